From an optimization exercise on the open Yosys and OpenROAD flow, aimed at small area; shortcuts taken in it are not production practice.
Function was checked by simulation only, so behaviour that the tests miss may differ from the original.
Order is by start time. A run may have started before the one above it ended, and the first run may already hold edits.
The series may have gaps, and a smaller design here may also do less where the tests do not look.
No activity file was given, so power comes from the tool's default toggle rates.

==> flow/design.v <==
`default_nettype none
package branch_prediction_pkg;
  localparam int RegBus      = 32;
  localparam int InstAddrBus = 32;
  localparam int BtbIndexW   = 4;
  localparam logic [1:0] CntStrongNT = 2'b00;
  localparam logic [1:0] CntWeakNT   = 2'b01;
  localparam logic [1:0] CntWeakT    = 2'b10;
  localparam logic [1:0] CntStrongT  = 2'b11;
  localparam logic       PredTaken   = 1'b1;
  typedef logic [InstAddrBus-1:0] inst_addr_t;
  function automatic logic is_mispredict(input logic       pred_taken,
                                         input inst_addr_t pred_target,
                                         input logic       taken,
                                         input inst_addr_t target);
    logic dir_wrong;
    logic tgt_wrong;
    dir_wrong = (pred_taken != taken);
    tgt_wrong = (taken == PredTaken) && (pred_taken == PredTaken) && (pred_target != target);
    is_mispredict = dir_wrong | tgt_wrong;
  endfunction
endpackage
`default_nettype wire
`default_nettype none
module branch_prediction_sat_counter2 (
  input  logic [1:0] cnt,
  input  logic       up,
  output logic [1:0] cnt_next
);
  always_comb begin
    cnt_next = cnt;
    unique case (cnt)
      branch_prediction_pkg::CntStrongNT: cnt_next = up ? branch_prediction_pkg::CntWeakNT  : branch_prediction_pkg::CntStrongNT;
      branch_prediction_pkg::CntWeakNT:   cnt_next = up ? branch_prediction_pkg::CntWeakT   : branch_prediction_pkg::CntStrongNT;
      branch_prediction_pkg::CntWeakT:    cnt_next = up ? branch_prediction_pkg::CntStrongT : branch_prediction_pkg::CntWeakNT;
      branch_prediction_pkg::CntStrongT:  cnt_next = up ? branch_prediction_pkg::CntStrongT : branch_prediction_pkg::CntWeakT;
      default:     cnt_next = cnt;
    endcase
  end
endmodule
`default_nettype wire
`default_nettype none
module branch_prediction #(
  parameter int INDEX_W = branch_prediction_pkg::BtbIndexW,
  parameter int CNT_W   = branch_prediction_pkg::RegBus
) (
  input  logic               clk,
  input  logic               rst,
  input  logic               ce,
  input  logic [31:0]        pc_i,
  input  logic               stall_i,
  output logic               pre_branch_flag_o,
  output logic [31:0]        pre_branch_target_address_o,
  input  logic               upd_valid_i,
  input  logic [31:0]        upd_pc_i,
  input  logic               upd_taken_i,
  input  logic [31:0]        upd_target_i,
  input  logic               upd_pred_taken_i,
  input  logic [31:0]        upd_pred_target_i,
  input  logic               perf_clr_i,
  output logic [CNT_W-1:0]   lookup_cnt_o,
  output logic [CNT_W-1:0]   hit_cnt_o,
  output logic [CNT_W-1:0]   mispred_cnt_o
);
  localparam int ENTRIES = 2 ** INDEX_W;
  localparam int TAG_W   = branch_prediction_pkg::InstAddrBus - INDEX_W - 2;
  logic             r_valid  [ENTRIES];
  logic [TAG_W-1:0] r_tag    [ENTRIES];
  branch_prediction_pkg::inst_addr_t       r_target [ENTRIES];
  logic [1:0]       r_cnt    [ENTRIES];
  logic [CNT_W-1:0] r_lookup_cnt;
  logic [CNT_W-1:0] r_hit_cnt;
  logic [CNT_W-1:0] r_mispred_cnt;
  logic [INDEX_W-1:0] w_lk_idx;
  logic [TAG_W-1:0]   w_lk_tag;
  logic               w_lk_hit;
  logic               w_pred_taken;
  logic               w_lookup_fire;
  logic [INDEX_W-1:0] w_upd_idx;
  logic [TAG_W-1:0]   w_upd_tag;
  logic               w_upd_hit;
  logic [1:0]         w_upd_cnt_next;
  logic               w_mispred;
  logic               w_unused;
  assign w_lk_idx      = pc_i[INDEX_W+1:2];
  assign w_lk_tag      = pc_i[branch_prediction_pkg::InstAddrBus-1:INDEX_W+2];
  assign w_lk_hit      = ce & r_valid[w_lk_idx] & (r_tag[w_lk_idx] == w_lk_tag);
  assign w_pred_taken  = w_lk_hit & r_cnt[w_lk_idx][1];
  assign w_lookup_fire = ce & ~stall_i;
  assign pre_branch_flag_o           = w_pred_taken;
  assign pre_branch_target_address_o = w_pred_taken ? r_target[w_lk_idx] : '0;
  assign w_upd_idx = upd_pc_i[INDEX_W+1:2];
  assign w_upd_tag = upd_pc_i[branch_prediction_pkg::InstAddrBus-1:INDEX_W+2];
  assign w_upd_hit = r_valid[w_upd_idx] & (r_tag[w_upd_idx] == w_upd_tag);
  assign w_mispred = upd_valid_i &
                     branch_prediction_pkg::is_mispredict(upd_pred_taken_i, upd_pred_target_i,
                                   upd_taken_i, upd_target_i);
  assign w_unused = ^{pc_i[1:0], upd_pc_i[1:0]};
  branch_prediction_sat_counter2 u_sat_counter2 (
    .cnt      (r_cnt[w_upd_idx]),
    .up       (upd_taken_i),
    .cnt_next (w_upd_cnt_next)
  );
  always_ff @(posedge clk or negedge rst) begin
    if (!rst) begin
      for (int i = 0; i < ENTRIES; i++) begin
        r_valid[i]  <= 1'b0;
        r_tag[i]    <= '0;
        r_target[i] <= '0;
        r_cnt[i]    <= branch_prediction_pkg::CntStrongNT;
      end
    end else if (upd_valid_i) begin
      if (w_upd_hit) begin
        r_cnt[w_upd_idx] <= w_upd_cnt_next;
        if (upd_taken_i) begin
          r_target[w_upd_idx] <= upd_target_i;
        end
      end else if (upd_taken_i) begin
        r_valid[w_upd_idx]  <= 1'b1;
        r_tag[w_upd_idx]    <= w_upd_tag;
        r_target[w_upd_idx] <= upd_target_i;
        r_cnt[w_upd_idx]    <= branch_prediction_pkg::CntWeakT;
      end
    end
  end
  always_ff @(posedge clk or negedge rst) begin
    if (!rst) begin
      r_lookup_cnt  <= '0;
      r_hit_cnt     <= '0;
      r_mispred_cnt <= '0;
    end else if (perf_clr_i) begin
      r_lookup_cnt  <= '0;
      r_hit_cnt     <= '0;
      r_mispred_cnt <= '0;
    end else begin
      if (w_lookup_fire) begin
        r_lookup_cnt <= r_lookup_cnt + 1'b1;
      end
      if (w_lookup_fire & w_lk_hit) begin
        r_hit_cnt <= r_hit_cnt + 1'b1;
      end
      if (w_mispred) begin
        r_mispred_cnt <= r_mispred_cnt + 1'b1;
      end
    end
  end
  assign lookup_cnt_o  = r_lookup_cnt;
  assign hit_cnt_o     = r_hit_cnt;
  assign mispred_cnt_o = r_mispred_cnt;
endmodule
`default_nettype wire
==> flow/run.sh <==
#!/bin/bash
# synth_recipe.tcl (not shown) runs the flow's synth.tcl, then flattens the netlist and writes it again
# the make line also repeats each setting of config.mk as NAME=value (left out here)
make -C /OpenROAD-flow-scripts/flow DESIGN_CONFIG=/design/flow/config.mk WORK_HOME=/design/flow/orfs CLKGATE_MAP_FILE= SYNTH_SCRIPT=/design/flow/synth_recipe.tcl finish
==> flow/config.mk <==
export PLATFORM = sky130hd
export DESIGN_NAME = branch_prediction
export DESIGN_NICKNAME = branch_prediction
export VERILOG_FILES = /design/flow/design.v
export SDC_FILE = /design/flow/constraint.sdc
export NUM_CORES = 4
export LEC_CHECK = 0
export CAP_MARGIN = 20
export CORE_MARGIN = 2
export CORE_UTILIZATION = 40
export SLEW_MARGIN = 20
==> flow/constraint.sdc <==
create_clock -name core_clock -period 10.0 [get_ports {clk}]
set_input_delay 2.0000 -clock core_clock [delete_from_list [all_inputs] [get_ports {clk}]]
set_output_delay 2.0000 -clock core_clock [all_outputs]
set_load 0.01 [all_outputs]
==> results of run 1 <==
## per-layer routing
layer  share of wire [%]  vias up
li1                    -    19270
met3                  11      924
met2                  43     3244
met5               0.066        -
met4                 6.6       10
met1                  39    23720
## power groups by stage
| stage | registers [mW] | clock network [mW] | logic, mW |
|---|---|---|---|
| 4_1_cts | 5.67 | 4.59 | 1.89 |
| 5_1_grt | 5.76 | 4.79 | 2.07 |
| 2_1_floorplan | 5.50 | 0 | 1.28 |
| 6_report | 5.71 | 4.56 | 1.94 |
| 3_5_place_dp | 5.73 | 0 | 1.88 |
| 3_3_place_gp | 5.72 | 0 | 1.84 |
## state kept, by name (all words and copies together) (netlist names)
| register | count |
|---|---|
| r_lookup_cnt | 32 |
| r_target | 512 |
| r_mispred_cnt | 32 |
| r_valid | 16 |
| r_hit_cnt | 32 |
| r_tag | 416 |
| r_cnt | 32 |
## kinds of logic after synthesis
logic type      Yosys count  synth area share (%)
flops                  1072                 49.05
simple gates           2037                 16.95
mux                     682                 14.97
fa+ha+maj                 6                0.1281
buf+inv                 489                 4.045
compound gates          942                 12.80
xor+xnor                128                 2.050
## worst min-delay path, cell delays in order (launching register included)
cell and delay (ns):
sky130_fd_sc_hd__dfrtp_1 0.34, sky130_fd_sc_hd__nand2_1 0.05, sky130_fd_sc_hd__nand2_1 0.05
## worst max path at each step
stage / start / end / slack [ns]
3_3_place_gp: pc_i[5] / pre_branch_target_address_o[7] / 1.07
4_1_cts: pc_i[5] / pre_branch_target_address_o[7] / 0.99
2_1_floorplan: pc_i[5] / pre_branch_target_address_o[10] / 3.17
5_1_grt: pc_i[5] / pre_branch_target_address_o[7] / 0.78
6_report: pc_i[5] / pre_branch_target_address_o[7] / 0.90
3_5_place_dp: pc_i[5] / pre_branch_target_address_o[7] / 0.99
## metrics by stage
| stage | hold WS [ns] | worst slack [ns] | cell area (sq um) | power, mW |
|---|---|---|---|---|
| floorplan | 0.4456 | 3.171 | 54690 | 6.787 |
| global placement | 0.4595 | 1.073 | 59200 | 7.563 |
| detailed placement | 0.4632 | 0.9940 | 59210 | 7.615 |
| CTS | 0.4775 | 0.9945 | 63240 | 12.15 |
| global route | 0.4960 | 0.7805 | 63270 | 12.62 |
| finish | 0.4766 | 0.8964 | 63290 | 12.20 |
## synth_stat cells (28+ instances only)
master	number	area share [%]
sky130_fd_sc_hd__nand2_1	1288	8.8
sky130_fd_sc_hd__dfrtp_1	1072	49
sky130_fd_sc_hd__mux2_2	465	9.6
sky130_fd_sc_hd__clkbuf_1	307	2.1
sky130_fd_sc_hd__a22oi_1	207	2.8
sky130_fd_sc_hd__nor2_1	196	1.3
sky130_fd_sc_hd__mux2_4	151	4.1
sky130_fd_sc_hd__nand3_1	147	1.3
sky130_fd_sc_hd__a21oi_1	127	1.2
sky130_fd_sc_hd__a22o_1	112	1.8
sky130_fd_sc_hd__a221oi_1	101	1.6
sky130_fd_sc_hd__buf_2	92	0.84
sky130_fd_sc_hd__o21ai_0	81	0.74
sky130_fd_sc_hd__xor2_1	69	1.1
sky130_fd_sc_hd__mux2i_1	64	1.2
sky130_fd_sc_hd__o22ai_1	62	0.71
sky130_fd_sc_hd__xnor2_1	59	0.94
sky130_fd_sc_hd__nand4_1	44	0.50
sky130_fd_sc_hd__and3_1	39	0.45
sky130_fd_sc_hd__a32oi_1	37	0.59
sky130_fd_sc_hd__nor2b_1	35	0.40
sky130_fd_sc_hd__inv_1	28	0.19
## layout make-up
| class | instances | area (sq um) |
|---|---|---|
| Antenna cell | 16 | 40.04 |
| Clock buffer | 173 | 3431 |
| Clock inverter | 47 | 603.1 |
| Fill cell | 12560 | 72340 |
| Inverter | 31 | 116.4 |
| Multi-Input combinational cell | 3795 | 26080 |
| Sequential cell | 1072 | 26830 |
| Tap cell | 1781 | 2228 |
| Timing Repair Buffer | 430 | 3974 |
==> reports/summary.txt, run 1 <==
CTS
------------------------------------------------------------------------------------------
Hold buffer count at cts                                                                 0
Clock root buffer master                                                      sky130_fd_sc_hd__clkbuf_16
Number of setup buffers added after CTS                                                  0
Number of clock buffers inserted by TritonCTS                                          119
Clock edge transition at the registers on the reported setup and hold paths        0.06 ns
Insertion delay to the later sink of the worst-skew pair                           0.79 ns
Maximum number of buffers from clock root to sink                                        3
CTS tree                                                                              done
Htree depth                                                                              3
TritonCTS sink count                                                                 1,072
Post-cts gate resize count                                                               0

PWR
------------------------------------------------------------------------------------------
P_sw                                                                              3.595 mW
Static Leakage                                                                    28.20 nW
IR Drop Worst-Case VDD                                                           0.1738 mV
Power density relative to cell area                                           192.7 mW/mm^2
Combinational share of power                                                         15.9%
Part of the total power dissipated in the clock network                              37.4%
Fraction of power consumed by sequential logic                                       46.8%
Internal                                                                          8.604 mW
Switching part of the total                                                         29.47%

WORST SETUP PATH
------------------------------------------------------------------------------------------
Largest delay contributor family on the critical path                         simple AND/OR/NAND/NOR gates
Data required, critical path                                                       8.00 ns
Cell count along the critical path                                                      12
Critical path endpoint category                                                output port
Peak per-stage delay on the critical path                                          0.92 ns
Flop-to-flop setup slack                                                           5.08 ns
Most prevalent standard cell on the critical path                             sky130_fd_sc_hd__buf_4
Worst reg2reg path startpoint                                                 r_tag[15][18]$_DFFE_PN0P_
Endpoint of the worst register-to-register path                               r_tag[5][3]$_DFFE_PN0P_
Max Fanout on Critical Path                                                             50
Kind of critical path                                                         primary input to output port
Count of cells along the worst register-to-register path                                12
Arr. time, crit path                                                               7.10 ns
Critical-path top delay cell                                                  sky130_fd_sc_hd__and4b_2
Chain of cells forming the critical path                                      buf_4 -> buf_4 -> and4b_2 -> a211oi_1 -> a31oi_1 -> xnor2_1 -> nand3_1 -> nor4_1 -> nand3_2 -> buf_4 -> nor2_1 -> clkdlybuf4s50_1
Critical path launch point type                                               primary input
Buffers plus inverters on the worst setup path                                           4

FINISH
------------------------------------------------------------------------------------------
Layout overhead on the synthesized area                                             15.73%
Layout cell share with drive strength beyond 1                                      20.01%
Most common cell after layout, fill and taps aside                            sky130_fd_sc_hd__nand2_1
Highest-count cells in the layout ignoring fill and taps                      sky130_fd_sc_hd__nand2_1, sky130_fd_sc_hd__dfrtp_1, sky130_fd_sc_hd__mux2_2, sky130_fd_sc_hd__clkdlybuf4s50_1, sky130_fd_sc_hd__a22oi_1
Util after Layout                                                                   46.66%
Layout Cells excl Fill                                                               7,345
Net total in the final layout                                                        5,589

GLOBAL ROUTE
------------------------------------------------------------------------------------------
Pin count of the biggest net entering global routing                                   186
Wire length of the first global-routing pass                                    335,100 um
Busiest metal layer after global routing                                              met2
Global-route met1 utilization                                                       43.23%
Met2 capacity usage during global routing                                           48.16%
Overflow left after global routing                                                       0
Global routing usage summed across all routing layers                               32.83%
Initial antenna violation count                                                         14
Vias in the first global route                                                      45,340
Met3 usage in global routing                                                        9.588%

TIMING
------------------------------------------------------------------------------------------
Final Slew Violations                                                                    0
Total negative slack for setup checks                                                 0 ns
Max_slew headroom                                                                   15.75%
Shortest period the worst path allows                                             9.104 ns
Final Hold Fails                                                                         0
Max Clock Freq                                                                  0.1098 GHz
Setup repair after global routing missed its margin                                  false
Setup skew after layout                                                         0.05126 ns
Final setup violation count                                                              0
Worst Tran Pin Value                                                              1.262 ns
Final cycle utilization of the critical path                                        91.04%

DIE
------------------------------------------------------------------------------------------
Vertical extent of the die                                                        373.8 um
Starting density of the core                                                        40.32%
Ports                                                                                  265
Die area                                                                      0.1397 sq mm
Placeable Area                                                                0.1356 sq mm
Num rows                                                                               135
Die W                                                                             373.8 um

MIN PATH
------------------------------------------------------------------------------------------
Endpoint with the worst hold slack                                            r_target[6][29]$_DFFE_PN0P_
Hold path startpoint                                                          r_target[6][29]$_DFFE_PN0P_
Path type of the worst min-delay path                                         flip-flop to flip-flop
Hold Path Cell Cnt                                                                       2

LOGIC SYNTHESIS
------------------------------------------------------------------------------------------
Cell area after synthesis                                                     0.05469 sq mm
Sequential share of the synthesized area                                            49.05%
Number of flops mapped to enable cells by yosys                                          0
Mean instance size in the synthesized netlist                                  10.21 sq um
Post-Synthesis Net Count                                                             5,496
Register bit count reported by yosys                                                 1,072
Top FF cell, synth                                                            sky130_fd_sc_hd__dfrtp_1
Number of different library cells in the post-synthesis netlist                         95
Synthesis warning total                                                                 10
Async set or reset register ratio after synthesis                                   100.0%
Synthesized instance count                                                           5,356

ROUTING
------------------------------------------------------------------------------------------
Number of vias in the routed layout                                                 47,170
Wirelength per Cell                                                               31.99 um
Number of vias per cell after detailed routing                                       6.422
Number of DRC markers in iteration 0                                                 6,789
Final wirelength                                                                234,900 um
First-pass DRT Iterations                                                                7
Routed Antenna Nets                                                                      0
DRC violations left                                                                      0

PLACEMENT
------------------------------------------------------------------------------------------
Routability-driven placement congestion ratio                                        1.048
Cell count after placement                                                           7,109
DPL Wire Length                                                                 141,700 um
Count of input and output buffers                                                      260

OUTCOME
------------------------------------------------------------------------------------------
Outcome                                                           timing/DRC/antenna clean

JOB
------------------------------------------------------------------------------------------
Maximum Capacitance Violations                                                           0

==> run 2, diff against run 1 <==
--- a/flow/design.v
+++ b/flow/design.v
@@ -40,2 +40,55 @@
 endmodule
+module branch_prediction_hold (
+  input  logic we,
+  input  logic wen,
+  input  logic d,
+  input  logic q,
+  output logic o
+);
+  assign o = (we & d) | (wen & q);
+endmodule
+module branch_prediction_rd16 (
+  input  logic [15:0] sel,
+  input  logic [15:0] d,
+  output logic        o
+);
+  logic [5:0] w_n;
+  logic [1:0] w_p;
+  for (genvar g = 0; g < 5; g++) begin : g_aoi
+    branch_prediction_aoi222 u_aoi (
+      .a0(sel[3*g]),   .b0(d[3*g]),
+      .a1(sel[3*g+1]), .b1(d[3*g+1]),
+      .a2(sel[3*g+2]), .b2(d[3*g+2]),
+      .o (w_n[g])
+    );
+  end
+  branch_prediction_nand2 u_last (.a(sel[15]), .b(d[15]), .o(w_n[5]));
+  branch_prediction_nand3 u_p0 (.a(w_n[0]), .b(w_n[1]), .c(w_n[2]), .o(w_p[0]));
+  branch_prediction_nand3 u_p1 (.a(w_n[3]), .b(w_n[4]), .c(w_n[5]), .o(w_p[1]));
+  branch_prediction_or2   u_o  (.a(w_p[0]), .b(w_p[1]), .o(o));
+endmodule
+module branch_prediction_aoi222 (
+  input  logic a0, b0, a1, b1, a2, b2,
+  output logic o
+);
+  assign o = ~((a0 & b0) | (a1 & b1) | (a2 & b2));
+endmodule
+module branch_prediction_nand2 (
+  input  logic a, b,
+  output logic o
+);
+  assign o = ~(a & b);
+endmodule
+module branch_prediction_nand3 (
+  input  logic a, b, c,
+  output logic o
+);
+  assign o = ~(a & b & c);
+endmodule
+module branch_prediction_or2 (
+  input  logic a, b,
+  output logic o
+);
+  assign o = a | b;
+endmodule
 `default_nettype wire
@@ -66,6 +119,6 @@
   localparam int TAG_W   = branch_prediction_pkg::InstAddrBus - INDEX_W - 2;
-  logic             r_valid  [ENTRIES];
-  logic [TAG_W-1:0] r_tag    [ENTRIES];
-  branch_prediction_pkg::inst_addr_t       r_target [ENTRIES];
-  logic [1:0]       r_cnt    [ENTRIES];
+  logic [ENTRIES-1:0] r_valid;
+  logic [TAG_W-1:0]   r_tag    [ENTRIES];
+  logic [31:0]        r_target [ENTRIES];
+  logic [1:0]         r_cnt    [ENTRIES];
   logic [CNT_W-1:0] r_lookup_cnt;
@@ -82,14 +135,58 @@
   logic [1:0]         w_upd_cnt_next;
+  logic [1:0]         w_cnt_wdata;
   logic               w_mispred;
+  logic               w_alloc;
+  logic               w_cnt_we;
   logic               w_unused;
+  logic [ENTRIES-1:0] w_lk_sel;
+  logic [ENTRIES-1:0] w_upd_sel;
+  logic [ENTRIES-1:0] w_tgt_sel;
+  logic [TAG_W-1:0]   w_lk_rtag;
+  logic [TAG_W-1:0]   w_upd_rtag;
+  logic [31:0]        w_lk_rtarget;
+  logic [1:0]         w_upd_rcnt;
+  logic               w_lk_rvalid;
+  logic               w_lk_rcnt1;
+  logic               w_upd_rvalid;
+  logic [ENTRIES-1:0] w_we;
+  logic [ENTRIES-1:0] w_cwe;
   assign w_lk_idx      = pc_i[INDEX_W+1:2];
-  assign w_lk_tag      = pc_i[branch_prediction_pkg::InstAddrBus-1:INDEX_W+2];
-  assign w_lk_hit      = ce & r_valid[w_lk_idx] & (r_tag[w_lk_idx] == w_lk_tag);
-  assign w_pred_taken  = w_lk_hit & r_cnt[w_lk_idx][1];
+  assign w_lk_tag      = pc_i[31:INDEX_W+2];
+  assign w_upd_idx     = upd_pc_i[INDEX_W+1:2];
+  assign w_upd_tag     = upd_pc_i[31:INDEX_W+2];
+  assign w_lk_sel      = ENTRIES'(1) << w_lk_idx;
+  assign w_upd_sel     = ENTRIES'(1) << w_upd_idx;
+  for (genvar b = 0; b < TAG_W; b++) begin : g_rtag
+    logic [ENTRIES-1:0] w_col;
+    for (genvar i = 0; i < ENTRIES; i++) begin : g_col
+      assign w_col[i] = r_tag[i][b];
+    end
+    branch_prediction_rd16 u_lk  (.sel(w_lk_sel),  .d(w_col), .o(w_lk_rtag[b]));
+    branch_prediction_rd16 u_upd (.sel(w_upd_sel), .d(w_col), .o(w_upd_rtag[b]));
+  end
+  for (genvar b = 0; b < 32; b++) begin : g_rtgt
+    logic [ENTRIES-1:0] w_col;
+    for (genvar i = 0; i < ENTRIES; i++) begin : g_col
+      assign w_col[i] = r_target[i][b];
+    end
+    branch_prediction_rd16 u_lk (.sel(w_tgt_sel), .d(w_col), .o(w_lk_rtarget[b]));
+  end
+  logic [ENTRIES-1:0] w_cnt0_col;
+  logic [ENTRIES-1:0] w_cnt1_col;
+  for (genvar i = 0; i < ENTRIES; i++) begin : g_ccol
+    assign w_cnt0_col[i] = r_cnt[i][0];
+    assign w_cnt1_col[i] = r_cnt[i][1];
+  end
+  branch_prediction_rd16 u_lk_valid  (.sel(w_lk_sel),  .d(r_valid),    .o(w_lk_rvalid));
+  branch_prediction_rd16 u_lk_cnt1   (.sel(w_lk_sel),  .d(w_cnt1_col), .o(w_lk_rcnt1));
+  branch_prediction_rd16 u_upd_valid (.sel(w_upd_sel), .d(r_valid),    .o(w_upd_rvalid));
+  branch_prediction_rd16 u_upd_cnt0  (.sel(w_upd_sel), .d(w_cnt0_col), .o(w_upd_rcnt[0]));
+  branch_prediction_rd16 u_upd_cnt1  (.sel(w_upd_sel), .d(w_cnt1_col), .o(w_upd_rcnt[1]));
+  assign w_lk_hit      = ce & w_lk_rvalid & (w_lk_rtag == w_lk_tag);
+  assign w_pred_taken  = w_lk_hit & w_lk_rcnt1;
   assign w_lookup_fire = ce & ~stall_i;
+  assign w_tgt_sel     = w_lk_sel & {ENTRIES{w_pred_taken}};
   assign pre_branch_flag_o           = w_pred_taken;
-  assign pre_branch_target_address_o = w_pred_taken ? r_target[w_lk_idx] : '0;
-  assign w_upd_idx = upd_pc_i[INDEX_W+1:2];
-  assign w_upd_tag = upd_pc_i[branch_prediction_pkg::InstAddrBus-1:INDEX_W+2];
-  assign w_upd_hit = r_valid[w_upd_idx] & (r_tag[w_upd_idx] == w_upd_tag);
+  assign pre_branch_target_address_o = w_lk_rtarget;
+  assign w_upd_hit = w_upd_rvalid & (w_upd_rtag == w_upd_tag);
   assign w_mispred = upd_valid_i &
@@ -99,3 +196,3 @@
   branch_prediction_sat_counter2 u_sat_counter2 (
-    .cnt      (r_cnt[w_upd_idx]),
+    .cnt      (w_upd_rcnt),
     .up       (upd_taken_i),
@@ -103,22 +200,35 @@
   );
+  assign w_alloc     = upd_valid_i & upd_taken_i;
+  assign w_cnt_we    = upd_valid_i & (upd_taken_i | w_upd_hit);
+  assign w_cnt_wdata = w_upd_hit ? w_upd_cnt_next : branch_prediction_pkg::CntWeakT;
+  assign w_we        = {ENTRIES{w_alloc}} & w_upd_sel;
+  assign w_cwe       = {ENTRIES{w_cnt_we}} & w_upd_sel;
   always_ff @(posedge clk or negedge rst) begin
     if (!rst) begin
-      for (int i = 0; i < ENTRIES; i++) begin
-        r_valid[i]  <= 1'b0;
-        r_tag[i]    <= '0;
-        r_target[i] <= '0;
-        r_cnt[i]    <= branch_prediction_pkg::CntStrongNT;
-      end
-    end else if (upd_valid_i) begin
-      if (w_upd_hit) begin
-        r_cnt[w_upd_idx] <= w_upd_cnt_next;
-        if (upd_taken_i) begin
-          r_target[w_upd_idx] <= upd_target_i;
-        end
-      end else if (upd_taken_i) begin
-        r_valid[w_upd_idx]  <= 1'b1;
-        r_tag[w_upd_idx]    <= w_upd_tag;
-        r_target[w_upd_idx] <= upd_target_i;
-        r_cnt[w_upd_idx]    <= branch_prediction_pkg::CntWeakT;
-      end
+      r_valid <= '0;
+    end else begin
+      r_valid <= r_valid | w_we;
+    end
+  end
+  for (genvar i = 0; i < ENTRIES; i++) begin : g_ent
+    logic               w_wen;
+    logic               w_cwen;
+    logic [TAG_W-1:0]   w_tag_d;
+    logic [31:0]        w_tgt_d;
+    logic [1:0]         w_cnt_d;
+    assign w_wen  = ~w_we[i];
+    assign w_cwen = ~w_cwe[i];
+    for (genvar b = 0; b < TAG_W; b++) begin : g_tag
+      branch_prediction_hold u_h (.we(w_we[i]), .wen(w_wen), .d(w_upd_tag[b]), .q(r_tag[i][b]), .o(w_tag_d[b]));
+    end
+    for (genvar b = 0; b < 32; b++) begin : g_tgt
+      branch_prediction_hold u_h (.we(w_we[i]), .wen(w_wen), .d(upd_target_i[b]), .q(r_target[i][b]), .o(w_tgt_d[b]));
+    end
+    for (genvar b = 0; b < 2; b++) begin : g_cnt
+      branch_prediction_hold u_h (.we(w_cwe[i]), .wen(w_cwen), .d(w_cnt_wdata[b]), .q(r_cnt[i][b]), .o(w_cnt_d[b]));
+    end
+    always_ff @(posedge clk) begin
+      r_tag[i]    <= w_tag_d;
+      r_target[i] <= w_tgt_d;
+      r_cnt[i]    <= w_cnt_d;
     end
--- a/flow/config.mk
+++ b/flow/config.mk
@@ -9,3 +9,4 @@
 export CORE_MARGIN = 2
-export CORE_UTILIZATION = 40
+export CORE_UTILIZATION = 60
 export SLEW_MARGIN = 20
+export SYNTH_HIERARCHICAL = 1
==> run 2 against run 1 <==
Setup slack got worse by 0.62 ns. Cell area down 20%. Sequential share of layout area rose by 1.1 points. Maximum frequency down 6.4%. Largest cell class unchanged. Clock skew down 0.026 ns. Synthesized cell count down 32%.
==> reports/summary.txt, run 2 <==
ROUTING
------------------------------------------------------------------------------------------
Routed Antenna Nets                                                                      0   unchanged
First-pass DRT Iterations                                                               13   was 7
DRC violations left                                                                      0   unchanged
Amount of wire on met2 after detailed routing                                    70,940 um   was 101,100 um
Number of DRC markers in iteration 0                                                 8,549   was 6,789
Highest metal layer used by the detailed router                                       met5   unchanged
Wirelength per Cell                                                               32.05 um   was 31.99 um
Final wirelength                                                                164,200 um   was 234,900 um
Met3 routed WL                                                                   24,840 um   was 26,490 um
Number of vias per cell after detailed routing                                       7.908   was 6.422
Number of vias in the routed layout                                                 40,500   was 47,170
Wire length on met1                                                              58,150 um   was 91,780 um

WORST SETUP PATH
------------------------------------------------------------------------------------------
Flop-to-flop setup slack                                                           5.68 ns   was 5.08 ns
Max Fanout on Critical Path                                                             28   was 50
Count of cells along the worst register-to-register path                                10   was 12
Kind of critical path                                                         primary input to output port   unchanged
Endpoint of the worst register-to-register path                               r_cnt[9][1]$_DFF_P_   was r_tag[5][3]$_DFFE_PN0P_
Critical path endpoint category                                                output port   unchanged
Data required, critical path                                                       8.00 ns   about the same
Critical path launch point type                                               primary input   unchanged
Arr. time, crit path                                                               7.72 ns   was 7.10 ns
Worst reg2reg path startpoint                                                 r_tag[9][24]$_DFF_P_   was r_tag[15][18]$_DFFE_PN0P_

DIE
------------------------------------------------------------------------------------------
Placeable Area                                                                0.06871 sq mm   was 0.1356 sq mm
Die area                                                                      0.07160 sq mm   was 0.1397 sq mm
Ports                                                                                  265   unchanged
Starting density of the core                                                        60.68%   was 40.32%
Num rows                                                                                96   was 135
Vertical extent of the die                                                        267.6 um   was 373.8 um
Die W                                                                             267.6 um   was 373.8 um

LOGIC SYNTHESIS
------------------------------------------------------------------------------------------
Mean instance size in the synthesized netlist                                  11.37 sq um   was 10.21 sq um
Number of different library cells in the post-synthesis netlist                         58   was 95
Post-Synthesis Net Count                                                             3,805   was 5,496
Cell area after synthesis                                                     0.04169 sq mm   was 0.05469 sq mm
Cell type contributing the most total cell area after synthesis               sky130_fd_sc_hd__dfxtp_1   was sky130_fd_sc_hd__dfrtp_1
Share of Yosys cell area claimed by the top area cell type                          46.10%   was 49.05%
Async set or reset register ratio after synthesis                                   10.45%   was 100.0%
Register bit count reported by yosys                                                 1,072   unchanged
Main area contributors after synthesis                                        sky130_fd_sc_hd__dfxtp_1, sky130_fd_sc_hd__a22o_1, sky130_fd_sc_hd__a222oi_1   was sky130_fd_sc_hd__dfrtp_1, sky130_fd_sc_hd__mux2_2, sky130_fd_sc_hd__nand2_1
Synthesized instance count                                                           3,665   was 5,356
Top cells by count, synth                                                     sky130_fd_sc_hd__a22o_1, sky130_fd_sc_hd__dfxtp_1, sky130_fd_sc_hd__a222oi_1, sky130_fd_sc_hd__nand3_1, sky130_fd_sc_hd__nand2_1   was sky130_fd_sc_hd__nand2_1, sky130_fd_sc_hd__dfrtp_1, sky130_fd_sc_hd__mux2_2, sky130_fd_sc_hd__clkbuf_1, sky130_fd_sc_hd__a22oi_1
Top FF cell, synth                                                            sky130_fd_sc_hd__dfxtp_1   was sky130_fd_sc_hd__dfrtp_1
Sequential share of the synthesized area                                            52.82%   was 49.05%
Number of flops mapped to enable cells by yosys                                          0   unchanged
Synthesis warning total                                                                 14   was 10

TIMING
------------------------------------------------------------------------------------------
Final setup violation count                                                              0   unchanged
Final Hold Fails                                                                         0   unchanged
Max_slew headroom                                                                   20.30%   was 15.75%
Worst Tran Pin Value                                                              1.195 ns   was 1.262 ns
Post-route worst hold slack                                                      0.4686 ns   was 0.4766 ns
Setup repair after global routing missed its margin                                  false   unchanged
Final Slew Violations                                                                    0   unchanged
Total negative slack for setup checks                                                 0 ns   unchanged
Setup skew after layout                                                         0.02541 ns   was 0.05126 ns
Final cycle utilization of the critical path                                        97.22%   was 91.04%
Max Clock Freq                                                                  0.1029 GHz   was 0.1098 GHz
Shortest period the worst path allows                                             9.722 ns   was 9.104 ns

FINISH
------------------------------------------------------------------------------------------
Fill cells                                                                           4,702   was 12,560
Util after Layout                                                                   73.74%   was 46.66%
Highest-count cells in the layout ignoring fill and taps                      sky130_fd_sc_hd__a22o_1, sky130_fd_sc_hd__dfxtp_1, sky130_fd_sc_hd__a222oi_1, sky130_fd_sc_hd__clkdlybuf4s50_1, sky130_fd_sc_hd__nand3_1   was sky130_fd_sc_hd__nand2_1, sky130_fd_sc_hd__dfrtp_1, sky130_fd_sc_hd__mux2_2, sky130_fd_sc_hd__clkdlybuf4s50_1, sky130_fd_sc_hd__a22oi_1
Layout overhead on the synthesized area                                             21.53%   was 15.73%
Register containing the most flip-flops in the final layout                       r_target   unchanged
Layout cell share with drive strength beyond 1                                      10.05%   was 20.01%
Flip-flop count of the largest register, all copies and words added                    512   unchanged
Biggest regs                                                                  r_target: 512 flops, r_tag: 416 flops   unchanged
Net total in the final layout                                                        4,239   was 5,589

MIN PATH
------------------------------------------------------------------------------------------
Path type of the worst min-delay path                                         flip-flop to flip-flop   unchanged
Endpoint with the worst hold slack                                            r_target[12][25]$_DFF_P_   was r_target[6][29]$_DFFE_PN0P_
Hold path startpoint                                                          r_target[12][25]$_DFF_P_   was r_target[6][29]$_DFFE_PN0P_
Hold Path Cell Cnt                                                                       1   was 2

CTS
------------------------------------------------------------------------------------------
Number of clock buffers inserted by TritonCTS                                          106   was 119
TritonCTS sink count                                                                 1,072   unchanged
Clock root buffer master                                                      sky130_fd_sc_hd__clkbuf_16   unchanged
Maximum number of buffers from clock root to sink                                        3   unchanged
Insertion delay to the later sink of the worst-skew pair                           0.70 ns   was 0.79 ns
Clock edge transition at the registers on the reported setup and hold paths        0.06 ns   about the same
Htree depth                                                                              3   unchanged
CTS tree                                                                              done   unchanged
Hold buffer count at cts                                                                 0   unchanged

PLACEMENT
------------------------------------------------------------------------------------------
DPL Wire Length                                                                  89,960 um   was 141,700 um
Count of input and output buffers                                                      260   unchanged
Routability-driven placement congestion ratio                                       0.9090   was 1.048

GLOBAL ROUTE
------------------------------------------------------------------------------------------
Initial antenna violation count                                                          6   was 14
Overflow left after global routing                                                       0   unchanged
Wire length of the first global-routing pass                                    242,000 um   was 335,100 um
Global routing usage summed across all routing layers                               44.18%   was 32.83%
Vias in the first global route                                                      38,840   was 45,340
Pin count of the biggest net entering global routing                                   120   was 186

PWR
------------------------------------------------------------------------------------------
Power density relative to cell area                                           222.3 mW/mm^2   was 192.7 mW/mm^2
IR Drop Worst-Case VDD                                                           0.1722 mV   was 0.1738 mV
Static Leakage                                                                    21.12 nW   was 28.20 nW

JOB
------------------------------------------------------------------------------------------
Maximum Capacitance Violations                                                           0   unchanged

OUTCOME
------------------------------------------------------------------------------------------
Outcome                                                           timing/DRC/antenna clean   unchanged

-- run 2: timing repair --
item | CTS | global route
setup buffers | 0 | 4
setup endpoints to repair | 0 | 6
gates resized for setup | 0 | 1
-- run 2: modules after synthesis, one instance, submodules excluded, excerpt --
module	times used	flip-flops and latches	cells	cell area [sq um]
branch_prediction_nand3	178	0	1	5.005
branch_prediction_or2	89	0	1	6.256
branch_prediction	1	1072	1901	27020
branch_prediction_sat_counter2	1	0	3	26.28
branch_prediction_nand2	89	0	1	3.754
branch_prediction_hold	960	0	1	8.758
branch_prediction_aoi222	445	0	1	10.01
-- run 2: power by group --
part,switching (mW),total (mW),internal (mW)
combinational,0.552,1.23,0.673
sequential,0.531,5.58,5.05
clock,1.77,4.45,2.68
total,2.86,11.3,8.40
-- run 2: worst max path at each step --
| stage | cells after the start | from | end | slack [ns] |
|---|---|---|---|---|
| after floorplan | 15 | pc_i[3] | pre_branch_target_address_o[0] | 0.04 |
| after global placement | 17 | pc_i[2] | pre_branch_target_address_o[10] | 0.36 |
| after detailed placement | 17 | pc_i[2] | pre_branch_target_address_o[1] | 0.23 |
| after CTS | 18 | pc_i[5] | pre_branch_target_address_o[1] | 0.20 |
| after global routing | 17 | pc_i[2] | pre_branch_target_address_o[1] | 0.22 |
| final | 19 | pc_i[5] | pre_branch_target_address_o[1] | 0.28 |
-- run 2: stage by stage --
| step | instance area, sq um | cells | worst slack [ns] | total power, mW |
|---|---|---|---|---|
| final | 50660 | 5122 | 0.2776 | 11.26 |
| after CTS | 50600 | 5116 | 0.1972 | 11.19 |
| after global routing | 50660 | 5122 | 0.2175 | 11.58 |
| after global placement | 46670 | 4918 | 0.3555 | 6.686 |
| after detailed placement | 46680 | 4918 | 0.2311 | 6.803 |
| after floorplan | 41750 | 3665 | 0.03823 | 6.297 |
-- run 2: layout make-up --
cell class | count | area (sq um) | share of cell area (%)
Inverter | 38 | 142.6 | 0.2815
Timing Repair Buffer | 377 | 3721 | 7.345
Multi-Input combinational cell | 2504 | 19690 | 38.86
Clock inverter | 46 | 829.5 | 1.637
Clock buffer | 152 | 3089 | 6.098
Tap cell | 931 | 1165 | 2.299
Sequential cell | 1072 | 22020 | 43.47
Antenna cell | 2 | 5.005 | 0.009879
-- run 2: logic make-up (layout without fill, tap and decap cells) --
logic type	Yosys count	in the layout	share of synthesized area (%)
simple gates	861	861	10.74
fa+ha+maj	6	6	0.1741
mux	22	22	0.5883
buf+inv	89	613	0.8103
xor+xnor	120	120	2.521
compound gates	1495	1495	32.34
other cells	0	2	0
flops	1072	1072	52.82
-- run 2: per-layer routing --
metal / GRT usage, % / up-vias
li1: - / 16440
met1: 56.91 / 19680
met2: 66.56 / 3560
met3: 13.35 / 813
met4: 23.89 / 8
met5: 0 / -
-- run 2: worst max-delay path: stages --
cell and delay, ns:
sky130_fd_sc_hd__clkdlybuf4s50_1 0.53, sky130_fd_sc_hd__nand2b_1 0.36, sky130_fd_sc_hd__nor3_2 0.06, sky130_fd_sc_hd__buf_4 0.21
sky130_fd_sc_hd__buf_4 0.29, sky130_fd_sc_hd__a222oi_1 0.42, sky130_fd_sc_hd__nand3_1 0.14, sky130_fd_sc_hd__or2_1 0.24
sky130_fd_sc_hd__xor2_1 0.21, sky130_fd_sc_hd__or4_1 0.62, sky130_fd_sc_hd__nor3_4 0.20, sky130_fd_sc_hd__nand3_2 0.28
sky130_fd_sc_hd__buf_4 0.34, sky130_fd_sc_hd__nor4_4 0.21, sky130_fd_sc_hd__buf_4 0.50, sky130_fd_sc_hd__a222oi_1 0.16
sky130_fd_sc_hd__nand3_1 0.12, sky130_fd_sc_hd__or2_1 0.21, sky130_fd_sc_hd__clkdlybuf4s50_1 0.58
==> run 3, diff against run 2 <==
--- a/flow/design.v
+++ b/flow/design.v
@@ -69,2 +69,49 @@
 endmodule
+module branch_prediction_rd16n (
+  input  logic [15:0] sel,
+  input  logic [15:0] d,
+  output logic        o_n
+);
+  logic [5:0] w_n;
+  logic [1:0] w_p;
+  for (genvar g = 0; g < 5; g++) begin : g_aoi
+    branch_prediction_aoi222 u_aoi (
+      .a0(sel[3*g]),   .b0(d[3*g]),
+      .a1(sel[3*g+1]), .b1(d[3*g+1]),
+      .a2(sel[3*g+2]), .b2(d[3*g+2]),
+      .o (w_n[g])
+    );
+  end
+  branch_prediction_nand2 u_last (.a(sel[15]), .b(d[15]), .o(w_n[5]));
+  branch_prediction_nand3 u_p0 (.a(w_n[0]), .b(w_n[1]), .c(w_n[2]), .o(w_p[0]));
+  branch_prediction_nand3 u_p1 (.a(w_n[3]), .b(w_n[4]), .c(w_n[5]), .o(w_p[1]));
+  branch_prediction_nor2  u_o  (.a(w_p[0]), .b(w_p[1]), .o(o_n));
+endmodule
+module branch_prediction_rd16g (
+  input  logic [15:0] sel,
+  input  logic [15:0] d,
+  input  logic        en,
+  output logic        o
+);
+  logic [5:0] w_n;
+  logic [1:0] w_p;
+  for (genvar g = 0; g < 5; g++) begin : g_aoi
+    branch_prediction_aoi222 u_aoi (
+      .a0(sel[3*g]),   .b0(d[3*g]),
+      .a1(sel[3*g+1]), .b1(d[3*g+1]),
+      .a2(sel[3*g+2]), .b2(d[3*g+2]),
+      .o (w_n[g])
+    );
+  end
+  branch_prediction_nand2 u_last (.a(sel[15]), .b(d[15]), .o(w_n[5]));
+  branch_prediction_nand3 u_p0 (.a(w_n[0]), .b(w_n[1]), .c(w_n[2]), .o(w_p[0]));
+  branch_prediction_nand3 u_p1 (.a(w_n[3]), .b(w_n[4]), .c(w_n[5]), .o(w_p[1]));
+  branch_prediction_oa21  u_o  (.a(w_p[0]), .b(w_p[1]), .en(en), .o(o));
+endmodule
+module branch_prediction_oa21 (
+  input  logic a, b, en,
+  output logic o
+);
+  assign o = (a | b) & en;
+endmodule
 module branch_prediction_aoi222 (
@@ -93,2 +140,32 @@
 endmodule
+module branch_prediction_inc_bit (
+  input  logic q,
+  input  logic c,
+  input  logic clr,
+  output logic d,
+  output logic co
+);
+  logic w_sn;
+  branch_prediction_xnor2 u_x (.a(q), .b(c), .o(w_sn));
+  branch_prediction_nor2  u_d (.a(clr), .b(w_sn), .o(d));
+  branch_prediction_and2  u_c (.a(q), .b(c), .o(co));
+endmodule
+module branch_prediction_xnor2 (
+  input  logic a, b,
+  output logic o
+);
+  assign o = ~(a ^ b);
+endmodule
+module branch_prediction_nor2 (
+  input  logic a, b,
+  output logic o
+);
+  assign o = ~(a | b);
+endmodule
+module branch_prediction_and2 (
+  input  logic a, b,
+  output logic o
+);
+  assign o = a & b;
+endmodule
 `default_nettype wire
@@ -142,5 +219,4 @@
   logic [ENTRIES-1:0] w_upd_sel;
-  logic [ENTRIES-1:0] w_tgt_sel;
-  logic [TAG_W-1:0]   w_lk_rtag;
-  logic [TAG_W-1:0]   w_upd_rtag;
+  logic [TAG_W-1:0]   w_lk_rtag_n;
+  logic [TAG_W-1:0]   w_upd_rtag_n;
   logic [31:0]        w_lk_rtarget;
@@ -163,4 +239,4 @@
     end
-    branch_prediction_rd16 u_lk  (.sel(w_lk_sel),  .d(w_col), .o(w_lk_rtag[b]));
-    branch_prediction_rd16 u_upd (.sel(w_upd_sel), .d(w_col), .o(w_upd_rtag[b]));
+    branch_prediction_rd16n u_lk  (.sel(w_lk_sel),  .d(w_col), .o_n(w_lk_rtag_n[b]));
+    branch_prediction_rd16n u_upd (.sel(w_upd_sel), .d(w_col), .o_n(w_upd_rtag_n[b]));
   end
@@ -171,3 +247,3 @@
     end
-    branch_prediction_rd16 u_lk (.sel(w_tgt_sel), .d(w_col), .o(w_lk_rtarget[b]));
+    branch_prediction_rd16g u_lk (.sel(w_lk_sel), .d(w_col), .en(w_pred_taken), .o(w_lk_rtarget[b]));
   end
@@ -184,9 +260,8 @@
   branch_prediction_rd16 u_upd_cnt1  (.sel(w_upd_sel), .d(w_cnt1_col), .o(w_upd_rcnt[1]));
-  assign w_lk_hit      = ce & w_lk_rvalid & (w_lk_rtag == w_lk_tag);
+  assign w_lk_hit      = ce & w_lk_rvalid & (w_lk_rtag_n == ~w_lk_tag);
   assign w_pred_taken  = w_lk_hit & w_lk_rcnt1;
   assign w_lookup_fire = ce & ~stall_i;
-  assign w_tgt_sel     = w_lk_sel & {ENTRIES{w_pred_taken}};
   assign pre_branch_flag_o           = w_pred_taken;
   assign pre_branch_target_address_o = w_lk_rtarget;
-  assign w_upd_hit = w_upd_rvalid & (w_upd_rtag == w_upd_tag);
+  assign w_upd_hit = w_upd_rvalid & (w_upd_rtag_n == ~w_upd_tag);
   assign w_mispred = upd_valid_i &
@@ -235,2 +310,21 @@
   end
+  logic [CNT_W-1:0] w_lookup_d, w_hit_d, w_mispred_d;
+  logic [CNT_W:0]   w_lookup_c, w_hit_c, w_mispred_c;
+  assign w_lookup_c[0]  = w_lookup_fire;
+  assign w_hit_c[0]     = w_lookup_fire & w_lk_hit;
+  assign w_mispred_c[0] = w_mispred;
+  for (genvar b = 0; b < CNT_W; b++) begin : g_perf
+    branch_prediction_inc_bit u_lookup (
+      .q(r_lookup_cnt[b]), .c(w_lookup_c[b]), .clr(perf_clr_i),
+      .d(w_lookup_d[b]), .co(w_lookup_c[b+1])
+    );
+    branch_prediction_inc_bit u_hit (
+      .q(r_hit_cnt[b]), .c(w_hit_c[b]), .clr(perf_clr_i),
+      .d(w_hit_d[b]), .co(w_hit_c[b+1])
+    );
+    branch_prediction_inc_bit u_mispred (
+      .q(r_mispred_cnt[b]), .c(w_mispred_c[b]), .clr(perf_clr_i),
+      .d(w_mispred_d[b]), .co(w_mispred_c[b+1])
+    );
+  end
   always_ff @(posedge clk or negedge rst) begin
@@ -240,16 +334,6 @@
       r_mispred_cnt <= '0;
-    end else if (perf_clr_i) begin
-      r_lookup_cnt  <= '0;
-      r_hit_cnt     <= '0;
-      r_mispred_cnt <= '0;
     end else begin
-      if (w_lookup_fire) begin
-        r_lookup_cnt <= r_lookup_cnt + 1'b1;
-      end
-      if (w_lookup_fire & w_lk_hit) begin
-        r_hit_cnt <= r_hit_cnt + 1'b1;
-      end
-      if (w_mispred) begin
-        r_mispred_cnt <= r_mispred_cnt + 1'b1;
-      end
+      r_lookup_cnt  <= w_lookup_d;
+      r_hit_cnt     <= w_hit_d;
+      r_mispred_cnt <= w_mispred_d;
     end
==> flow/flow/run.sh (new file) <==
#!/bin/bash
# Standard layout, with two changes: the port buffers are the smallest buffer
# (buf_1) instead of the default pick, and the clock tree is built from
# clkbuf_16 cells in sink clusters of up to 24, without dummy loads. ORFS
# writes each step's full log under orfs/logs; make's own output goes to
# standard_flow.log.
set -euo pipefail
export BUFFER_PORTS_ARGS="-buffer_cell sky130_fd_sc_hd__buf_1"
export CTS_ARGS="-sink_clustering_enable -repair_clock_nets -dont_use_dummy_load -buf_list sky130_fd_sc_hd__clkbuf_16 -sink_clustering_size 24 -sink_clustering_max_diameter 80"
bash standard.sh finish > standard_flow.log 2>&1
==> flow/standard.sh (new file) <==
#!/bin/bash
# synth_recipe.tcl (not shown) runs the flow's synth.tcl, then flattens the netlist and writes it again
# the make line also repeats each setting of config.mk as NAME=value (left out here)
make -C /OpenROAD-flow-scripts/flow DESIGN_CONFIG=/design/flow/config.mk WORK_HOME=/design/flow/orfs CLKGATE_MAP_FILE= SYNTH_SCRIPT=/design/flow/synth_recipe.tcl "${@:-finish}"
--- a/flow/config.mk
+++ b/flow/config.mk
@@ -7,6 +7,6 @@
 export LEC_CHECK = 0
-export CAP_MARGIN = 20
+export CAP_MARGIN = 0
 export CORE_MARGIN = 2
-export CORE_UTILIZATION = 60
-export SLEW_MARGIN = 20
+export CORE_UTILIZATION = 45
+export SLEW_MARGIN = 0
 export SYNTH_HIERARCHICAL = 1
removed: flow/run.sh
==> run 3 against run 2 <==
Combinational power about the same. Clock-buffer cell count decreased by 100. Via count decreased by 12%. Largest cell class unchanged. Still clean. Critical path depth increased by 31. Cell area decreased by 10%. Synthesized area decreased by 4.0%. Worst hold slack improved by 0.0056 ns.
==> reports/summary.txt, run 3 <==
GLOBAL ROUTE
------------------------------------------------------------------------------------------
Global routing usage summed across all routing layers                               32.52%   was 44.18%
Busiest metal layer after global routing                                              met2   unchanged
Overflow left after global routing                                                       0   unchanged
Global-route met1 utilization                                                       44.48%   was 56.91%
Initial antenna violation count                                                          1   was 6
Met2 capacity usage during global routing                                           50.27%   was 66.56%
Wire length of the first global-routing pass                                    224,100 um   was 242,000 um
Pin count of the biggest net entering global routing                                    97   was 120
Met3 usage in global routing                                                        6.198%   was 13.35%
Vias in the first global route                                                      33,010   was 38,840

WORST SETUP PATH
------------------------------------------------------------------------------------------
Most prevalent standard cell on the critical path                             sky130_fd_sc_hd__and2_1   was sky130_fd_sc_hd__buf_4
Buffers plus inverters on the worst setup path                                           7   was 6
Flop-to-flop setup slack                                                           2.51 ns   was 5.68 ns
Critical-path top delay cell                                                  sky130_fd_sc_hd__buf_4   was sky130_fd_sc_hd__or4_1
Critical path endpoint category                                                  flip-flop   was output port
Largest delay contributor family on the critical path                         simple AND/OR/NAND/NOR gates   was buffers and inverters
Data required, critical path                                                      10.47 ns   was 8.00 ns
Max Fanout on Critical Path                                                             17   was 28
Peak per-stage delay on the critical path                                          0.32 ns   was 0.62 ns
Critical path launch point type                                               primary input   unchanged
Kind of critical path                                                         primary input to flip-flop   was primary input to output port
Arr. time, crit path                                                               9.78 ns   was 7.72 ns

TIMING
------------------------------------------------------------------------------------------
Final cycle utilization of the critical path                                        93.07%   was 97.22%
Setup skew after layout                                                         0.06026 ns   was 0.02541 ns
Shortest period the worst path allows                                             9.307 ns   was 9.722 ns
Post-route worst hold slack                                                      0.4741 ns   was 0.4686 ns
Max_slew headroom                                                                   16.53%   was 20.30%
Final Slew Violations                                                                    0   unchanged
Max Clock Freq                                                                  0.1074 GHz   was 0.1029 GHz
Setup repair after global routing missed its margin                                  false   unchanged
Total negative slack for setup checks                                                 0 ns   unchanged
Worst Tran Pin Value                                                              1.252 ns   was 1.195 ns
Final Hold Fails                                                                         0   unchanged
Final setup violation count                                                              0   unchanged

FINISH
------------------------------------------------------------------------------------------
Biggest regs                                                                  r_target: 512 flops, r_tag: 416 flops   unchanged
Most common cell after layout, fill and taps aside                            sky130_fd_sc_hd__a22o_1
Register containing the most flip-flops in the final layout                       r_target   unchanged
FF+latch area                                                                 0.02202 sq mm   unchanged
Layout overhead on the synthesized area                                             13.75%   was 21.53%
Flip-flop count of the largest register, all copies and words added                    512   unchanged
Number of antenna cells inserted                                                         0   was 2
Highest-count cells in the layout ignoring fill and taps                      sky130_fd_sc_hd__a22o_1, sky130_fd_sc_hd__dfxtp_1, sky130_fd_sc_hd__a222oi_1, sky130_fd_sc_hd__buf_1, sky130_fd_sc_hd__nand3_1   was sky130_fd_sc_hd__a22o_1, sky130_fd_sc_hd__dfxtp_1, sky130_fd_sc_hd__a222oi_1, sky130_fd_sc_hd__clkdlybuf4s50_1, sky130_fd_sc_hd__nand3_1
Layout cell share with drive strength beyond 1                                      7.348%   was 10.05%
Multi-input gate area                                                         0.01831 sq mm   was 0.01969 sq mm
Net total in the final layout                                                        3,977   was 4,239
Fill cells                                                                           7,899   was 4,702
Layout Cells excl Fill                                                               5,003   was 5,122

CTS
------------------------------------------------------------------------------------------
Hold buffer count at cts                                                                 0   unchanged
CTS tree                                                                              done   unchanged
Htree depth                                                                              2   was 3
Maximum number of buffers from clock root to sink                                        3   unchanged
Number of clock buffers inserted by TritonCTS                                           52   was 106
Insertion delay to the later sink of the worst-skew pair                           0.67 ns   was 0.70 ns
Clock root buffer master                                                      sky130_fd_sc_hd__clkbuf_16   unchanged
TritonCTS sink count                                                                 1,072   unchanged
Clock edge transition at the registers on the reported setup and hold paths        0.09 ns   was 0.06 ns

DIE
------------------------------------------------------------------------------------------
Die W                                                                             302.3 um   was 267.6 um
Placeable Area                                                                0.08824 sq mm   was 0.06871 sq mm
Num rows                                                                               109   was 96
Ports                                                                                  265   unchanged
Starting density of the core                                                        45.36%   was 60.68%
Die area                                                                      0.09136 sq mm   was 0.07160 sq mm
Vertical extent of the die                                                        302.3 um   was 267.6 um

LOGIC SYNTHESIS
------------------------------------------------------------------------------------------
Synthesized instance count                                                           3,381   was 3,665
Cell area after synthesis                                                     0.04003 sq mm   was 0.04169 sq mm
Mean instance size in the synthesized netlist                                  11.84 sq um   was 11.37 sq um
Synthesis warning total                                                                 14   unchanged
Post-Synthesis Net Count                                                             3,518   was 3,805

JOB
------------------------------------------------------------------------------------------
Maximum Capacitance Violations                                                           0   unchanged

PLACEMENT
------------------------------------------------------------------------------------------
Count of input and output buffers                                                      260   unchanged
DPL Wire Length                                                                  85,030 um   was 89,960 um
Cell count after placement                                                           4,949   was 4,918
Routability-driven placement congestion ratio                                       0.8294   was 0.9090

PWR
------------------------------------------------------------------------------------------
Static Leakage                                                                    18.70 nW   was 21.12 nW
IR Drop Worst-Case VDD                                                           0.1258 mV   was 0.1722 mV
Power density relative to cell area                                           198.6 mW/mm^2   was 222.3 mW/mm^2

ROUTING
------------------------------------------------------------------------------------------
DRC violations left                                                                      0   unchanged
Wirelength per Cell                                                               31.20 um   was 32.05 um
First-pass DRT Iterations                                                               13   unchanged
Routed Antenna Nets                                                                      0   unchanged
Number of DRC markers in iteration 0                                                 6,379   was 8,549
Number of vias in the routed layout                                                 35,500   was 40,500
Number of vias per cell after detailed routing                                       7.096   was 7.908
Final wirelength                                                                156,100 um   was 164,200 um

MIN PATH
------------------------------------------------------------------------------------------
Path type of the worst min-delay path                                         flip-flop to flip-flop   unchanged

OUTCOME
------------------------------------------------------------------------------------------
Outcome                                                           timing/DRC/antenna clean   unchanged

==> run 3: cell type report <==
class                      count  area share (%)
sequential                  1072           48.36
multi-input combinational   2282           40.22
timing repair buffer         414           5.161
tap                         1165           3.201
clock buffer                  52           2.858
inverter                      18          0.1924
==> run 3: per-layer routing <==
| metal | wire length (um) | vias up |
|---|---|---|
| li1 | - | 15190 |
| met1 | 62020 | 17380 |
| met2 | 68470 | 2425 |
| met3 | 17900 | 509 |
| met4 | 7702 | 0 |
| met5 | 0 | - |
==> run 3: worst register-to-register path: cells and delay by family, from the launching register on <==
family | cells | cell delay [ns]
simple gates | 38 | 5.97
flops | 1 | 0.34
compound gates | 1 | 0.34
buf+inv | 2 | 0.33
xor+xnor | 2 | 0.32
==> run 3: through the flow <==
stage	cell area (sq um)	power (mW)	util (%)	setup WS [ns]
5_1_grt	45530	9.391	51.60	0.009940
2_1_floorplan	40120	6.308	-	0.01048
3_3_place_gp	44190	6.760	50.08	-0.1359
4_1_cts	45490	9.041	51.55	0.4543
3_5_place_dp	44190	6.791	50.08	-0.1836
6_report	45530	9.040	51.60	0.6931
==> run 3: path summary, 6_finish.rpt <==
kind,cells past startpoint,endpoint,startpoint
min in group asynchronous,1,r_lookup_cnt[26]$_DFF_PN0_,rst
worst max-delay path,50,r_hit_cnt[31]$_DFF_PN0_,pc_i[4]
max in group asynchronous,2,r_valid[9]$_DFF_PN0_,rst
worst min register to register,1,r_target[15][19]$_DFF_P_,r_target[15][19]$_DFF_P_
worst max register to register,43,r_hit_cnt[31]$_DFF_PN0_,r_tag[0][5]$_DFF_P_
worst min-delay path,1,r_target[15][19]$_DFF_P_,r_target[15][19]$_DFF_P_
==> run 3: report_power, final <==
part | switching (mW) | internal, mW | total, mW
combinational | 0.558 | 0.660 | 1.22
sequential | 0.496 | 5.04 | 5.54
clock | 1.36 | 0.929 | 2.28
==> run 3: repair_timing <==
action                     CTS  global route
resized for setup            0             7
setup endpoints to repair    0             3
setup buffers                0             2
==> run 4, diff against run 3 <==
==> flow/flow/run.sh (replaced) <==
#!/bin/bash
# Standard synthesis, then the standard layout with three changes: the port
# buffers are the smallest buffer (buf_1) instead of the default pick; the clock
# tree is built from clkbuf_16 cells in sink clusters of up to 24, without dummy
# loads; and after synthesis the resizer may not use the largest buffers and
# inverters (it repairs long, heavily loaded nets with several smaller ones).
# ORFS writes each step's full log under orfs/logs; make's own output goes to
# synth_flow.log and layout_flow.log.
set -euo pipefail
export BUFFER_PORTS_ARGS="-buffer_cell sky130_fd_sc_hd__buf_1"
export CTS_ARGS="-sink_clustering_enable -repair_clock_nets -dont_use_dummy_load -buf_list sky130_fd_sc_hd__clkbuf_16 -sink_clustering_size 24 -sink_clustering_max_diameter 80"
bash standard.sh synth > synth_flow.log 2>&1
PLATFORM_DONT_USE="sky130_fd_sc_hd__probe_p_8 sky130_fd_sc_hd__probec_p_8 sky130_fd_sc_hd__lpflow_bleeder_1 sky130_fd_sc_hd__lpflow_clkbufkapwr_1 sky130_fd_sc_hd__lpflow_clkbufkapwr_16 sky130_fd_sc_hd__lpflow_clkbufkapwr_2 sky130_fd_sc_hd__lpflow_clkbufkapwr_4 sky130_fd_sc_hd__lpflow_clkbufkapwr_8 sky130_fd_sc_hd__lpflow_clkinvkapwr_1 sky130_fd_sc_hd__lpflow_clkinvkapwr_16 sky130_fd_sc_hd__lpflow_clkinvkapwr_2 sky130_fd_sc_hd__lpflow_clkinvkapwr_4 sky130_fd_sc_hd__lpflow_clkinvkapwr_8 sky130_fd_sc_hd__lpflow_decapkapwr_12 sky130_fd_sc_hd__lpflow_decapkapwr_3 sky130_fd_sc_hd__lpflow_decapkapwr_4 sky130_fd_sc_hd__lpflow_decapkapwr_6 sky130_fd_sc_hd__lpflow_decapkapwr_8 sky130_fd_sc_hd__lpflow_inputiso0n_1 sky130_fd_sc_hd__lpflow_inputiso0p_1 sky130_fd_sc_hd__lpflow_inputiso1n_1 sky130_fd_sc_hd__lpflow_inputiso1p_1 sky130_fd_sc_hd__lpflow_inputisolatch_1 sky130_fd_sc_hd__lpflow_isobufsrc_1 sky130_fd_sc_hd__lpflow_isobufsrc_16 sky130_fd_sc_hd__lpflow_isobufsrc_2 sky130_fd_sc_hd__lpflow_isobufsrc_4 sky130_fd_sc_hd__lpflow_isobufsrc_8 sky130_fd_sc_hd__lpflow_isobufsrckapwr_16 sky130_fd_sc_hd__lpflow_lsbuf_lh_hl_isowell_tap_1 sky130_fd_sc_hd__lpflow_lsbuf_lh_hl_isowell_tap_2 sky130_fd_sc_hd__lpflow_lsbuf_lh_hl_isowell_tap_4 sky130_fd_sc_hd__lpflow_lsbuf_lh_isowell_4 sky130_fd_sc_hd__lpflow_lsbuf_lh_isowell_tap_1 sky130_fd_sc_hd__lpflow_lsbuf_lh_isowell_tap_2 sky130_fd_sc_hd__lpflow_lsbuf_lh_isowell_tap_4"
EXTRA_DONT_USE="sky130_fd_sc_hd__buf_8 sky130_fd_sc_hd__buf_12 sky130_fd_sc_hd__buf_16 sky130_fd_sc_hd__bufbuf_8 sky130_fd_sc_hd__bufbuf_16 sky130_fd_sc_hd__bufinv_8 sky130_fd_sc_hd__bufinv_16 sky130_fd_sc_hd__inv_12 sky130_fd_sc_hd__inv_16"
bash standard.sh "DONT_USE_CELLS=$PLATFORM_DONT_USE $EXTRA_DONT_USE" finish > layout_flow.log 2>&1
==> run 4 against run 3 <==
Wire length is 0.52% higher. Maximum frequency is 1.1% higher. Cell area is 0.56% lower. Sequential power hardly changed. Clock-buffer cell count is 1 higher. Sequential share of layout area is 0.27 points higher. Die area stayed put. Critical path type unchanged. Critical endpoint unchanged.
==> reports/summary.txt, run 4 <==
DIE
------------------------------------------------------------------------------------------
Num rows                                                                               109   unchanged
Ports                                                                                  265   unchanged
Starting density of the core                                                        45.36%   unchanged
Die area                                                                      0.09136 sq mm   unchanged
Placeable Area                                                                0.08824 sq mm   unchanged
Die W                                                                             302.3 um   unchanged
Vertical extent of the die                                                        302.3 um   unchanged

WORST SETUP PATH
------------------------------------------------------------------------------------------
Kind of critical path                                                         primary input to flip-flop   unchanged
Most prevalent standard cell on the critical path                             sky130_fd_sc_hd__and2_1   unchanged
Data required, critical path                                                      10.49 ns   was 10.47 ns
Critical-path top delay cell                                                  sky130_fd_sc_hd__nor2_4   was sky130_fd_sc_hd__buf_4
Arr. time, crit path                                                               9.70 ns   was 9.78 ns
Peak per-stage delay on the critical path                                          0.56 ns   was 0.32 ns
Max Fanout on Critical Path                                                             20   was 17
Critical path endpoint category                                                  flip-flop   unchanged
Critical path launch point type                                               primary input   unchanged

PWR
------------------------------------------------------------------------------------------
Static Leakage                                                                    18.82 nW   was 18.70 nW
Pwr Total                                                                         9.082 mW   was 9.040 mW
Power density relative to cell area                                           200.6 mW/mm^2   was 198.6 mW/mm^2
IR Drop Worst-Case VDD                                                           0.1430 mV   was 0.1258 mV

TIMING
------------------------------------------------------------------------------------------
Final Slew Violations                                                                    0   unchanged
Max_slew headroom                                                                   14.26%   was 16.53%
Setup repair after global routing missed its margin                                  false   unchanged
Max Clock Freq                                                                  0.1086 GHz   was 0.1074 GHz
Post-route worst hold slack                                                      0.4697 ns   was 0.4741 ns
Final cycle utilization of the critical path                                        92.08%   was 93.07%
Total negative slack for setup checks                                                 0 ns   unchanged
Worst Tran Pin Value                                                              1.286 ns   was 1.252 ns
Final Hold Fails                                                                         0   unchanged
Shortest period the worst path allows                                             9.208 ns   was 9.307 ns
Final setup violation count                                                              0   unchanged
Setup skew after layout                                                         0.05378 ns   was 0.06026 ns

ROUTING
------------------------------------------------------------------------------------------
Number of vias in the routed layout                                                 35,620   was 35,500
First-pass DRT Iterations                                                               12   was 13
Routed Antenna Nets                                                                      0   unchanged
Wirelength per Cell                                                               31.06 um   was 31.20 um
Number of DRC markers in iteration 0                                                 6,683   was 6,379
Number of vias per cell after detailed routing                                       7.051   was 7.096
Final wirelength                                                                156,900 um   was 156,100 um
DRC violations left                                                                      0   unchanged

PLACEMENT
------------------------------------------------------------------------------------------
Count of input and output buffers                                                      260   unchanged
DPL Wire Length                                                                  92,230 um   was 85,030 um
Routability-driven placement congestion ratio                                       0.8989   was 0.8294
Area after DPL                                                                0.04393 sq mm   was 0.04419 sq mm

CTS
------------------------------------------------------------------------------------------
Clock edge transition at the registers on the reported setup and hold paths        0.08 ns   was 0.09 ns
Hold buffer count at cts                                                                 0   unchanged
Number of clock buffers inserted by TritonCTS                                           53   was 52
TritonCTS sink count                                                                 1,072   unchanged
Htree depth                                                                              2   unchanged
Clock root buffer master                                                      sky130_fd_sc_hd__clkbuf_16   unchanged
Insertion delay to the later sink of the worst-skew pair                           0.66 ns   was 0.67 ns
CTS tree                                                                              done   unchanged
Maximum number of buffers from clock root to sink                                        3   unchanged
Number of setup buffers added after CTS                                                  0   unchanged

FINISH
------------------------------------------------------------------------------------------
Register containing the most flip-flops in the final layout                       r_target   unchanged
Highest-count cells in the layout ignoring fill and taps                      sky130_fd_sc_hd__a22o_1, sky130_fd_sc_hd__dfxtp_1, sky130_fd_sc_hd__a222oi_1, sky130_fd_sc_hd__buf_1, sky130_fd_sc_hd__nand3_1   unchanged
Flip-flop count of the largest register, all copies and words added                    512   unchanged
Layout cell share with drive strength beyond 1                                      8.417%   was 7.348%
Layout overhead on the synthesized area                                             13.12%   was 13.75%
Most common cell after layout, fill and taps aside                            sky130_fd_sc_hd__a22o_1   unchanged
Net total in the final layout                                                        4,024   was 3,977
Finished Cell Area                                                            0.04528 sq mm   was 0.04553 sq mm
Biggest regs                                                                  r_target: 512 flops, r_tag: 416 flops   unchanged

GLOBAL ROUTE
------------------------------------------------------------------------------------------
Global routing usage summed across all routing layers                               32.89%   was 32.52%
Initial antenna violation count                                                          1   unchanged
Vias in the first global route                                                      33,540   was 33,010
Overflow left after global routing                                                       0   unchanged
Pin count of the biggest net entering global routing                                    72   was 97
Wire length of the first global-routing pass                                    227,100 um   was 224,100 um

LOGIC SYNTHESIS
------------------------------------------------------------------------------------------
Cell area after synthesis                                                     0.04003 sq mm   unchanged
Mean instance size in the synthesized netlist                                  11.84 sq um   unchanged
Synthesis warning total                                                                 14   unchanged
Post-Synthesis Net Count                                                             3,518   unchanged
Synthesized instance count                                                           3,381   unchanged

JOB
------------------------------------------------------------------------------------------
Maximum Capacitance Violations                                                           0   unchanged

MIN PATH
------------------------------------------------------------------------------------------
Path type of the worst min-delay path                                         flip-flop to flip-flop   unchanged

OUTCOME
------------------------------------------------------------------------------------------
Outcome                                                           timing/DRC/antenna clean   unchanged

## run 4: cell count changes in the layout (fill, tap and decap cells not counted)
cell and change:
sky130_fd_sc_hd__buf_12 -17, sky130_fd_sc_hd__nand2_1 +1, sky130_fd_sc_hd__nand2_2 -1, sky130_fd_sc_hd__clkbuf_4 +1
sky130_fd_sc_hd__nand2b_1 +1, sky130_fd_sc_hd__clkbuf_16 +1, sky130_fd_sc_hd__buf_2 +162, sky130_fd_sc_hd__diode_2 +2
sky130_fd_sc_hd__buf_4 -100, sky130_fd_sc_hd__nand2b_4 -1
## run 4: power breakdown
part,total (mW),switching [mW],internal (mW),leakage (nW)
logic,1.21,0.563,0.648,8.66
clock network,2.33,1.38,0.946,0.653
registers,5.54,0.503,5.04,9.51
## run 4: metal layers
layer	part of all wire (%)	up-vias	GRT usage [%]	wire [um]
li1	-	15280	-	-
met1	39	17480	43.87	61760
met2	45	2423	51.47	70200
met3	11	442	5.717	16830
met4	5.2	0	16.44	8108
met5	0	-	0	0
## run 4: cell type report
class                   count  area, sq um
inverters                  18        87.58
multi-input cells        2282        18300
flip-flops and latches   1072        22020
fillers                  7999        42960
repair buffers            460         2077
well taps                1165         1458
diodes                      2        5.005
clock buffers              53         1326
## run 4: path summary, 6_finish.rpt
check / from / to / slack (ns) / cells after the start
worst max-delay path: pc_i[5] / r_hit_cnt[31]$_DFF_PN0_ / 0.79 / 46
worst min-delay path: r_target[15][10]$_DFF_P_ / r_target[15][10]$_DFF_P_ / 0.47 / 1
worst max register to register: r_tag[12][4]$_DFF_P_ / r_hit_cnt[31]$_DFF_PN0_ / 2.83 / 42
worst min register to register: r_target[15][10]$_DFF_P_ / r_target[15][10]$_DFF_P_ / 0.47 / 1
max in group asynchronous: rst / r_hit_cnt[11]$_DFF_PN0_ / 7.25 / 2
min in group asynchronous: rst / r_mispred_cnt[31]$_DFF_PN0_ / 1.37 / 1
## run 4: timing repair
item,CTS,global route
gates resized for setup,0,5
setup endpoints to repair,0,3
endpoints found under the hold margin,0,0
## run 4: critical path: cells and delay by family
family	cells	cell delay (ns)
AO/OA/AOI/OAI	1	0.13
AND/OR/NAND/NOR	39	6.25
XOR/XNOR	2	0.35
buffers and inverters	4	0.95
## run 4: through the flow
step | util [%] | worst slack (ns) | std cells
after floorplan | - | 0.01048 | 3381
after global placement | 49.78 | 0.03122 | 4997
after detailed placement | 49.78 | -0.01756 | 4997
after CTS | 51.29 | 0.5926 | 5050
after global routing | 51.31 | 0.08208 | 5050
final | 51.31 | 0.7920 | 5052
==> run 5, diff against run 4 <==
--- a/flow/config.mk
+++ b/flow/config.mk
@@ -9,3 +9,3 @@
 export CORE_MARGIN = 2
-export CORE_UTILIZATION = 45
+export CORE_UTILIZATION = 55
 export SLEW_MARGIN = 0
==> run 5 against run 4 <==
Clock power about the same. Sequential power about the same. Wire length up 0.69%. First-iteration DRC count up 11%. Setup slack worse by 0.16 ns. Critical endpoint unchanged.
==> reports/summary.txt, run 5 <==
OUTCOME
------------------------------------------------------------------------------------------
Outcome                                                           timing/DRC/antenna clean   unchanged

FINISH
------------------------------------------------------------------------------------------
Fill cells                                                                           5,846   was 7,999
Highest-count cells in the layout ignoring fill and taps                      sky130_fd_sc_hd__a22o_1, sky130_fd_sc_hd__dfxtp_1, sky130_fd_sc_hd__a222oi_1, sky130_fd_sc_hd__buf_1, sky130_fd_sc_hd__nand3_1   unchanged
Layout Cells excl Fill                                                               4,852   was 5,052
Most common cell after layout, fill and taps aside                            sky130_fd_sc_hd__a22o_1   unchanged
FF+latch area                                                                 0.02202 sq mm   unchanged
Finished Cell Area                                                            0.04512 sq mm   was 0.04528 sq mm
Layout overhead on the synthesized area                                             12.72%   was 13.12%
Flip-flop count of the largest register, all copies and words added                    512   unchanged
Register containing the most flip-flops in the final layout                       r_target   unchanged
Net total in the final layout                                                        4,033   was 4,024
Biggest regs                                                                  r_target: 512 flops, r_tag: 416 flops   unchanged
Layout cell share with drive strength beyond 1                                      9.040%   was 8.417%
Multi-input gate area                                                         0.01835 sq mm   was 0.01830 sq mm

GLOBAL ROUTE
------------------------------------------------------------------------------------------
Met3 usage in global routing                                                        9.430%   was 5.717%
Wire length of the first global-routing pass                                    232,400 um   was 227,100 um
Busiest metal layer after global routing                                              met2   unchanged
Met2 capacity usage during global routing                                           61.60%   was 51.47%
Global routing usage summed across all routing layers                               40.49%   was 32.89%
Global-route met1 utilization                                                       53.45%   was 43.87%
Vias in the first global route                                                      36,580   was 33,540
Overflow left after global routing                                                       0   unchanged
Initial antenna violation count                                                          8   was 1
Pin count of the biggest net entering global routing                                    72   unchanged

TIMING
------------------------------------------------------------------------------------------
Worst Tran Pin Value                                                              1.460 ns   was 1.286 ns
Max Clock Freq                                                                  0.1068 GHz   was 0.1086 GHz
Final setup violation count                                                              0   unchanged
Max_slew headroom                                                                   2.508%   was 14.26%
Final Hold Fails                                                                         0   unchanged
Final cycle utilization of the critical path                                        93.63%   was 92.08%
Final Slew Violations                                                                    0   unchanged
Setup skew after layout                                                         0.03439 ns   was 0.05378 ns
Shortest period the worst path allows                                             9.363 ns   was 9.208 ns
Setup repair after global routing missed its margin                                  false   unchanged

CTS
------------------------------------------------------------------------------------------
Insertion delay to the later sink of the worst-skew pair                           0.66 ns   about the same
Clock edge transition at the registers on the reported setup and hold paths        0.08 ns   about the same
Number of clock buffers inserted by TritonCTS                                           52   was 53
TritonCTS sink count                                                                 1,072   unchanged
Htree depth                                                                              2   unchanged
Clock root buffer master                                                      sky130_fd_sc_hd__clkbuf_16   unchanged
CTS tree                                                                              done   unchanged
Maximum number of buffers from clock root to sink                                        3   unchanged
Hold buffer count at cts                                                                 0   unchanged

WORST SETUP PATH
------------------------------------------------------------------------------------------
Critical-path top delay cell                                                  sky130_fd_sc_hd__nor2_4   unchanged
Largest delay contributor family on the critical path                         simple AND/OR/NAND/NOR gates   unchanged
Max Fanout on Critical Path                                                             12   was 20
Arr. time, crit path                                                               9.85 ns   was 9.70 ns
Critical path launch point type                                               primary input   unchanged
Buffers plus inverters on the worst setup path                                           5   was 4
Most prevalent standard cell on the critical path                             sky130_fd_sc_hd__and2_1   unchanged
Data required, critical path                                                      10.49 ns   about the same
Critical path endpoint category                                                  flip-flop   unchanged
Kind of critical path                                                         primary input to flip-flop   unchanged
Peak per-stage delay on the critical path                                          0.45 ns   was 0.56 ns

PLACEMENT
------------------------------------------------------------------------------------------
Routability-driven placement congestion ratio                                       0.9128   was 0.8989
Area after DPL                                                                0.04361 sq mm   was 0.04393 sq mm
Count of input and output buffers                                                      260   unchanged
DPL Wire Length                                                                  93,190 um   was 92,230 um
Cell count after placement                                                           4,772   was 4,997

ROUTING
------------------------------------------------------------------------------------------
First-pass DRT Iterations                                                               13   was 12
Routed Antenna Nets                                                                      0   unchanged
Final wirelength                                                                158,000 um   was 156,900 um
Wirelength per Cell                                                               32.56 um   was 31.06 um
Number of vias per cell after detailed routing                                       7.629   was 7.051
Number of vias in the routed layout                                                 37,020   was 35,620
Number of DRC markers in iteration 0                                                 7,387   was 6,683
DRC violations left                                                                      0   unchanged

PWR
------------------------------------------------------------------------------------------
Static Leakage                                                                    18.92 nW   was 18.82 nW
IR Drop Worst-Case VDD                                                           0.1579 mV   was 0.1430 mV
Power density relative to cell area                                           201.7 mW/mm^2   was 200.6 mW/mm^2
Pwr Total                                                                         9.101 mW   was 9.082 mW

DIE
------------------------------------------------------------------------------------------
Num rows                                                                                98   was 109
Placeable Area                                                                0.07173 sq mm   was 0.08824 sq mm
Vertical extent of the die                                                        273.8 um   was 302.3 um
Ports                                                                                  265   unchanged
Die W                                                                             273.8 um   was 302.3 um
Die area                                                                      0.07495 sq mm   was 0.09136 sq mm
Starting density of the core                                                        55.80%   was 45.36%

LOGIC SYNTHESIS
------------------------------------------------------------------------------------------
Synthesis warning total                                                                 14   unchanged
Post-Synthesis Net Count                                                             3,518   unchanged
Synthesized instance count                                                           3,381   unchanged
Cell area after synthesis                                                     0.04003 sq mm   unchanged
Mean instance size in the synthesized netlist                                  11.84 sq um   unchanged

JOB
------------------------------------------------------------------------------------------
Maximum Capacitance Violations                                                           0   unchanged

MIN PATH
------------------------------------------------------------------------------------------
Path type of the worst min-delay path                                         flip-flop to flip-flop   unchanged

-- run 5: cell count changes in the layout (fill, tap and decap cells not counted), moves of 6 or more --
cell                       previous run  this run
sky130_fd_sc_hd__buf_2              163       157
sky130_fd_sc_hd__and2_1              96        88
sky130_fd_sc_hd__and2_4               0         8
sky130_fd_sc_hd__inv_2                0        16
sky130_fd_sc_hd__diode_2              2         8
sky130_fd_sc_hd__buf_4               37        49
sky130_fd_sc_hd__clkinv_2            16         0
-- run 5: cell type report --
cell class / instances / area share, %
Clock buffer: 52 / 2.884
Timing Repair Buffer: 469 / 4.814
Antenna cell: 8 / 0.04437
Sequential cell: 1072 / 48.80
Inverter: 18 / 0.1497
Multi-Input combinational cell: 2283 / 40.67
Tap cell: 950 / 2.634
-- run 5: final timing paths --
kind / start / end / slack [ns] / cells after the start
max: pc_i[2] / r_hit_cnt[31]$_DFF_PN0_ / 0.64 / 48
min: r_target[7][10]$_DFF_P_ / r_target[7][10]$_DFF_P_ / 0.48 / 1
max reg2reg: r_tag[12][19]$_DFF_P_ / r_hit_cnt[31]$_DFF_PN0_ / 2.42 / 44
min reg2reg: r_target[7][10]$_DFF_P_ / r_target[7][10]$_DFF_P_ / 0.48 / 1
max in group asynchronous: rst / r_lookup_cnt[3]$_DFF_PN0_ / 6.85 / 2
min in group asynchronous: rst / r_mispred_cnt[30]$_DFF_PN0_ / 1.54 / 1
-- run 5: repair_timing --
item                                    4_1_cts  5_1_grt
endpoints found under the setup margin        0        4
gates resized for setup                       0       25
setup buffers                                 0       20
-- run 5: worst reg2reg max path, delay by kind of cell, from the launching register on --
family	cells	cell delay [ns]
buffers and inverters	3	0.52
xor gates and xnor gates	2	0.22
DFF	1	0.34
and+or+nand+nor	38	5.96
AOI/OAI and AO/OA	1	0.35
-- run 5: metrics by stage --
stage / util (%) / worst slack, ns / hold WS, ns / TNS, ns
after floorplan: - / 0.01048 / 0.4381 / 0
after global placement: 60.80 / -0.01968 / 0.4506 / -0.01968
after detailed placement: 60.80 / -0.1742 / 0.4514 / -0.2042
after CTS: 62.61 / 0.3900 / 0.4777 / 0
after global routing: 62.89 / 0.01557 / 0.4901 / 0
final: 62.90 / 0.6369 / 0.4759 / 0
-- run 5: where the power goes --
group | internal, mW | leakage [nW] | switching, mW
logic | 0.654 | 8.77 | 0.585
registers | 5.04 | 9.51 | 0.522
clock network | 0.929 | 0.641 | 1.37
total | 6.62 | 18.9 | 2.48
-- run 5: per-layer routing --
layer  wire length, um  part of all wire, %  up-vias
li1                  -                    -    15310
met1             59000                   37    18070
met2             69190                   44     3046
met3             20860                   13      587
met4              8915                  5.6        2
met5                12               0.0076        -
==> run 6, diff against run 5 <==
--- a/flow/flow/run.sh
+++ b/flow/flow/run.sh
@@ -3,3 +3,3 @@
 # buffers are the smallest buffer (buf_1) instead of the default pick; the clock
-# tree is built from clkbuf_16 cells in sink clusters of up to 24, without dummy
+# tree is built from clkbuf_16 cells in sink clusters of up to 28, without dummy
 # loads; and after synthesis the resizer may not use the largest buffers and
@@ -10,3 +10,3 @@
 export BUFFER_PORTS_ARGS="-buffer_cell sky130_fd_sc_hd__buf_1"
-export CTS_ARGS="-sink_clustering_enable -repair_clock_nets -dont_use_dummy_load -buf_list sky130_fd_sc_hd__clkbuf_16 -sink_clustering_size 24 -sink_clustering_max_diameter 80"
+export CTS_ARGS="-sink_clustering_enable -repair_clock_nets -dont_use_dummy_load -buf_list sky130_fd_sc_hd__clkbuf_16 -sink_clustering_size 28 -sink_clustering_max_diameter 90"
 bash standard.sh synth > synth_flow.log 2>&1
==> run 6 against run 5 <==
Still clean. Wire length fell by 0.22%. Non-clock buffer count grew 3. Cell area shrank 0.37%. Clock-buffer cell count is 7 lower. Critical endpoint unchanged. Largest power group unchanged. Highest routed layer unchanged.
==> reports/summary.txt, run 6 <==
PWR
------------------------------------------------------------------------------------------
Pwr Total                                                                         8.945 mW   was 9.101 mW
IR Drop Worst-Case VDD                                                           0.1745 mV   was 0.1579 mV
Static Leakage                                                                    18.86 nW   was 18.92 nW
Power density relative to cell area                                           199.0 mW/mm^2   was 201.7 mW/mm^2

DIE
------------------------------------------------------------------------------------------
Placeable Area                                                                0.07173 sq mm   unchanged
Vertical extent of the die                                                        273.8 um   unchanged
Starting density of the core                                                        55.80%   unchanged
Die area                                                                      0.07495 sq mm   unchanged
Die W                                                                             273.8 um   unchanged
Ports                                                                                  265   unchanged
Num rows                                                                                98   unchanged

CTS
------------------------------------------------------------------------------------------
Clock edge transition at the registers on the reported setup and hold paths        0.10 ns   was 0.08 ns
CTS tree                                                                              done   unchanged
Insertion delay to the later sink of the worst-skew pair                           0.63 ns   was 0.66 ns
Hold buffer count at cts                                                                 0   unchanged
Clock root buffer master                                                      sky130_fd_sc_hd__clkbuf_16   unchanged
TritonCTS sink count                                                                 1,072   unchanged
Maximum number of buffers from clock root to sink                                        3   unchanged
Htree depth                                                                              2   unchanged
Number of clock buffers inserted by TritonCTS                                           45   was 52

PLACEMENT
------------------------------------------------------------------------------------------
DPL Wire Length                                                                  93,190 um   unchanged
Routability-driven placement congestion ratio                                       0.9128   unchanged
Count of input and output buffers                                                      260   unchanged

TIMING
------------------------------------------------------------------------------------------
Worst Tran Pin Value                                                              1.441 ns   was 1.460 ns
Shortest period the worst path allows                                             9.446 ns   was 9.363 ns
Max Clock Freq                                                                  0.1059 GHz   was 0.1068 GHz
Setup skew after layout                                                         0.04118 ns   was 0.03439 ns
Final setup violation count                                                              0   unchanged
Max_slew headroom                                                                   3.775%   was 2.508%
Final Slew Violations                                                                    0   unchanged
Setup repair after global routing missed its margin                                  false   unchanged
Final cycle utilization of the critical path                                        94.46%   was 93.63%
Final Hold Fails                                                                         0   unchanged
Total negative slack for setup checks                                                 0 ns   unchanged

ROUTING
------------------------------------------------------------------------------------------
Final wirelength                                                                157,600 um   was 158,000 um
Routed Antenna Nets                                                                      0   unchanged
Wirelength per Cell                                                               32.55 um   was 32.56 um
Number of vias per cell after detailed routing                                       7.661   was 7.629
Number of DRC markers in iteration 0                                                 7,105   was 7,387
First-pass DRT Iterations                                                               16   was 13
Number of vias in the routed layout                                                 37,100   was 37,020
DRC violations left                                                                      0   unchanged

FINISH
------------------------------------------------------------------------------------------
Highest-count cells in the layout ignoring fill and taps                      sky130_fd_sc_hd__a22o_1, sky130_fd_sc_hd__dfxtp_1, sky130_fd_sc_hd__a222oi_1, sky130_fd_sc_hd__buf_1, sky130_fd_sc_hd__nand3_1   unchanged
Net total in the final layout                                                        4,028   was 4,033
Multi-input gate area                                                         0.01835 sq mm   about the same
Register containing the most flip-flops in the final layout                       r_target   unchanged
FF+latch area                                                                 0.02202 sq mm   unchanged
Layout overhead on the synthesized area                                             12.31%   was 12.72%
Biggest regs                                                                  r_target: 512 flops, r_tag: 416 flops   unchanged
Fill cells                                                                           5,847   was 5,846
Flip-flop count of the largest register, all copies and words added                    512   unchanged
Most common cell after layout, fill and taps aside                            sky130_fd_sc_hd__a22o_1   unchanged
Layout cell share with drive strength beyond 1                                      8.897%   was 9.040%

GLOBAL ROUTE
------------------------------------------------------------------------------------------
Pin count of the biggest net entering global routing                                    72   unchanged
Global routing usage summed across all routing layers                               40.43%   was 40.49%
Vias in the first global route                                                      36,570   was 36,580
Overflow left after global routing                                                       0   unchanged
Wire length of the first global-routing pass                                    232,200 um   was 232,400 um
Initial antenna violation count                                                          5   was 8

WORST SETUP PATH
------------------------------------------------------------------------------------------
Cell count along the critical path                                                      48   unchanged
Buffers plus inverters on the worst setup path                                           5   unchanged
Critical path endpoint category                                                  flip-flop   unchanged
Critical path launch point type                                               primary input   unchanged
Launching instance or port of the critical path                                    pc_i[2]   unchanged
Critical-path top delay cell                                                  sky130_fd_sc_hd__nor2_4   unchanged
Flop-to-flop setup slack                                                           2.38 ns   was 2.42 ns
Count of cells along the worst register-to-register path                                44   unchanged
Endpoint of the worst register-to-register path                               r_hit_cnt[31]$_DFF_PN0_   unchanged
Data required, critical path                                                      10.49 ns   about the same
Largest delay contributor family on the critical path                         simple AND/OR/NAND/NOR gates   unchanged
Capturing element of the worst setup path                                     r_hit_cnt[31]$_DFF_PN0_   unchanged
Peak per-stage delay on the critical path                                          0.47 ns   was 0.45 ns
Max Fanout on Critical Path                                                             12   unchanged
Most prevalent standard cell on the critical path                             sky130_fd_sc_hd__and2_1   unchanged
Kind of critical path                                                         primary input to flip-flop   unchanged
Arr. time, crit path                                                               9.94 ns   was 9.85 ns
Worst reg2reg path startpoint                                                 r_tag[12][19]$_DFF_P_   unchanged

JOB
------------------------------------------------------------------------------------------
Maximum Capacitance Violations                                                           0   unchanged

MIN PATH
------------------------------------------------------------------------------------------
Path type of the worst min-delay path                                         flip-flop to flip-flop   unchanged

LOGIC SYNTHESIS
------------------------------------------------------------------------------------------
Cell area after synthesis                                                     0.04003 sq mm   unchanged
Synthesis warning total                                                                 14   unchanged
Synthesized instance count                                                           3,381   unchanged
Post-Synthesis Net Count                                                             3,518   unchanged
Mean instance size in the synthesized netlist                                  11.84 sq um   unchanged

OUTCOME
------------------------------------------------------------------------------------------
Outcome                                                           timing/DRC/antenna clean   unchanged

-- run 6: repair_timing --
action / in CTS / in global routing
resized for setup: 0 / 27
endpoints found under the setup margin: 0 / 4
setup buffers: 0 / 23
-- run 6: worst min path at each step --
stage	start	cells after the start	slack (ns)	end
after global placement	r_target[12][30]$_DFF_P_	1	0.45	r_target[12][30]$_DFF_P_
after CTS	r_target[1][7]$_DFF_P_	1	0.48	r_target[1][7]$_DFF_P_
after global routing	r_target[10][17]$_DFF_P_	1	0.49	r_target[10][17]$_DFF_P_
final	r_target[1][7]$_DFF_P_	1	0.48	r_target[1][7]$_DFF_P_
after floorplan	r_cnt[0][0]$_DFF_P_	1	0.44	r_cnt[0][0]$_DFF_P_
after detailed placement	r_target[6][26]$_DFF_P_	1	0.45	r_target[6][26]$_DFF_P_
-- run 6: where the power goes --
part           leakage [nW]  switching [mW]  internal [mW]
combinational          8.80           0.585          0.654
clock                 0.555            1.33          0.813
sequential             9.51           0.522           5.04
-- run 6: cell type report --
type,instances,area share [%]
multi-input cells,2282,40.81
repair buffers,472,4.885
diodes,4,0.02227
flip-flops and latches,1072,48.98
inverters,18,0.1503
well taps,950,2.644
clock buffers,45,2.505
-- run 6: through the flow --
| step | area [sq um] | util, % | cells | hold WS, ns | worst slack, ns |
|---|---|---|---|---|---|
| after floorplan | 40120 | - | 3381 | 0.4381 | 0.01048 |
| after global placement | 43610 | 60.80 | 4772 | 0.4506 | -0.01968 |
| after detailed placement | 43610 | 60.80 | 4772 | 0.4514 | -0.1742 |
| after CTS | 44740 | 62.37 | 4817 | 0.4793 | 0.3989 |
| after global routing | 44950 | 62.67 | 4841 | 0.4930 | 0.003661 |
| final | 44960 | 62.67 | 4843 | 0.4780 | 0.5541 |
-- run 6: layer usage --
| layer | vias up | part of all wire [%] | track usage (%) |
|---|---|---|---|
| met3 | 587 | 13 | 9.588 |
| met1 | 18180 | 37 | 53.06 |
| met5 | - | 0.023 | 0 |
| li1 | 15300 | - | - |
| met2 | 3029 | 44 | 61.52 |
| met4 | 6 | 5.8 | 22.26 |
-- run 6: worst register-to-register path: cells and delay by family (launching register included) --
family	cells	cell delay, ns
xor+xnor	2	0.22
flops	1	0.34
compound gates	1	0.35
simple gates	38	6.00
buf+inv	3	0.54
==> run 7, diff against run 6 <==
--- a/flow/config.mk
+++ b/flow/config.mk
@@ -10,2 +10,3 @@
 export CORE_UTILIZATION = 55
+export PLACE_DENSITY = 0.75
 export SLEW_MARGIN = 0
==> run 7 against run 6 <==
Still clean on timing, DRC and antenna. Register-to-register slack better by 0.11 ns. Synthesized cell count unchanged. Non-clock buffer count shrank 32. Maximum frequency up 1.3%. Largest power group unchanged.
==> reports/summary.txt, run 7 <==
WORST SETUP PATH
------------------------------------------------------------------------------------------
Data required, critical path                                                      10.47 ns   was 10.49 ns
Critical path endpoint category                                                  flip-flop   unchanged
Flop-to-flop setup slack                                                           2.49 ns   was 2.38 ns
Peak per-stage delay on the critical path                                          0.48 ns   was 0.47 ns
Endpoint of the worst register-to-register path                               r_hit_cnt[31]$_DFF_PN0_   unchanged
Count of cells along the worst register-to-register path                                42   was 44
Worst reg2reg path startpoint                                                 r_tag[6][2]$_DFF_P_   was r_tag[12][19]$_DFF_P_
Kind of critical path                                                         primary input to flip-flop   unchanged
Arr. time, crit path                                                               9.80 ns   was 9.94 ns
Critical path launch point type                                               primary input   unchanged
Max Fanout on Critical Path                                                             25   was 12
Capturing element of the worst setup path                                     r_hit_cnt[31]$_DFF_PN0_   unchanged
Critical-path top delay cell                                                  sky130_fd_sc_hd__nor4_2   was sky130_fd_sc_hd__nor2_4
Most prevalent standard cell on the critical path                             sky130_fd_sc_hd__and2_1   unchanged
Launching instance or port of the critical path                                    pc_i[5]   was pc_i[2]

ROUTING
------------------------------------------------------------------------------------------
First-pass DRT Iterations                                                               13   was 16
Final wirelength                                                                148,500 um   was 157,600 um
Routed Antenna Nets                                                                      0   unchanged
DRC violations left                                                                      0   unchanged
Number of vias per cell after detailed routing                                       7.568   was 7.661
Number of DRC markers in iteration 0                                                 7,603   was 7,105
Wirelength per Cell                                                               30.86 um   was 32.55 um
Number of vias in the routed layout                                                 36,420   was 37,100

PLACEMENT
------------------------------------------------------------------------------------------
Post-placement setup slack                                                     -0.04886 ns   was -0.1742 ns
Routability-driven placement congestion ratio                                       0.8868   was 0.9128
Count of input and output buffers                                                      260   unchanged
DPL Wire Length                                                                  87,630 um   was 93,190 um

FINISH
------------------------------------------------------------------------------------------
Layout cell share with drive strength beyond 1                                      7.832%   was 8.897%
Flip-flop count of the largest register, all copies and words added                    512   unchanged
Fill cells                                                                           5,905   was 5,847
Register containing the most flip-flops in the final layout                       r_target   unchanged
Multi-input gate area                                                         0.01832 sq mm   was 0.01835 sq mm
Most common cell after layout, fill and taps aside                            sky130_fd_sc_hd__a22o_1   unchanged
Util after Layout                                                                   62.34%   was 62.67%
Layout overhead on the synthesized area                                             11.72%   was 12.31%
Highest-count cells in the layout ignoring fill and taps                      sky130_fd_sc_hd__a22o_1, sky130_fd_sc_hd__dfxtp_1, sky130_fd_sc_hd__a222oi_1, sky130_fd_sc_hd__buf_1, sky130_fd_sc_hd__nand3_1   unchanged
Biggest regs                                                                  r_target: 512 flops, r_tag: 416 flops   unchanged
FF+latch area                                                                 0.02202 sq mm   unchanged
Net total in the final layout                                                        3,995   was 4,028

DIE
------------------------------------------------------------------------------------------
Num rows                                                                                98   unchanged
Ports                                                                                  265   unchanged
Die W                                                                             273.8 um   unchanged
Vertical extent of the die                                                        273.8 um   unchanged
Placeable Area                                                                0.07173 sq mm   unchanged
Die area                                                                      0.07495 sq mm   unchanged
Starting density of the core                                                        55.80%   unchanged

GLOBAL ROUTE
------------------------------------------------------------------------------------------
Global routing usage summed across all routing layers                               38.03%   was 40.43%
Initial antenna violation count                                                          3   was 5
Vias in the first global route                                                      33,950   was 36,570
Pin count of the biggest net entering global routing                                    65   was 72
Wire length of the first global-routing pass                                    218,600 um   was 232,200 um
Overflow left after global routing                                                       0   unchanged

PWR
------------------------------------------------------------------------------------------
Fraction of power consumed by sequential logic                                       62.7%   was 62.2%
P_sw                                                                              2.375 mW   was 2.436 mW
IR Drop Worst-Case VDD                                                           0.1472 mV   was 0.1745 mV
Static Leakage                                                                    18.62 nW   was 18.86 nW
Power density relative to cell area                                           198.1 mW/mm^2   was 199.0 mW/mm^2
Combinational share of power                                                         13.6%   was 13.8%
Switching part of the total                                                         26.80%   was 27.24%
Part of the total power dissipated in the clock network                              23.8%   was 24.0%
Internal                                                                          6.485 mW   was 6.509 mW

LOGIC SYNTHESIS
------------------------------------------------------------------------------------------
Mean instance size in the synthesized netlist                                  11.84 sq um   unchanged
Cell area after synthesis                                                     0.04003 sq mm   unchanged
Synthesized instance count                                                           3,381   unchanged
Post-Synthesis Net Count                                                             3,518   unchanged
Synthesis warning total                                                                 14   unchanged

CTS
------------------------------------------------------------------------------------------
Clock edge transition at the registers on the reported setup and hold paths        0.10 ns   about the same
Insertion delay to the later sink of the worst-skew pair                           0.66 ns   was 0.63 ns
Clock root buffer master                                                      sky130_fd_sc_hd__clkbuf_16   unchanged
CTS tree                                                                              done   unchanged
Maximum number of buffers from clock root to sink                                        3   unchanged
TritonCTS sink count                                                                 1,072   unchanged
Number of clock buffers inserted by TritonCTS                                           44   was 45
Htree depth                                                                              2   unchanged
Hold buffer count at cts                                                                 0   unchanged

TIMING
------------------------------------------------------------------------------------------
Max Clock Freq                                                                  0.1072 GHz   was 0.1059 GHz
Shortest period the worst path allows                                             9.329 ns   was 9.446 ns
Setup skew after layout                                                         0.04702 ns   was 0.04118 ns
Worst Setup Slack, final                                                         0.6709 ns   was 0.5541 ns
Final cycle utilization of the critical path                                        93.29%   was 94.46%
Post-route worst hold slack                                                      0.4769 ns   was 0.4780 ns
Final setup violation count                                                              0   unchanged
Final Slew Violations                                                                    0   unchanged
Max_slew headroom                                                                   11.72%   was 3.775%
Final Hold Fails                                                                         0   unchanged
Worst Tran Pin Value                                                              1.324 ns   was 1.441 ns

OUTCOME
------------------------------------------------------------------------------------------
Outcome                                                           timing/DRC/antenna clean   unchanged

MIN PATH
------------------------------------------------------------------------------------------
Path type of the worst min-delay path                                         flip-flop to flip-flop   unchanged

JOB
------------------------------------------------------------------------------------------
Maximum Capacitance Violations                                                           0   unchanged

## run 7: cell type report
type,instances,share of cell area [%]
Clock buffer,44,2.462
Sequential cell,1072,49.24
Inverter,18,0.1959
Antenna cell,7,0.03917
Multi-Input combinational cell,2282,40.96
Timing Repair Buffer,440,4.437
Tap cell,950,2.658
## run 7: repair_timing
| item | 4_1_cts | 5_1_grt |
|---|---|---|
| endpoints found under the setup margin | 0 | 2 |
| resized for setup | 0 | 8 |
| endpoints found under the hold margin | 0 | 0 |
| setup buffers | 0 | 2 |
## run 7: routing by layer
layer,part of all wire [%],global-route usage [%]
met5,0,0
met3,14,8.816
met2,43,58.09
met1,37,50.90
met4,5.8,18.25
## run 7: worst min path at each step
stage	start	end	slack (ns)	cells after the start
2_1_floorplan	r_cnt[0][0]$_DFF_P_	r_cnt[0][0]$_DFF_P_	0.44	1
3_5_place_dp	r_target[9][6]$_DFF_P_	r_target[9][6]$_DFF_P_	0.45	1
5_1_grt	r_target[7][31]$_DFF_P_	r_target[7][31]$_DFF_P_	0.49	1
4_1_cts	r_target[15][1]$_DFF_P_	r_target[15][1]$_DFF_P_	0.48	1
3_3_place_gp	r_target[12][21]$_DFF_P_	r_target[12][21]$_DFF_P_	0.45	1
6_report	r_target[6][19]$_DFF_P_	r_target[6][19]$_DFF_P_	0.48	1
## run 7: metrics by stage
| stage | std cells | TNS [ns] | power, mW | cell area (sq um) |
|---|---|---|---|---|
| 2_1_floorplan | 3381 | 0 | 6.308 | 40120 |
| 3_3_place_gp | 4760 | -0.008422 | 6.728 | 43560 |
| 3_5_place_dp | 4760 | -0.04886 | 6.777 | 43560 |
| 4_1_cts | 4804 | 0 | 8.810 | 44660 |
| 5_1_grt | 4809 | -0.02857 | 9.175 | 44710 |
| 6_report | 4813 | 0 | 8.860 | 44720 |
## run 7: worst max-delay path: cells and delay by family
kind	cells	cell delay (ns)
xor gates and xnor gates	2	0.22
buffers and inverters	3	0.62
and+or+nand+nor	40	6.53
AOI/OAI and AO/OA	1	0.38
## run 7: power groups by stage
stage | clock [mW] | combinational, mW | sequential, mW
final | 2.11 | 1.20 | 5.55
after global routing | 2.26 | 1.29 | 5.63
after CTS | 2.11 | 1.18 | 5.52
after detailed placement | 0 | 1.17 | 5.60
after global placement | 0 | 1.13 | 5.60
after floorplan | 0 | 0.832 | 5.48
==> run 8, diff against run 7 <==
--- a/flow/config.mk
+++ b/flow/config.mk
@@ -10,3 +10,3 @@
 export CORE_UTILIZATION = 55
-export PLACE_DENSITY = 0.75
+export PLACE_DENSITY = 0.85
 export SLEW_MARGIN = 0
==> run 8 against run 7 <==
Critical path type unchanged. Sequential power is essentially flat. Synthesized cell count unchanged. Via count increased by 1.5%. Maximum frequency fell by 1.4%. Still clean on timing, DRC and antenna. Total power increased by 0.17%. Clock skew up 0.0089 ns. Setup slack worse by 0.13 ns. Synthesized area stayed put. Clock power barely moved. Global-route usage decreased by 1.1 points. Sequential share of layout area hardly changed. Critical path depth unchanged.
==> reports/summary.txt, run 8 <==
DIE
------------------------------------------------------------------------------------------
Num rows                                                                                98   unchanged
Vertical extent of the die                                                        273.8 um   unchanged
Starting density of the core                                                        55.80%   unchanged
Die W                                                                             273.8 um   unchanged
Ports                                                                                  265   unchanged
Placeable Area                                                                0.07173 sq mm   unchanged
Die area                                                                      0.07495 sq mm   unchanged

TIMING
------------------------------------------------------------------------------------------
Max_slew headroom                                                                   8.743%   was 11.72%
Final Slew Violations                                                                    0   unchanged
Final Hold Fails                                                                         0   unchanged
Max Clock Freq                                                                  0.1057 GHz   was 0.1072 GHz
Shortest period the worst path allows                                             9.461 ns   was 9.329 ns
Worst Tran Pin Value                                                              1.356 ns   was 1.324 ns
Setup repair after global routing missed its margin                                  false
Final cycle utilization of the critical path                                        94.61%   was 93.29%
Setup skew after layout                                                         0.05588 ns   was 0.04702 ns
Final setup violation count                                                              0   unchanged

CTS
------------------------------------------------------------------------------------------
Htree depth                                                                              2   unchanged
Clock root buffer master                                                      sky130_fd_sc_hd__clkbuf_16   unchanged
Number of clock buffers inserted by TritonCTS                                           44   unchanged
Clock edge transition at the registers on the reported setup and hold paths        0.10 ns   about the same
Insertion delay to the later sink of the worst-skew pair                           0.67 ns   was 0.66 ns
Maximum number of buffers from clock root to sink                                        3   unchanged
CTS tree                                                                              done   unchanged
TritonCTS sink count                                                                 1,072   unchanged

ROUTING
------------------------------------------------------------------------------------------
Wirelength per Cell                                                               30.03 um   was 30.86 um
Met3 routed WL                                                                   22,550 um   was 21,070 um
First-pass DRT Iterations                                                               22   was 13
Highest metal layer used by the detailed router                                       met5   was met4
Number of DRC markers in iteration 0                                                 8,133   was 7,603
Number of vias in the routed layout                                                 36,970   was 36,420
DRC violations left                                                                      0   unchanged
Routed Antenna Nets                                                                      0   unchanged
Number of vias per cell after detailed routing                                       7.687   was 7.568
Wire length on met1                                                              50,750 um   was 54,950 um
Amount of wire on met2 after detailed routing                                    60,860 um   was 63,880 um
Final wirelength                                                                144,400 um   was 148,500 um

WORST SETUP PATH
------------------------------------------------------------------------------------------
Critical path endpoint category                                                  flip-flop   unchanged
Kind of critical path                                                         primary input to flip-flop   unchanged
Worst reg2reg path startpoint                                                 r_tag[0][18]$_DFF_P_   was r_tag[6][2]$_DFF_P_
Max Fanout on Critical Path                                                             24   was 25
Endpoint of the worst register-to-register path                               r_hit_cnt[31]$_DFF_PN0_   unchanged
Arr. time, crit path                                                               9.94 ns   was 9.80 ns
Data required, critical path                                                      10.47 ns   about the same
Flop-to-flop setup slack                                                           2.53 ns   was 2.49 ns
Critical path launch point type                                               primary input   unchanged
Count of cells along the worst register-to-register path                                42   unchanged
Peak per-stage delay on the critical path                                          0.38 ns   was 0.48 ns
Critical-path top delay cell                                                  sky130_fd_sc_hd__a222oi_1   was sky130_fd_sc_hd__nor4_2
Most prevalent standard cell on the critical path                             sky130_fd_sc_hd__and2_1   unchanged

OUTCOME
------------------------------------------------------------------------------------------
Outcome                                                           timing/DRC/antenna clean   unchanged

GLOBAL ROUTE
------------------------------------------------------------------------------------------
Initial antenna violation count                                                          9   was 3
Global routing usage summed across all routing layers                               36.95%   was 38.03%
Wire length of the first global-routing pass                                    215,000 um   was 218,600 um
Vias in the first global route                                                      35,690   was 33,950
Overflow left after global routing                                                       0   unchanged
Pin count of the biggest net entering global routing                                    77   was 65

PWR
------------------------------------------------------------------------------------------
Pwr Total                                                                         8.875 mW   was 8.860 mW
Power density relative to cell area                                           198.6 mW/mm^2   was 198.1 mW/mm^2
IR Drop Worst-Case VDD                                                           0.1684 mV   was 0.1472 mV
Static Leakage                                                                    18.62 nW   about the same

FINISH
------------------------------------------------------------------------------------------
Util after Layout                                                                   62.31%   was 62.34%
Most common cell after layout, fill and taps aside                            sky130_fd_sc_hd__a22o_1   unchanged
Highest-count cells in the layout ignoring fill and taps                      sky130_fd_sc_hd__a22o_1, sky130_fd_sc_hd__dfxtp_1, sky130_fd_sc_hd__a222oi_1, sky130_fd_sc_hd__buf_1, sky130_fd_sc_hd__nand3_1   unchanged
Flip-flop count of the largest register, all copies and words added                    512   unchanged
Layout overhead on the synthesized area                                             11.67%   was 11.72%
Register containing the most flip-flops in the final layout                       r_target   unchanged
Layout cell share with drive strength beyond 1                                      7.764%   was 7.832%
Layout Cells excl Fill                                                               4,809   was 4,813
Net total in the final layout                                                        3,990   was 3,995
Biggest regs                                                                  r_target: 512 flops, r_tag: 416 flops   unchanged

LOGIC SYNTHESIS
------------------------------------------------------------------------------------------
Post-Synthesis Net Count                                                             3,518   unchanged
Cell area after synthesis                                                     0.04003 sq mm   unchanged
Mean instance size in the synthesized netlist                                  11.84 sq um   unchanged
Synthesis warning total                                                                 14   unchanged
Synthesized instance count                                                           3,381   unchanged

PLACEMENT
------------------------------------------------------------------------------------------
Routability-driven placement congestion ratio                                       0.9250   was 0.8868
Cell count after placement                                                           4,757   was 4,760
Count of input and output buffers                                                      260   unchanged
DPL Wire Length                                                                  87,130 um   was 87,630 um

MIN PATH
------------------------------------------------------------------------------------------
Hold path startpoint                                                          r_target[13][10]$_DFF_P_   was r_target[6][19]$_DFF_P_
Endpoint with the worst hold slack                                            r_target[13][10]$_DFF_P_   was r_target[6][19]$_DFF_P_
Path type of the worst min-delay path                                         flip-flop to flip-flop   unchanged
Hold Path Cell Cnt                                                                       1   unchanged

JOB
------------------------------------------------------------------------------------------
Maximum Capacitance Violations                                                           0   unchanged

==> run 8: worst max path at each step <==
stage	from	endpoint	slack (ns)	cells after the start
after floorplan	pc_i[2]	r_hit_cnt[31]$_DFF_PN0_	0.01	43
after CTS	pc_i[2]	r_hit_cnt[31]$_DFF_PN0_	0.46	46
after global routing	pc_i[2]	r_hit_cnt[31]$_DFF_PN0_	0.02	46
after detailed placement	pc_i[2]	r_hit_cnt[31]$_DFF_PN0_	-0.11	46
after global placement	pc_i[2]	r_hit_cnt[31]$_DFF_PN0_	0.07	46
final	pc_i[2]	r_hit_cnt[31]$_DFF_PN0_	0.54	46
==> run 8: final cells by class <==
cell class                      instances  area (sq um)
Antenna cell                            8         20.02
Clock buffer                           44          1101
Fill cell                            5730         27030
Inverter                               18         76.32
Multi-Input combinational cell       2282         18320
Sequential cell                      1072         22020
Tap cell                              950          1189
Timing Repair Buffer                  435          1971
==> run 8: worst max-delay path: cells and delay by family <==
| kind | cells | cell delay, ns |
|---|---|---|
| xor gates and xnor gates | 2 | 0.28 |
| buffers and inverters | 5 | 1.27 |
| AOI/OAI and AO/OA | 1 | 0.38 |
| and+or+nand+nor | 38 | 5.99 |
==> run 8: where the power goes <==
part / total (mW) / switching, mW / internal [mW] / leakage, nW
Combinational: 1.21 / 0.563 / 0.647 / 8.57
Clock: 2.10 / 1.31 / 0.795 / 0.542
Sequential: 5.57 / 0.523 / 5.04 / 9.51
Total: 8.88 / 2.39 / 6.48 / 18.6
==> run 8: repair_timing <==
| action | CTS | global route |
|---|---|---|
| setup buffers | 0 | 0 |
| hold buffers | 0 | 0 |
| gates resized for setup | 0 | 16 |
| endpoints found under the setup margin | 0 | 4 |
==> run 8: routing by layer <==
| layer | track usage (%) | up-vias |
|---|---|---|
| li1 | - | 15210 |
| met1 | 47.37 | 17650 |
| met2 | 55.38 | 3333 |
| met3 | 9.754 | 770 |
| met4 | 23.41 | 2 |
| met5 | 0 | - |
==> run 8: through the flow <==
stage / instance area [sq um] / hold slack [ns] / TNS, ns / setup WS [ns]
global route: 44700 / 0.4907 / 0 / 0.02155
detailed placement: 43530 / 0.4525 / -0.1740 / -0.1097
finish: 44700 / 0.4754 / 0 / 0.5394
floorplan: 40120 / 0.4381 / 0 / 0.01048
global placement: 43530 / 0.4503 / 0 / 0.06636
CTS: 44630 / 0.4807 / 0 / 0.4640

==> what the ideal ports hide <==
Ports are ideal in the flow. The routed layouts listed here were re-timed in OpenROAD. Step 1 sets driving cells, clkbuf_16 on the clock port and buf_2 on the other inputs (assumed; they add their load-dependent delay and slew). Step 2 adds t to the input delays and takes it off the output delays; t is the mean of the earliest and latest rising clock arrival at the registers after step 1. Input paths then give back, and output paths get back, about the clock's delay inside the block. Slacks: ideal ports / drivers / drivers and shift; pairs: ideal ports / drivers.
| run | t (ns) | setup slack, ns | worst setup path after step 2 |
|---|---|---|---|
| run 1 | 0.841 | 0.896 / 0.871 / 0.871 | input to output |
| run 2 | 0.752 | 0.278 / 0.178 / 0.178 | input to output |
| run 3 | 0.699 | 0.693 / 0.725 / 0.026 | input to register |
| run 4 | 0.705 | 0.792 / 0.839 / 0.135 | input to register |
| run 5 | 0.708 | 0.637 / 0.667 / -0.042 | input to register |
| run 6 | 0.690 | 0.554 / 0.583 / -0.107 | input to register |
| run 7 | 0.699 | 0.671 / 0.690 / -0.009 | input to register |
| run 8 | 0.700 | 0.539 / 0.589 / -0.111 | input to register |
Met with ideal ports but missed after step 2: setup timing in run 5, run 6, run 7 and run 8. For run 7, which loses most, drivers alone change the setup slack by +0.019 ns; drivers and shift together by -0.680 ns.
